Background: an optimization exercise with open tools, aiming at small area. Do not read the settings as production practice.
Function was checked by simulation only, so behaviour that the tests miss may differ from the original.
The runs stand in the order in which they began. Some may have run side by side, so a run need not build on the results above it, and the first need not be the original design.
The series may have gaps, and a smaller design here may also do less where the tests do not look.
Power and IR drop assume default switching activity.

### design/flow/run.sh
#!/bin/bash
# synth_recipe.tcl (not shown) runs the flow's synth.tcl, then flattens the netlist and writes it again
# the make line also repeats each setting of config.mk as NAME=value (left out here)
make -C /OpenROAD-flow-scripts/flow DESIGN_CONFIG=/design/flow/config.mk WORK_HOME=/design/flow/orfs CLKGATE_MAP_FILE= SYNTH_SCRIPT=/design/flow/synth_recipe.tcl finish
### design/flow/config.mk
export PLATFORM = sky130hd
export DESIGN_NAME = wb_regfile
export DESIGN_NICKNAME = wb_regfile
export VERILOG_FILES = /design/flow/design.v
export SDC_FILE = /design/flow/constraint.sdc
export NUM_CORES = 4
export LEC_CHECK = 0
export CAP_MARGIN = 20
export CORE_MARGIN = 2
export CORE_UTILIZATION = 40
export SLEW_MARGIN = 20
### design/flow/constraint.sdc
create_clock -name core_clock -period 6.0 [get_ports {clk}]
set_input_delay 1.2000 -clock core_clock [delete_from_list [all_inputs] [get_ports {clk}]]
set_output_delay 1.2000 -clock core_clock [all_outputs]
set_load 0.01 [all_outputs]
### design/flow/design.v
package wb_regfile_pkg;
    localparam int          DW_DEFAULT = 32;
    localparam logic [5:0]  OP_RTYPE   = 6'b000000;
    localparam logic [5:0]  OP_JAL     = 6'b000011;
    localparam logic [4:0]  LINK_REG   = 5'd31;
endpackage
module wb_dest_sel
#(
    parameter int DW = wb_regfile_pkg::DW_DEFAULT
) (
    input  logic          i_valid,
    input  logic          i_regwrite,
    input  logic          i_memtoreg,
    input  logic          i_jump,
    input  logic [5:0]    i_opcode,
    input  logic [4:0]    i_rt,
    input  logic [4:0]    i_rd,
    input  logic [DW-1:0] i_result,
    input  logic [DW-1:0] i_read_data,
    output logic [4:0]    o_dest,
    output logic [DW-1:0] o_data,
    output logic          o_we
);
    always_comb begin
        o_dest = i_rt;
        o_data = i_memtoreg ? i_read_data : i_result;
        if (i_opcode == wb_regfile_pkg::OP_RTYPE) begin
            o_dest = i_rd;
        end else if (i_jump && (i_opcode == wb_regfile_pkg::OP_JAL)) begin
            o_dest = wb_regfile_pkg::LINK_REG;
            o_data = i_result;
        end
    end
    assign o_we = i_valid & i_regwrite & (o_dest != 5'd0);
endmodule
module wb_regfile
#(
    parameter int DW   = wb_regfile_pkg::DW_DEFAULT,
    parameter int NREG = 32
) (
    input  logic          clk,
    input  logic          rst,
    input  logic          valid_wb,
    input  logic          RegWriteo_wb,
    input  logic          MemtoRego_wb,
    input  logic          Jumpo_wb,
    input  logic [5:0]    opcodeo_wb,
    input  logic [4:0]    rto_wb,
    input  logic [4:0]    rdo_wb,
    input  logic [DW-1:0] resulto_wb,
    input  logic [DW-1:0] read_datao_wb,
    input  logic [4:0]    rs_addr_id,
    input  logic [4:0]    rt_addr_id,
    output logic [DW-1:0] rs_data_id,
    output logic [DW-1:0] rt_data_id,
    output logic          wb_we,
    output logic [4:0]    wb_dest,
    output logic [DW-1:0] wb_data,
    output logic [31:0]   retired_count
);
    logic [DW-1:0] r_regs [NREG];
    logic          r_wb_we;
    logic [4:0]    r_wb_dest;
    logic [DW-1:0] r_wb_data;
    logic [31:0]   r_retired_count;
    logic [4:0]    w_dest;
    logic [DW-1:0] w_data;
    logic          w_we;
    logic [DW-1:0] w_rs_data;
    logic [DW-1:0] w_rt_data;
    wb_dest_sel #(.DW(DW)) u_dest_sel (
        .i_valid     (valid_wb),
        .i_regwrite  (RegWriteo_wb),
        .i_memtoreg  (MemtoRego_wb),
        .i_jump      (Jumpo_wb),
        .i_opcode    (opcodeo_wb),
        .i_rt        (rto_wb),
        .i_rd        (rdo_wb),
        .i_result    (resulto_wb),
        .i_read_data (read_datao_wb),
        .o_dest      (w_dest),
        .o_data      (w_data),
        .o_we        (w_we)
    );
    always_ff @(posedge clk) begin
        if (rst) begin
            for (int i = 0; i < NREG; i++) r_regs[i] <= '0;
            r_wb_we         <= 1'b0;
            r_wb_dest       <= '0;
            r_wb_data       <= '0;
            r_retired_count <= '0;
        end else begin
            r_wb_we <= w_we;
            if (w_we) begin
                r_regs[w_dest] <= w_data;
                r_wb_dest      <= w_dest;
                r_wb_data      <= w_data;
            end
            if (valid_wb) r_retired_count <= r_retired_count + 32'd1;
        end
    end
    always_comb begin
        w_rs_data = (rs_addr_id == 5'd0) ? '0 : r_regs[rs_addr_id];
        w_rt_data = (rt_addr_id == 5'd0) ? '0 : r_regs[rt_addr_id];
    end
    assign rs_data_id    = w_rs_data;
    assign rt_data_id    = w_rt_data;
    assign wb_we         = r_wb_we;
    assign wb_dest       = r_wb_dest;
    assign wb_data       = r_wb_data;
    assign retired_count = r_retired_count;
endmodule
==> results of run 1 <==
==> Yosys cell counts, types with 34 or more instances <==
master    count
a21oi_1      43
buf_1        60
nand2_1     242
nor2_4       36
dfxtp_1      70
o21ai_0      66
inv_1       102
clkbuf_1    222
mux4_2      640
nor2_1     1023
edfxtp_1   1024
mux2i_1      34
a211oi_1     36
==> flip-flops by register name, summed over array words and instances, names as in the netlist <==
register         flops
r_regs            1024
r_retired_count     32
r_wb_data           32
r_wb_dest            5
r_wb_we              1
==> cell families after synthesis <==
logic type / share of synthesized area (%)
XOR/XNOR: 0.457
multiplexers: 26.5
flip-flops: 57.8
adder cells (fa/ha/maj): 0.0225
AND/OR/NAND/NOR: 10.1
AO/OA/AOI/OAI: 2.09
other: 0.00674
buffers and inverters: 3.06
==> power groups by stage <==
stage	Clock [µW]	Combinational, µW	Sequential [µW]
after CTS	7230	2540	8940
after floorplan	0	1450	9030
after global routing	7490	2640	8990
after detailed placement	0	2530	9100
after global placement	0	2520	9080
final	7180	2550	8950
==> tightest hold or removal path: cells and delay by family, from the launching register on <==
kind / cells / cell delay (ns)
flops: 1 / 0.31
compound gates: 1 / 0.05
buf+inv: 1 / 0.05
==> final cells by class <==
type                            count  area [µm²]
Tap cell                         1794        2240
Multi-Input combinational cell   2296       22100
Sequential cell                  1094       32200
Antenna cell                        2        5.00
Clock buffer                      148        3100
Timing Repair Buffer              397        4220
Fill cell                       11900       73000
Clock inverter                     61         607
Inverter                          102         383
==> through the flow <==
stage	total power [µW]	area, µm²	hold WS, ns	cells	setup WS [ns]
after global placement	11600	61100	0.439	5683	0.756
after floorplan	10500	55800	0.476	3813	1.42
after CTS	18700	64800	0.460	5892	0.751
final	18700	64800	0.457	5894	0.759
after global routing	19100	64800	0.478	5892	0.640
after detailed placement	11600	61100	0.445	5683	0.703
==> metal layers <==
layer	share of wire, %	track usage [%]	up-vias
met4	3.4	9.25	0
met3	12	6.58	370
met5	0	0	-
li1	-	-	14800
met2	47	43.5	2519
met1	38	36.6	19300
==> path summary, 6_finish.rpt <==
path / startpoint / to / slack [ns] / cells after the start
max: rt_addr_id[0] / rt_data_id[3] / 0.76 / 7
min: r_wb_dest[2] / r_wb_dest[2] / 0.46 / 2
max reg2reg: r_retired_count[0] / r_retired_count[24] / 3.63 / 7
min reg2reg: r_wb_dest[2] / r_wb_dest[2] / 0.46 / 2
==> results.sh, run 1 <==
export IMPL_grt_pass1_wl_mm=274
export IMPL_clk_latency_ns=0.72
export IMPL_area_delta_synth_final_pct=16.4
export IMPL_syn_inst=3782
export IMPL_hpwl_mm=116
export IMPL_cts_made_buffers=112
export IMPL_endpoint_kind="output pin"
export IMPL_synth_edff_count=1024
export IMPL_final_common_cell="edfxtp_1"
export IMPL_firstDrtPassIters=6
export IMPL_postCtsSetupBuffers=0
export IMPL_die_area_mm2=0.142
export IMPL_cts_resized=0
export IMPL_utilization_pct=47.0
export IMPL_vdd_ir_drop_max_v=0.000209
export IMPL_core_area_mm2=0.138
export IMPL_via_per_inst=6.28
export IMPL_die_h_um=377
export IMPL_fmaxAchievable_mhz=191
export IMPL_min_path_type="register to register"
export IMPL_hold_viol_final=0
export IMPL_row_count=136
export IMPL_p_sw_share_pct=25.0
export IMPL_clk_pin_slew_ns=0.06
export IMPL_cts_sinks=1094
export IMPL_antenna_found_initial=4
export IMPL_path_cells="buf_8, buf_12, mux4_2, mux4_2, nand2_1, o21ai_0, clkdlybuf4s50_1"
export IMPL_fin_setup_tns_ns=0
export IMPL_yosys_register_bits=1094
export IMPL_path_common_cell="mux4_2"
export IMPL_outcome="timing/DRC/antenna clean"
export IMPL_drive_gt1_share_pct=26.4
export IMPL_drc=0
export IMPL_worst_pin_slew_ns=1.06
export IMPL_max_slew_margin_pct=28.9
export IMPL_htreeDepth=3
export IMPL_first_iter_violations=4617
export IMPL_vias=37000
export IMPL_routedWlPerCell_um=32.8
export IMPL_finalSetupViolCount=0
export IMPL_rsz0062_at_grt="no"
export IMPL_pwr_share_seq_pct=47.9
export IMPL_mostFrequentLayoutCells="edfxtp_1 (1024), nor2_1 (1023), mux4_2 (640)"
export IMPL_cts_root_buffer="clkbuf_16"
export IMPL_criticalPathCategory="primary input to output pin"
export IMPL_hold_buffers=0
export IMPL_fp_dieW_um=377
export IMPL_routed_wl_mm=194
export IMPL_grt_pass1_vias=37400
export IMPL_critPathMaxStageDelay_ns=0.60
export IMPL_ctsLongestPathBuffers=3
export IMPL_crit_fanout=40
export IMPL_critPathLaunchType="primary input"
export IMPL_place_gp_congestion=0.812
export IMPL_ys_async_sr_fraction_pct=0
export IMPL_critPathSlowestCell="clkdlybuf4s50_1"
export IMPL_grt_ovfl_total=0
export IMPL_slew_violations=0
export IMPL_clkPwrFrac_pct=38.4
export IMPL_crit_arrival_ns=4.04
export IMPL_p_int_uw=14000
export IMPL_post_route_period_util_pct=87.3
export IMPL_syn_cell_area_mm2=0.0556
export IMPL_syn_avg_cell_area_um2=14.7
export IMPL_combPwrFrac_pct=13.6
export IMPL_yosysWarnings=2
export IMPL_track_usage_pct=27.3
export IMPL_synth_cell_type_count=49
export IMPL_synth_area_leaders="edfxtp_1 (55%), mux4_2 (26%), nor2_1 (6.9%)"
export IMPL_cts_tree="built"
export IMPL_fin_skew_ns=0.00994
export IMPL_path_delay_family="buffers and inverters"
export IMPL_path_buf_inv=3
export IMPL_max_cap_violations=0
export IMPL_power_switching_uw=4670
export IMPL_postRouteAntennaNets=0
export IMPL_leakagePower_uw=0.0205
export IMPL_fin_nets=4100
export IMPL_p_per_area_mw_per_mm2=288
export IMPL_synth_top_area_share_pct=55.3
export IMPL_synth_ff_type="edfxtp_1"
export IMPL_initial_core_util_pct=40.4
export IMPL_ioPinCount=230
export IMPL_ys_seq_area_share_pct=57.8
export IMPL_synth_top_area_cell="edfxtp_1"
export IMPL_grt_max_degree=82
export IMPL_min_period_ns=5.24
export IMPL_port_buffers=229
export IMPL_worstPathRequired_ns=4.80
==> inputs of run 2 (changes only) <==
--- a/design/flow/design.v
+++ b/design/flow/design.v
@@ -58,7 +58,7 @@
     output logic [DW-1:0] wb_data,
     output logic [31:0]   retired_count
 );
-    logic [DW-1:0] r_regs [NREG];
+    logic [DW-1:0] r_regs [1:NREG-1];
     logic          r_wb_we;
     logic [4:0]    r_wb_dest;
     logic [DW-1:0] r_wb_data;
@@ -66,8 +66,6 @@
     logic [4:0]    w_dest;
     logic [DW-1:0] w_data;
     logic          w_we;
-    logic [DW-1:0] w_rs_data;
-    logic [DW-1:0] w_rt_data;
     wb_dest_sel #(.DW(DW)) u_dest_sel (
         .i_valid     (valid_wb),
         .i_regwrite  (RegWriteo_wb),
@@ -82,31 +80,79 @@
         .o_data      (w_data),
         .o_we        (w_we)
     );
+    logic [DW-1:0] s_data;
+    logic [4:0]    s_dest;
+    logic          s_load;
+    assign s_data = rst ? '0 : w_data;
+    assign s_dest = rst ? '0 : w_dest;
+    assign s_load = rst | w_we;
     always_ff @(posedge clk) begin
-        if (rst) begin
-            for (int i = 0; i < NREG; i++) r_regs[i] <= '0;
-            r_wb_we         <= 1'b0;
-            r_wb_dest       <= '0;
-            r_wb_data       <= '0;
-            r_retired_count <= '0;
-        end else begin
-            r_wb_we <= w_we;
-            if (w_we) begin
-                r_regs[w_dest] <= w_data;
-                r_wb_dest      <= w_dest;
-                r_wb_data      <= w_data;
-            end
-            if (valid_wb) r_retired_count <= r_retired_count + 32'd1;
+        for (int i = 1; i < NREG; i++)
+            if (rst || (w_we && w_dest == i)) r_regs[i] <= s_data;
+        if (s_load) begin
+            r_wb_dest <= s_dest;
+            r_wb_data <= s_data;
+        end
+        r_wb_we <= w_we & ~rst;
+        if (rst) r_retired_count <= '0;
+        else if (valid_wb) r_retired_count <= r_retired_count + 32'd1;
+    end
+    logic [NREG-1:1] w_rs_sel, w_rt_sel;
+    always_comb begin
+        for (int i = 1; i < NREG; i++) begin
+            w_rs_sel[i] = (rs_addr_id == i);
+            w_rt_sel[i] = (rt_addr_id == i);
         end
     end
-    always_comb begin
-        w_rs_data = (rs_addr_id == 5'd0) ? '0 : r_regs[rs_addr_id];
-        w_rt_data = (rt_addr_id == 5'd0) ? '0 : r_regs[rt_addr_id];
+    for (genvar b = 0; b < DW; b++) begin : g_rd
+        logic [NREG-1:1] w_col;
+        for (genvar i = 1; i < NREG; i++) begin : g_col
+            assign w_col[i] = r_regs[i][b];
+        end
+        wbr_rdbit u_rs (.i_sel(w_rs_sel), .i_d(w_col), .o_y(rs_data_id[b]));
+        wbr_rdbit u_rt (.i_sel(w_rt_sel), .i_d(w_col), .o_y(rt_data_id[b]));
     end
-    assign rs_data_id    = w_rs_data;
-    assign rt_data_id    = w_rt_data;
     assign wb_we         = r_wb_we;
     assign wb_dest       = r_wb_dest;
     assign wb_data       = r_wb_data;
     assign retired_count = r_retired_count;
 endmodule
+module wbr_rdbit (
+    input  logic [31:1] i_sel,
+    input  logic [31:1] i_d,
+    output logic        o_y
+);
+    logic [10:0] w_t;
+    for (genvar g = 0; g < 10; g++) begin : g_aoi
+        wbr_aoi222 u_aoi (
+            .a0(i_sel[3*g+1]), .b0(i_d[3*g+1]),
+            .a1(i_sel[3*g+2]), .b1(i_d[3*g+2]),
+            .a2(i_sel[3*g+3]), .b2(i_d[3*g+3]),
+            .y(w_t[g])
+        );
+    end
+    wbr_nand2 u_n31 (.a(i_sel[31]), .b(i_d[31]), .y(w_t[10]));
+    logic [2:0] w_u;
+    wbr_nand4 u_c0 (.a(w_t[0]), .b(w_t[1]), .c(w_t[2]), .d(w_t[3]), .y(w_u[0]));
+    wbr_nand4 u_c1 (.a(w_t[4]), .b(w_t[5]), .c(w_t[6]), .d(w_t[7]), .y(w_u[1]));
+    wbr_nand3 u_c2 (.a(w_t[8]), .b(w_t[9]), .c(w_t[10]), .y(w_u[2]));
+    wbr_or3   u_o  (.a(w_u[0]), .b(w_u[1]), .c(w_u[2]), .y(o_y));
+endmodule
+module wbr_aoi222 (
+    input  logic a0, b0, a1, b1, a2, b2,
+    output logic y
+);
+    assign y = ~((a0 & b0) | (a1 & b1) | (a2 & b2));
+endmodule
+module wbr_nand2 (input logic a, b, output logic y);
+    assign y = ~(a & b);
+endmodule
+module wbr_nand3 (input logic a, b, c, output logic y);
+    assign y = ~(a & b & c);
+endmodule
+module wbr_nand4 (input logic a, b, c, d, output logic y);
+    assign y = ~(a & b & c & d);
+endmodule
+module wbr_or3 (input logic a, b, c, output logic y);
+    assign y = a | b | c;
+endmodule
--- a/design/flow/config.mk
+++ b/design/flow/config.mk
@@ -9,3 +9,4 @@
 export CORE_MARGIN = 2
 export CORE_UTILIZATION = 40
 export SLEW_MARGIN = 20
+export SYNTH_HIERARCHICAL = 1
==> results.sh, run 2 <==
export IMPL_crit_fanout=32
export IMPL_ys_async_sr_fraction_pct=0
export IMPL_mostFrequentLayoutCells="edfxtp_1 (1029), a222oi_1 (641), clkdlybuf4s50_1 (228)"
export IMPL_vdd_ir_drop_max_v=0.000222
export IMPL_clk_pin_slew_ns=0.06
export IMPL_leakagePower_uw=0.0168
export IMPL_fin_nets=2983
export IMPL_syn_cell_area_mm2=0.0424
export IMPL_finalSetupViolCount=0
export IMPL_fin_setup_tns_ns=0
export IMPL_path_delay_family="simple AND/OR/NAND/NOR gates"
export IMPL_drc=0
export IMPL_core_area_mm2=0.105
export IMPL_hold_buffers=0
export IMPL_fmaxAchievable_mhz=172
export IMPL_clk_latency_ns=0.68
export IMPL_outcome="timing/DRC/antenna clean"
export IMPL_grt_ovfl_total=0
export IMPL_cts_tree="built"
export IMPL_via_per_inst=7.28
export IMPL_synthMuxAreaShare_pct=1.37
export IMPL_yosys_register_bits=1062
export IMPL_fin_skew_ns=0.00462
export IMPL_grt_max_degree=80
export IMPL_finalPower_uw=17200
export IMPL_criticalPathCategory="primary input to output pin"
export IMPL_final_common_cell="edfxtp_1"
export IMPL_initial_core_util_pct=40.3
export IMPL_syn_inst=2430
export IMPL_postCtsSetupBuffers=0
export IMPL_synth_xor_xnor_area_share_pct=0.248
export IMPL_yosysWarnings=9
export IMPL_worst_pin_slew_ns=1.18
export IMPL_cts_sinks=1062
export IMPL_top_regs="r_regs: 992 flops, r_retired_count: 32 flops, r_wb_data: 32 flops"
export IMPL_crit_arrival_ns=4.62
export IMPL_path_buf_inv=3
export IMPL_row_count=119
export IMPL_largest_register_ffs=992
export IMPL_cts_resized=0
export IMPL_routedWlPerCell_um=36.3
export IMPL_min_period_ns=5.82
export IMPL_cts_made_buffers=109
export IMPL_routed_wl_mm=158
export IMPL_regMostFlops="r_regs"
export IMPL_max_slew_margin_pct=21.0
export IMPL_track_usage_pct=28.4
export IMPL_synth_ff_type="edfxtp_1"
export IMPL_grt_pass1_wl_mm=222
export IMPL_fp_dieW_um=330
export IMPL_path_cells="clkdlybuf4s50_1, nand2b_1, nor3_2, buf_12, a222oi_1, nand4_1, or3_1, clkdlybuf4s50_1"
export IMPL_hpwl_mm=91.5
export IMPL_nFillCells=8666
export IMPL_critPathSlowestCell="a222oi_1"
export IMPL_p_per_area_mw_per_mm2=331
export IMPL_rsz0062_at_grt="no"
export IMPL_synthTopCellsByCount="edfxtp_1 (1029), a222oi_1 (641), nand4_1 (138), nand2_1 (89), nand3_1 (78)"
export IMPL_slew_violations=0
export IMPL_die_area_mm2=0.109
export IMPL_die_h_um=330
export IMPL_cts_root_buffer="clkbuf_16"
export IMPL_antenna_found_initial=8
export IMPL_vias=31700
export IMPL_hold_viol_final=0
export IMPL_ctsLongestPathBuffers=3
export IMPL_synthAdderAreaFrac_pct=0.0295
export IMPL_path_common_cell="clkdlybuf4s50_1"
export IMPL_syn_avg_cell_area_um2=17.5
export IMPL_port_buffers=229
export IMPL_worstPathRequired_ns=4.80
export IMPL_max_cap_violations=0
export IMPL_firstDrtPassIters=11
export IMPL_min_path_type="register to register"
export IMPL_ys_seq_area_share_pct=74.4
export IMPL_postRouteAntennaNets=0
export IMPL_post_route_period_util_pct=97.0
export IMPL_critPathMaxStageDelay_ns=0.54
export IMPL_synth_cell_type_count=48
export IMPL_synth_comb_area_leader="compound AO/OA/AOI/OAI gates"
export IMPL_ioPinCount=230
export IMPL_synth_compound_area_share_pct=16.1
export IMPL_synthSimpleGateAreaFrac_pct=7.38
export IMPL_yosysMostFrequentCell="edfxtp_1"
export IMPL_synth_top_area_cell="edfxtp_1"
export IMPL_synth_edff_count=1029
export IMPL_grt_pass1_vias=31700
export IMPL_drive_gt1_share_pct=15.8
export IMPL_place_gp_congestion=0.891
export IMPL_critPathLaunchType="primary input"
export IMPL_endpoint_kind="output pin"
export IMPL_rrSetupSlack_ns=3.75
export IMPL_first_iter_violations=7916
export IMPL_synth_area_leaders="edfxtp_1 (73%), a222oi_1 (15%), nand4_1 (2.0%)"
export IMPL_htreeDepth=3
export IMPL_synth_top_area_share_pct=72.8
export IMPL_area_delta_synth_final_pct=22.3
==> run 2: cell types whose count changed in the layout (fill, tap and decap cells not counted), moves of 36 or more <==
cell | previous run | this run
nor2_1 | 1023 | 26
nand2_1 | 239 | 89
dfxtp_1 | 70 | 33
nand4_1 | 4 | 138
a211oi_1 | 36 | 0
inv_1 | 102 | 5
mux4_2 | 640 | 0
nand3_1 | 19 | 78
a222oi_1 | 0 | 641
o21ai_0 | 66 | 7
or3_1 | 3 | 71
==> run 2: path summary, 6_finish.rpt <==
| check | cells past startpoint | to | startpoint |
|---|---|---|---|
| max | 8 | rs_data_id[5] | rs_addr_id[2] |
| min | 2 | r_retired_count[20] | r_retired_count[20] |
| max reg2reg | 4 | r_retired_count[27] | r_retired_count[2] |
| min reg2reg | 2 | r_retired_count[20] | r_retired_count[20] |
==> run 2: where the power goes <==
part	switching, µW	internal [µW]	total, µW	leakage [µW]
Sequential	334	8910	9240	0.0102
Combinational	1010	583	1600	0.00504
Clock	2810	3520	6330	0.00158
Total	4160	13000	17200	0.0168
==> run 2: metrics by stage <==
| stage | util (%) | instance area (µm²) | setup slack [ns] | cells | hold slack (ns) |
|---|---|---|---|---|---|
| floorplan | - | 42400 | 0.943 | 2430 | 0.516 |
| global placement | 46.2 | 48600 | 0.212 | 4166 | 0.493 |
| detailed placement | 46.2 | 48600 | 0.184 | 4166 | 0.506 |
| CTS | 49.3 | 51900 | 0.157 | 4361 | 0.512 |
| global route | 49.3 | 51900 | 0.161 | 4361 | 0.531 |
| finish | 49.3 | 51900 | 0.178 | 4362 | 0.510 |
==> run 2: cell families after synthesis <==
logic type	after synthesis
compound gates	702
xor+xnor	12
fa+ha+maj	1
buf+inv	41
flops	1062
mux	42
simple gates	570
==> run 2: area by class of cell <==
| class | instances | area, µm² | area share [%] |
|---|---|---|---|
| Clock buffer | 136 | 2850 | 5.49 |
| Clock inverter | 59 | 410 | 0.791 |
| Antenna cell | 1 | 2.50 | 0.00482 |
| Multi-Input combinational cell | 1327 | 11200 | 21.5 |
| Tap cell | 1391 | 1740 | 3.36 |
| Sequential cell | 1062 | 31600 | 60.8 |
| Inverter | 5 | 18.8 | 0.0362 |
| Timing Repair Buffer | 381 | 4120 | 7.94 |
==> run 2: worst reg2reg max path: cells and delay by family, from the launching register on <==
family / cells / cell delay (ns)
simple gates: 3 / 1.37
flops: 1 / 0.41
mux: 1 / 0.37
==> run 2: per-module statistics from Yosys (local to each module, per instance), excerpt <==
module / copies in the design / cells
wb_regfile: 1 / 1411
wbr_nand4: 128 / 1
wbr_or3: 64 / 1
wbr_nand2: 64 / 1
wbr_nand3: 64 / 1
wbr_aoi222: 640 / 1
==> run 2: layer usage <==
metal	routed length, µm	up-vias	global-route usage (%)	share of wire (%)
met4	8390	12	14.3	5.3
met2	70500	3015	43.2	44
met1	55100	15600	37.0	35
li1	-	12600	-	-
met5	56	-	0.174	0.035
met3	24400	505	8.47	15
==> inputs of run 3 (changes only) <==
==> design/flow/flow/run.sh (new file) <==
#!/bin/bash
set -euo pipefail
CTS="-sink_clustering_enable -repair_clock_nets -dont_use_dummy_load -buf_list {sky130_fd_sc_hd__clkbuf_4 sky130_fd_sc_hd__clkbuf_8}"
bash standard.sh \
  "BUFFER_PORTS_ARGS=-buffer_cell sky130_fd_sc_hd__buf_1" \
  "CTS_ARGS=$CTS" \
  finish > flow_make.log 2>&1
==> design/flow/standard.sh (new file) <==
#!/bin/bash
# synth_recipe.tcl (not shown) runs the flow's synth.tcl, then flattens the netlist and writes it again
# the make line also repeats each setting of config.mk as NAME=value (left out here)
make -C /OpenROAD-flow-scripts/flow DESIGN_CONFIG=/design/flow/config.mk WORK_HOME=/design/flow/orfs CLKGATE_MAP_FILE= SYNTH_SCRIPT=/design/flow/synth_recipe.tcl "${@:-finish}"
--- a/design/flow/config.mk
+++ b/design/flow/config.mk
@@ -7,6 +7,6 @@
 export LEC_CHECK = 0
 export CAP_MARGIN = 20
 export CORE_MARGIN = 2
-export CORE_UTILIZATION = 40
+export CORE_UTILIZATION = 55
 export SLEW_MARGIN = 20
 export SYNTH_HIERARCHICAL = 1
removed: design/flow/run.sh
==> results.sh, run 3 <==
export IMPL_outcome="timing/DRC/antenna clean"
export IMPL_combPwrFrac_pct=8.9
export IMPL_hold_buffers=0
export IMPL_dr_wl_met3_mm=23.7
export IMPL_crit_arrival_ns=4.11
export IMPL_p_int_uw=11800
export IMPL_htreeDepth=4
export IMPL_die_area_mm2=0.0794
export IMPL_max_cap_violations=0
export IMPL_via_per_inst=7.95
export IMPL_post_route_period_util_pct=88.5
export IMPL_mostFrequentLayoutCells="edfxtp_1 (1029), a222oi_1 (641), buf_1 (228)"
export IMPL_slew_violations=0
export IMPL_routedWlPerCell_um=38.6
export IMPL_synth_ff_type="edfxtp_1"
export IMPL_ys_async_sr_fraction_pct=0
export IMPL_cts_sinks=1062
export IMPL_numPlacedInstances=3785
export IMPL_syn_avg_cell_area_um2=17.5
export IMPL_grt_max_degree=58
export IMPL_vdd_ir_drop_max_v=0.000181
export IMPL_place_gp_congestion=1.01
export IMPL_critPathLaunchType="primary input"
export IMPL_fin_nets=3029
export IMPL_largest_register_ffs=992
export IMPL_final_common_cell="edfxtp_1"
export IMPL_r2r_start="r_retired_count[2]"
export IMPL_worst_pin_slew_ns=1.12
export IMPL_cts_made_buffers=169
export IMPL_cts_resized=0
export IMPL_rsz0062_at_grt="no"
export IMPL_fin_setup_tns_ns=0
export IMPL_synth_top_area_cell="edfxtp_1"
export IMPL_top_layer="met4"
export IMPL_finalSetupViolCount=0
export IMPL_drive_gt1_share_pct=16.6
export IMPL_leakagePower_uw=0.0158
export IMPL_utilization_pct=64.2
export IMPL_core_area_mm2=0.0762
export IMPL_wl_met1_mm=51.5
export IMPL_grt_pass1_wl_mm=213
export IMPL_cp_startpoint="rt_addr_id[2]"
export IMPL_grt_ovfl_total=0
export IMPL_syn_inst=2430
export IMPL_multi_input_area_mm2=0.0114
export IMPL_syn_cell_area_mm2=0.0424
export IMPL_postRouteAntennaNets=0
export IMPL_cts_tree="built"
export IMPL_initial_core_util_pct=55.7
export IMPL_min_period_ns=5.31
export IMPL_clk_pin_slew_ns=0.06
export IMPL_ys_seq_area_share_pct=74.4
export IMPL_pwr_share_seq_pct=59.2
export IMPL_postCtsSetupBuffers=0
export IMPL_clk_latency_ns=0.81
export IMPL_synthTopCellsByCount="edfxtp_1 (1029), a222oi_1 (641), nand4_1 (138), nand2_1 (89), nand3_1 (78)"
export IMPL_regMostFlops="r_regs"
export IMPL_power_switching_uw=3860
export IMPL_port_buffers=229
export IMPL_p_sw_share_pct=24.7
export IMPL_fin_hold_ws_ns=0.533
export IMPL_fmaxAchievable_mhz=188
export IMPL_fin_skew_ns=0.0158
export IMPL_area_delta_synth_final_pct=15.3
export IMPL_drc=0
export IMPL_criticalPathCategory="primary input to output pin"
export IMPL_track_usage_pct=38.1
export IMPL_vias=31500
export IMPL_max_slew_margin_pct=24.8
export IMPL_yosysWarnings=9
export IMPL_hold_viol_final=0
export IMPL_crit_fanout=32
export IMPL_worstPathRequired_ns=4.80
export IMPL_ioPinCount=230
export IMPL_hold_path_startpoint="r_retired_count[20]"
export IMPL_fin_area_mm2=0.0489
export IMPL_hpwl_mm=90.0
export IMPL_grt_pass1_vias=30900
export IMPL_die_h_um=282
export IMPL_yosys_register_bits=1062
export IMPL_nFillCells=5495
export IMPL_antenna_found_initial=1
export IMPL_yosysMostFrequentCell="edfxtp_1"
export IMPL_row_count=101
export IMPL_synth_edff_count=1029
export IMPL_fin_cells=3966
export IMPL_firstDrtPassIters=14
export IMPL_clkPwrFrac_pct=31.9
export IMPL_seq_area_mm2=0.0316
export IMPL_ctsLongestPathBuffers=3
export IMPL_fp_dieW_um=282
export IMPL_synth_cell_type_count=48
export IMPL_endpoint_kind="output pin"
export IMPL_routed_wl_mm=153
export IMPL_p_per_area_mw_per_mm2=319
export IMPL_place_area_mm2=0.0464
export IMPL_cts_root_buffer="clkbuf_8"
export IMPL_top_regs="r_regs: 992 flops, r_retired_count: 32 flops, r_wb_data: 32 flops"
export IMPL_synth_top_area_share_pct=72.8
export IMPL_met2_length_mm=68.6
export IMPL_first_iter_violations=7874
export IMPL_synth_area_leaders="edfxtp_1 (73%), a222oi_1 (15%), nand4_1 (2.0%)"
export IMPL_min_path_type="register to register"
-- run 3: modules after synthesis, one instance, submodules excluded, excerpt --
| module | cells | times used | flops+latches |
|---|---|---|---|
| wbr_nand2 | 1 | 64 | 0 |
| wbr_nand3 | 1 | 64 | 0 |
| wbr_nand4 | 1 | 128 | 0 |
| wb_regfile | 1411 | 1 | 1062 |
| wbr_aoi222 | 1 | 640 | 0 |
| wbr_or3 | 1 | 64 | 0 |
-- run 3: path summary, 6_finish.rpt --
check                           depth (start not counted)             endpoint  slack, ns
worst min register to register                          2  r_retired_count[20]       0.53
worst max register to register                          4  r_retired_count[25]       3.74
worst min-delay path                                    2  r_retired_count[20]       0.53
worst max-delay path                                    8       rt_data_id[29]       0.69
-- run 3: logic make-up (layout without fill, tap and decap cells) --
| kind of cell | Yosys count | count (layout) | share of synthesized area [%] |
|---|---|---|---|
| compound gates | 702 | 702 | 16.1 |
| xor+xnor | 12 | 12 | 0.248 |
| fa+ha+maj | 1 | 1 | 0.0295 |
| buf+inv | 41 | 541 | 0.469 |
| flops | 1062 | 1062 | 74.4 |
| mux | 42 | 42 | 1.37 |
| other cells | 0 | 6 | 0 |
| simple gates | 570 | 570 | 7.38 |
-- run 3: power groups by stage --
stage / Combinational (µW) / Sequential [µW] / Clock, µW
CTS: 1340 / 9230 / 5040
detailed placement: 1340 / 9370 / 0
global route: 1420 / 9300 / 5340
global placement: 1310 / 9320 / 0
floorplan: 608 / 9300 / 0
finish: 1390 / 9250 / 4990
-- run 3: layout make-up --
cell class                 instances  area share, %
clock buffer                     169           4.76
tap                             1030           2.63
timing repair buffer             367           4.78
multi-input combinational       1327           23.2
antenna                            6         0.0307
inverter                           5         0.0384
sequential                      1062           64.5
-- run 3: through the flow --
stage                     power [µW]  setup slack [ns]
after floorplan                 9910             0.943
after detailed placement       10700             0.624
after CTS                      15600             0.772
after global routing           16100             0.707
final                          15600             0.693
after global placement         10600             0.774
-- run 3: critical path, stage by stage --
cell	delay, ns
buf_1	0.18
nand2b_1	0.58
nor3_2	0.14
buf_4	0.37
a222oi_1	0.49
nand4_1	0.34
or3_1	0.60
buf_1	0.19
-- run 3: per-layer routing --
metal,vias up,track usage (%)
met3,497,10.9
met2,3132,57.5
met5,-,0
li1,12500,-
met1,15400,49.8
met4,0,22.1
==> inputs of run 4 (changes only) <==
--- a/design/flow/design.v
+++ b/design/flow/design.v
@@ -64,46 +64,46 @@
     logic [DW-1:0] r_wb_data;
     logic [31:0]   r_retired_count;
     logic [4:0]    w_dest;
-    logic [DW-1:0] w_data;
     logic          w_we;
-    wb_dest_sel #(.DW(DW)) u_dest_sel (
-        .i_valid     (valid_wb),
-        .i_regwrite  (RegWriteo_wb),
-        .i_memtoreg  (MemtoRego_wb),
-        .i_jump      (Jumpo_wb),
-        .i_opcode    (opcodeo_wb),
-        .i_rt        (rto_wb),
-        .i_rd        (rdo_wb),
-        .i_result    (resulto_wb),
-        .i_read_data (read_datao_wb),
-        .o_dest      (w_dest),
-        .o_data      (w_data),
-        .o_we        (w_we)
-    );
+    always_comb begin
+        w_dest = rto_wb;
+        if (opcodeo_wb == wb_regfile_pkg::OP_RTYPE) w_dest = rdo_wb;
+        else if (Jumpo_wb && (opcodeo_wb == wb_regfile_pkg::OP_JAL)) w_dest = wb_regfile_pkg::LINK_REG;
+    end
+    assign w_we = valid_wb & RegWriteo_wb & (w_dest != 5'd0);
+    logic          w_jal, w_rtype, w_take_mem, w_sel_mem, w_sel_res, w_vw;
     logic [DW-1:0] s_data;
     logic [4:0]    s_dest;
     logic          s_load;
-    assign s_data = rst ? '0 : w_data;
-    assign s_dest = rst ? '0 : w_dest;
-    assign s_load = rst | w_we;
+    logic [NREG-1:1] w_wsel;
+    logic [31:0]   w_cnt_d;
+    assign w_rtype    = (opcodeo_wb == wb_regfile_pkg::OP_RTYPE);
+    assign w_jal      = ~w_rtype & Jumpo_wb & (opcodeo_wb == wb_regfile_pkg::OP_JAL);
+    assign w_take_mem = MemtoRego_wb & ~w_jal;
+    assign w_sel_mem  = ~rst & w_take_mem;
+    assign w_sel_res  = ~rst & ~w_take_mem;
+    for (genvar b = 0; b < DW; b++) begin : g_wd
+        wbr_ao22 u_mux (.a0(w_sel_mem), .b0(read_datao_wb[b]), .a1(w_sel_res), .b1(resulto_wb[b]),
+                        .y(s_data[b]));
+    end
+    assign s_dest     = rst ? '0 : w_dest;
+    assign s_load     = rst | w_we;
+    assign w_vw       = valid_wb & RegWriteo_wb;
+    wbr_wdec u_wdec (.i_a(w_dest), .i_en(w_vw), .i_rst(rst), .o_y(w_wsel));
+    wbr_counter u_cnt (.i_q(r_retired_count), .i_inc(valid_wb), .i_rst(rst), .o_d(w_cnt_d));
     always_ff @(posedge clk) begin
         for (int i = 1; i < NREG; i++)
-            if (rst || (w_we && w_dest == i)) r_regs[i] <= s_data;
+            if (w_wsel[i]) r_regs[i] <= s_data;
         if (s_load) begin
             r_wb_dest <= s_dest;
             r_wb_data <= s_data;
         end
-        r_wb_we <= w_we & ~rst;
-        if (rst) r_retired_count <= '0;
-        else if (valid_wb) r_retired_count <= r_retired_count + 32'd1;
+        r_wb_we         <= w_we & ~rst;
+        r_retired_count <= w_cnt_d;
     end
     logic [NREG-1:1] w_rs_sel, w_rt_sel;
-    always_comb begin
-        for (int i = 1; i < NREG; i++) begin
-            w_rs_sel[i] = (rs_addr_id == i);
-            w_rt_sel[i] = (rt_addr_id == i);
-        end
-    end
+    wbr_dec5 u_rs_dec (.i_a(rs_addr_id), .o_y(w_rs_sel));
+    wbr_dec5 u_rt_dec (.i_a(rt_addr_id), .o_y(w_rt_sel));
     for (genvar b = 0; b < DW; b++) begin : g_rd
         logic [NREG-1:1] w_col;
         for (genvar i = 1; i < NREG; i++) begin : g_col
@@ -156,3 +156,88 @@
 module wbr_or3 (input logic a, b, c, output logic y);
     assign y = a | b | c;
 endmodule
+module wbr_dec5 (
+    input  logic [4:0]  i_a,
+    output logic [31:1] o_y
+);
+    logic [4:0] w_n;
+    logic [3:0] w_lo_n;
+    logic [7:0] w_hi_n;
+    for (genvar k = 0; k < 5; k++) begin : g_inv
+        wbr_inv u_inv (.a(i_a[k]), .y(w_n[k]));
+    end
+    for (genvar j = 0; j < 4; j++) begin : g_lo
+        wbr_nand2 u_p (.a(j[0] ? i_a[0] : w_n[0]), .b(j[1] ? i_a[1] : w_n[1]), .y(w_lo_n[j]));
+    end
+    for (genvar k = 0; k < 8; k++) begin : g_hi
+        wbr_nand3 u_p (.a(k[0] ? i_a[2] : w_n[2]), .b(k[1] ? i_a[3] : w_n[3]),
+                       .c(k[2] ? i_a[4] : w_n[4]), .y(w_hi_n[k]));
+    end
+    for (genvar i = 1; i < 32; i++) begin : g_out
+        wbr_nor2 u_o (.a(w_lo_n[i % 4]), .b(w_hi_n[i / 4]), .y(o_y[i]));
+    end
+endmodule
+module wbr_wdec (
+    input  logic [4:0]  i_a,
+    input  logic        i_en,
+    input  logic        i_rst,
+    output logic [31:1] o_y
+);
+    logic [4:0] w_n;
+    logic [3:0] w_lo_n;
+    logic [7:0] w_hi_n;
+    for (genvar k = 0; k < 5; k++) begin : g_inv
+        wbr_inv u_inv (.a(i_a[k]), .y(w_n[k]));
+    end
+    for (genvar j = 0; j < 4; j++) begin : g_lo
+        wbr_aoi31 u_p (.a0(i_en), .a1(j[0] ? i_a[0] : w_n[0]), .a2(j[1] ? i_a[1] : w_n[1]),
+                       .b(i_rst), .y(w_lo_n[j]));
+    end
+    for (genvar k = 0; k < 8; k++) begin : g_hi
+        wbr_aoi31 u_p (.a0(k[0] ? i_a[2] : w_n[2]), .a1(k[1] ? i_a[3] : w_n[3]),
+                       .a2(k[2] ? i_a[4] : w_n[4]), .b(i_rst), .y(w_hi_n[k]));
+    end
+    for (genvar i = 1; i < 32; i++) begin : g_out
+        wbr_nor2 u_o (.a(w_lo_n[i % 4]), .b(w_hi_n[i / 4]), .y(o_y[i]));
+    end
+endmodule
+module wbr_counter (
+    input  logic [31:0] i_q,
+    input  logic        i_inc,
+    input  logic        i_rst,
+    output logic [31:0] o_d
+);
+    logic [3:0]  w_all;
+    logic [4:0]  w_pre;
+    logic [32:0] w_c;
+    for (genvar k = 0; k < 4; k++) begin : g_blk
+        assign w_all[k] = &i_q[8*k +: 8];
+    end
+    assign w_pre[0] = 1'b1;
+    for (genvar k = 0; k < 4; k++) begin : g_pre
+        assign w_pre[k+1] = w_pre[k] & w_all[k];
+    end
+    for (genvar i = 0; i < 32; i++) begin : g_bit
+        logic w_ci;
+        if (i % 8 == 0) begin : g_first
+            assign w_ci = i_inc & w_pre[i/8];
+        end else begin : g_rest
+            assign w_ci = w_c[i];
+        end
+        assign o_d[i]   = ~i_rst & (i_q[i] ^ w_ci);
+        assign w_c[i+1] = i_q[i] & w_ci;
+    end
+    assign w_c[0] = 1'b0;
+endmodule
+module wbr_inv (input logic a, output logic y);
+    assign y = ~a;
+endmodule
+module wbr_nor2 (input logic a, b, output logic y);
+    assign y = ~(a | b);
+endmodule
+module wbr_aoi31 (input logic a0, a1, a2, b, output logic y);
+    assign y = ~((a0 & a1 & a2) | b);
+endmodule
+module wbr_ao22 (input logic a0, b0, a1, b1, output logic y);
+    assign y = (a0 & b0) | (a1 & b1);
+endmodule
==> design/flow/flow/run.sh (replaced) <==
#!/bin/bash
set -euo pipefail
CTS="-sink_clustering_enable -repair_clock_nets -dont_use_dummy_load -buf_list {sky130_fd_sc_hd__clkbuf_8} -sink_clustering_size 18 -sink_clustering_max_diameter 60"
bash standard.sh \
  "BUFFER_PORTS_ARGS=-buffer_cell sky130_fd_sc_hd__buf_1" \
  "CTS_ARGS=$CTS" \
  RECOVER_POWER=100 \
  finish > flow_make.log 2>&1
--- a/design/flow/config.mk
+++ b/design/flow/config.mk
@@ -7,6 +7,6 @@
 export LEC_CHECK = 0
 export CAP_MARGIN = 20
 export CORE_MARGIN = 2
-export CORE_UTILIZATION = 55
+export CORE_UTILIZATION = 45
 export SLEW_MARGIN = 20
 export SYNTH_HIERARCHICAL = 1
==> results.sh, run 4 <==
export IMPL_outcome="complete, but fails checks"
export IMPL_failed_checks="capacitance limit, slew limit"
export IMPL_hpwl_mm=97.2
export IMPL_synth_top_area_cell="edfxtp_1"
export IMPL_vdd_ir_drop_max_v=0.000173
export IMPL_synthTopCellsByCount="edfxtp_1 (1029), a222oi_1 (640), nand4_1 (133), nor2_1 (106), nand3_1 (82)"
export IMPL_grt_util_met3_pct=10.8
export IMPL_regMostFlops="r_regs"
export IMPL_synth_cell_type_count=33
export IMPL_grt_use_met2_pct=50.0
export IMPL_cts_sinks=1062
export IMPL_worstPathRequired_ns=4.80
export IMPL_row_count=111
export IMPL_finalSetupViolCount=0
export IMPL_grt_max_degree=33
export IMPL_antenna_found_initial=10
export IMPL_drive_gt1_share_pct=10.8
export IMPL_yosysWarnings=8
export IMPL_synth_area_leaders="edfxtp_1 (74%), a222oi_1 (15%), nand4_1 (2.0%)"
export IMPL_clk_pin_slew_ns=0.11
export IMPL_slew_violations=662
export IMPL_critPathLaunchType="primary input"
export IMPL_cts_tree="built"
export IMPL_place_gp_congestion=0.940
export IMPL_cts_root_buffer="clkbuf_8"
export IMPL_worst_slack_ns=0.306
export IMPL_htreeDepth=3
export IMPL_ys_seq_area_share_pct=76.0
export IMPL_postCtsSetupBuffers=0
export IMPL_via_per_inst=7.87
export IMPL_fmaxAchievable_mhz=176
export IMPL_crit_fanout=22
export IMPL_worst_pin_slew_ns=2.89
export IMPL_r2r_cells=12
export IMPL_yosysMostFrequentCell="edfxtp_1"
export IMPL_rsz0062_at_grt="no"
export IMPL_drc=0
export IMPL_leakagePower_uw=0.0141
export IMPL_ioPinCount=230
export IMPL_endpoint_kind="output pin"
export IMPL_grt_pass1_wl_mm=220
export IMPL_top_regs="r_regs: 992 flops, r_retired_count: 32 flops, r_wb_data: 32 flops"
export IMPL_syn_avg_cell_area_um2=17.9
export IMPL_clk_latency_ns=0.72
export IMPL_syn_inst=2326
export IMPL_fin_setup_tns_ns=0
export IMPL_syn_cell_area_mm2=0.0415
export IMPL_ys_async_sr_fraction_pct=0
export IMPL_port_buffers=229
export IMPL_r2r_start="r_retired_count[3]"
export IMPL_die_h_um=308
export IMPL_post_route_period_util_pct=94.9
export IMPL_p_per_area_mw_per_mm2=307
export IMPL_synth_ff_type="edfxtp_1"
export IMPL_area_delta_synth_final_pct=12.9
export IMPL_nFillCells=7411
export IMPL_max_cap_violations=26
export IMPL_yosys_register_bits=1062
export IMPL_fin_nets=2883
export IMPL_crit_arrival_ns=4.49
export IMPL_ctsLongestPathBuffers=3
export IMPL_rrSetupSlack_ns=3.46
export IMPL_vias=31100
export IMPL_hold_depth=2
export IMPL_fin_cells=3950
export IMPL_grt_pass1_vias=30300
export IMPL_max_slew_margin_pct=-92.6
export IMPL_grt_ovfl_total=0
export IMPL_synth_top_area_share_pct=74.4
export IMPL_busiest_layer="met2"
export IMPL_final_common_cell="edfxtp_1"
export IMPL_initial_core_util_pct=45.4
export IMPL_synth_edff_count=1029
export IMPL_largest_register_ffs=992
export IMPL_mostFrequentLayoutCells="edfxtp_1 (1029), a222oi_1 (640), buf_1 (228)"
export IMPL_hold_end="r_retired_count[31]"
export IMPL_routed_wl_mm=161
export IMPL_postRouteAntennaNets=0
export IMPL_first_iter_violations=7923
export IMPL_fp_dieW_um=308
export IMPL_numPlacedInstances=3851
export IMPL_min_path_type="register to register"
export IMPL_routedWlPerCell_um=40.9
export IMPL_track_usage_pct=33.0
export IMPL_r2r_end="r_retired_count[31]"
export IMPL_cts_made_buffers=84
export IMPL_cts_resized=0
export IMPL_grt_use_met1_pct=42.2
export IMPL_fin_skew_ns=0.0429
export IMPL_pre_cts_ws_ns=0.753
export IMPL_firstDrtPassIters=17
export IMPL_core_area_mm2=0.0915
export IMPL_die_area_mm2=0.0948
export IMPL_hold_viol_final=0
export IMPL_hold_path_startpoint="r_retired_count[31]"
export IMPL_hold_buffers=0
export IMPL_criticalPathCategory="primary input to output pin"
export IMPL_min_period_ns=5.69
## run 4: worst max-delay path: stages
cell	delay [ns]
buf_1	0.11
inv_1	0.08
nand2_1	0.41
nor2_2	1.46
buf_4	0.43
a222oi_1	0.11
nand4_1	0.32
or3_1	0.19
buf_1	0.15
## run 4: through the flow
| stage | total power [µW] | hold slack, ns | utilization (%) | cell area (µm²) |
|---|---|---|---|---|
| 2_1_floorplan | 10100 | 0.538 | - | 41500 |
| 3_3_place_gp | 11000 | 0.492 | 49.9 | 45700 |
| 3_5_place_dp | 11000 | 0.529 | 50.0 | 45700 |
| 4_1_cts | 14400 | 0.551 | 51.2 | 46900 |
| 5_1_grt | 14800 | 0.571 | 51.2 | 46900 |
| 6_report | 14400 | 0.547 | 51.2 | 46900 |
## run 4: area by class of cell
| type | count | area (µm²) | area share (%) |
|---|---|---|---|
| multi-input combinational | 1242 | 10600 | 22.6 |
| inverter | 16 | 60.1 | 0.128 |
| tap | 1186 | 1480 | 3.17 |
| sequential | 1062 | 31600 | 67.3 |
| clock buffer | 84 | 1160 | 2.47 |
| antenna | 7 | 17.5 | 0.0374 |
| timing repair buffer | 353 | 2020 | 4.32 |
## run 4: how the worst max path moves through the flow
stage,depth (start not counted),slack [ns],to,start
final,9,0.31,rt_data_id[14],rt_addr_id[0]
after global routing,7,0.36,r_regs[16][18],opcodeo_wb[5]
after CTS,8,0.75,rt_data_id[30],rt_addr_id[1]
after detailed placement,8,0.75,rt_data_id[30],rt_addr_id[1]
after global placement,8,0.80,rt_data_id[30],rt_addr_id[1]
after floorplan,5,1.26,r_wb_data[0],opcodeo_wb[5]
## run 4: logic make-up (layout without fill, tap and decap cells)
family                   after synthesis  count (layout)  synth area share (%)
flip-flops                          1062            1062                  76.0
buffers and inverters                 22             453                 0.211
adder cells (fa/ha/maj)               28              28                 0.843
AO/OA/AOI/OAI                        694             694                  16.4
other                                  0               7                     0
XOR/XNOR                               4               4                0.0843
AND/OR/NAND/NOR                      516             516                  6.44
## run 4: metal layers
layer	up-vias	share of wire, %
met1	15400	34
met5	-	0.025
met4	6	6.1
li1	12000	-
met2	3098	44
met3	585	16
## run 4: power breakdown
part           switching (µW)  internal, µW  total [µW]
Sequential                370          9040        9410
Clock                    2220          1250        3480
Combinational            1160           358        1520
## run 4: modules after synthesis (local to each module, per instance), excerpt
module | cells | times used
wbr_nand2 | 1 | 72
wbr_nand3 | 1 | 80
wbr_nand4 | 1 | 128
wbr_counter | 80 | 1
wbr_nor2 | 1 | 93
wbr_ao22 | 1 | 32
wbr_aoi222 | 1 | 640
wbr_or3 | 1 | 64
wbr_inv | 1 | 15
wbr_aoi31 | 1 | 12
wb_regfile | 1110 | 1
==> inputs of run 5 (changes only) <==
--- a/design/flow/config.mk
+++ b/design/flow/config.mk
@@ -5,8 +5,8 @@
 export SDC_FILE = /design/flow/constraint.sdc
 export NUM_CORES = 4
 export LEC_CHECK = 0
-export CAP_MARGIN = 20
+export CAP_MARGIN = 5
 export CORE_MARGIN = 2
 export CORE_UTILIZATION = 45
-export SLEW_MARGIN = 20
+export SLEW_MARGIN = 5
 export SYNTH_HIERARCHICAL = 1
==> results.sh, run 5 <==
export IMPL_worstPathRequired_ns=4.80
export IMPL_fmaxAchievable_mhz=173
export IMPL_row_count=111
export IMPL_utilization_pct=50.9
export IMPL_fp_dieW_um=308
export IMPL_yosys_register_bits=1062
export IMPL_cts_tree="built"
export IMPL_ys_seq_area_share_pct=76.0
export IMPL_die_area_mm2=0.0948
export IMPL_finalSetupViolCount=0
export IMPL_rrSetupSlack_ns=3.43
export IMPL_r2r_start="r_retired_count[2]"
export IMPL_min_period_ns=5.78
export IMPL_worst_pin_slew_ns=3.20
export IMPL_critPathLaunchType="primary input"
export IMPL_yosysWarnings=8
export IMPL_port_buffers=229
export IMPL_core_area_mm2=0.0915
export IMPL_fin_area_mm2=0.0466
export IMPL_routed_wl_mm=161
export IMPL_cts_made_buffers=82
export IMPL_synthTopCellsByCount="edfxtp_1 (1029), a222oi_1 (640), nand4_1 (133), nor2_1 (106), nand3_1 (82)"
export IMPL_hpwl_mm=96.4
export IMPL_drive_gt1_share_pct=9.95
export IMPL_largest_register_ffs=992
export IMPL_syn_inst=2326
export IMPL_post_route_period_util_pct=96.3
export IMPL_postRouteAntennaNets=0
export IMPL_yosysMostFrequentCell="edfxtp_1"
export IMPL_worst_slack_ns=0.220
export IMPL_endpoint_kind="output pin"
export IMPL_ioPinCount=230
export IMPL_clk_pin_slew_ns=0.08
export IMPL_track_usage_pct=33.0
export IMPL_grt_ovfl_total=0
export IMPL_ys_async_sr_fraction_pct=0
export IMPL_top_regs="r_regs: 992 flops, r_retired_count: 32 flops, r_wb_data: 32 flops"
export IMPL_min_path_type="register to register"
export IMPL_synth_top_area_share_pct=74.4
export IMPL_r2r_cells=12
export IMPL_grt_pass1_wl_mm=220
export IMPL_hold_buffers=0
export IMPL_synth_top_area_cell="edfxtp_1"
export IMPL_hold_path_startpoint="r_retired_count[31]"
export IMPL_r2r_end="r_retired_count[31]"
export IMPL_pre_cts_ws_ns=0.766
export IMPL_leakagePower_uw=0.0140
export IMPL_max_slew_margin_pct=-113
export IMPL_synth_edff_count=1029
export IMPL_mostFrequentLayoutCells="edfxtp_1 (1029), a222oi_1 (640), buf_1 (228)"
export IMPL_path_delay_family="simple AND/OR/NAND/NOR gates"
export IMPL_vias=31200
export IMPL_regMostFlops="r_regs"
export IMPL_via_per_inst=7.94
export IMPL_crit_arrival_ns=4.58
export IMPL_synth_cell_type_count=33
export IMPL_hold_viol_final=0
export IMPL_criticalPathCategory="primary input to output pin"
export IMPL_synth_ff_type="edfxtp_1"
export IMPL_path_buf_inv=4
export IMPL_grt_max_degree=33
export IMPL_drc=0
export IMPL_area_delta_synth_final_pct=12.2
export IMPL_first_iter_violations=8156
export IMPL_fin_nets=2870
export IMPL_critPathSlowestCell="nor2_2"
export IMPL_fin_skew_ns=0.0348
export IMPL_cts_resized=0
export IMPL_path_cells="buf_1, inv_1, nand2_1, nor2_2, buf_4, a222oi_1, nand4_1, or3_1, buf_1"
export IMPL_vdd_ir_drop_max_v=0.000186
export IMPL_place_area_mm2=0.0457
export IMPL_cts_sinks=1062
export IMPL_critPathMaxStageDelay_ns=1.55
export IMPL_syn_avg_cell_area_um2=17.9
export IMPL_hold_depth=2
export IMPL_nFillCells=7430
export IMPL_failed_checks="capacitance limit, slew limit"
export IMPL_routedWlPerCell_um=41.0
export IMPL_crit_fanout=22
export IMPL_hold_end="r_retired_count[31]"
export IMPL_postCtsSetupBuffers=0
export IMPL_p_per_area_mw_per_mm2=309
export IMPL_die_h_um=308
export IMPL_max_cap_violations=34
export IMPL_final_common_cell="edfxtp_1"
export IMPL_clk_latency_ns=0.71
export IMPL_fin_setup_tns_ns=0
export IMPL_firstDrtPassIters=13
export IMPL_cts_root_buffer="clkbuf_8"
export IMPL_slew_violations=979
export IMPL_grt_pass1_vias=30300
export IMPL_initial_core_util_pct=45.4
export IMPL_htreeDepth=3
export IMPL_ctsLongestPathBuffers=3
export IMPL_place_gp_congestion=0.940
export IMPL_path_common_cell="buf_1"
export IMPL_outcome="complete, but fails checks"
export IMPL_synth_area_leaders="edfxtp_1 (74%), a222oi_1 (15%), nand4_1 (2.0%)"
export IMPL_rsz0062_at_grt="no"
export IMPL_antenna_found_initial=15
export IMPL_syn_cell_area_mm2=0.0415
==> run 5: cell types whose count changed in the layout (fill, tap and decap cells not counted), moves of 2 or more <==
cell / delta
clkbuf_1: +12
buf_12: -10
buf_4: -9
diode_2: -4
clkbuf_2: -3
clkbuf_8: -2
nor2_4: +2
==> run 5: per-module statistics from Yosys (local to each module, per instance), excerpt <==
module,flip-flops and latches,cells,area (µm²)
wb_regfile,1062,1110,31800
wbr_counter,0,80,667
wbr_aoi222,0,1,10.0
wbr_or3,0,1,6.26
wbr_aoi31,0,1,6.26
wbr_inv,0,1,3.75
wbr_nor2,0,1,3.75
==> run 5: where the power goes <==
| part | leakage [µW] | switching [µW] | internal, µW |
|---|---|---|---|
| Sequential | 0.00943 | 370 | 9040 |
| Clock | 0.000590 | 2240 | 1220 |
| Combinational | 0.00398 | 1160 | 350 |
| Total | 0.0140 | 3760 | 10600 |
==> run 5: how the worst max path moves through the flow <==
stage | startpoint | end | slack [ns] | cells past startpoint
floorplan | opcodeo_wb[5] | r_wb_data[0] | 1.26 | 5
global placement | rt_addr_id[1] | rt_data_id[30] | 0.80 | 8
detailed placement | rt_addr_id[1] | rt_data_id[30] | 0.77 | 8
CTS | rt_addr_id[1] | rt_data_id[30] | 0.73 | 8
global route | opcodeo_wb[5] | r_regs[1][14] | 0.33 | 7
finish | rs_addr_id[0] | rs_data_id[0] | 0.22 | 9
==> run 5: kinds of logic after synthesis <==
logic type / count (synthesis) / synth area share (%)
AND/OR/NAND/NOR: 516 / 6.44
buffers and inverters: 22 / 0.211
flip-flops: 1062 / 76.0
AO/OA/AOI/OAI: 694 / 16.4
adder cells (fa/ha/maj): 28 / 0.843
XOR/XNOR: 4 / 0.0843
==> run 5: worst min-delay path, delay by kind of cell (launching register included) <==
kind,cells,cell delay (ns)
flops,1,0.36
simple gates,1,0.08
xor+xnor,1,0.07
==> run 5: metal layers <==
layer	up-vias	global-route usage [%]	wire, µm
li1	12000	-	-
met1	15600	42.0	54200
met2	3081	50.0	71400
met3	577	11.4	25800
met4	16	17.5	9750
met5	-	0	101
==> run 5: metrics by stage <==
stage          std cells  power, µW  hold slack [ns]
2_1_floorplan       2326      10100            0.538
3_3_place_gp        3848      11000            0.492
3_5_place_dp        3848      11000            0.517
4_1_cts             3930      14300            0.538
5_1_grt             3931      14700            0.580
6_report            3933      14400            0.547
==> run 5: layout make-up <==
cell class | instances | area [µm²] | share of cell area, %
Sequential cell | 1062 | 31600 | 67.7
Multi-Input combinational cell | 1242 | 10600 | 22.7
Timing Repair Buffer | 342 | 1760 | 3.77
Tap cell | 1186 | 1480 | 3.19
Clock buffer | 82 | 1130 | 2.42
Inverter | 16 | 60.1 | 0.129
Antenna cell | 3 | 7.51 | 0.0161
==> inputs of run 6 (changes only) <==
--- a/design/flow/flow/run.sh
+++ b/design/flow/flow/run.sh
@@ -4,5 +4,4 @@
 bash standard.sh \
   "BUFFER_PORTS_ARGS=-buffer_cell sky130_fd_sc_hd__buf_1" \
   "CTS_ARGS=$CTS" \
-  RECOVER_POWER=100 \
   finish > flow_make.log 2>&1
--- a/design/flow/config.mk
+++ b/design/flow/config.mk
@@ -5,8 +5,8 @@
 export SDC_FILE = /design/flow/constraint.sdc
 export NUM_CORES = 4
 export LEC_CHECK = 0
-export CAP_MARGIN = 5
+export CAP_MARGIN = 20
 export CORE_MARGIN = 2
 export CORE_UTILIZATION = 45
-export SLEW_MARGIN = 5
+export SLEW_MARGIN = 20
 export SYNTH_HIERARCHICAL = 1
==> results.sh, run 6 <==
export IMPL_min_path_type="register to register"
export IMPL_r2r_end="r_retired_count[23]"
export IMPL_row_count=111
export IMPL_yosysMostFrequentCell="edfxtp_1"
export IMPL_vdd_ir_drop_max_v=0.000176
export IMPL_routed_wl_mm=161
export IMPL_fp_dieW_um=308
export IMPL_ys_async_sr_fraction_pct=0
export IMPL_hold_end="r_retired_count[31]"
export IMPL_final_common_cell="edfxtp_1"
export IMPL_ctsLongestPathBuffers=3
export IMPL_finalSetupViolCount=0
export IMPL_fin_setup_tns_ns=0
export IMPL_firstDrtPassIters=13
export IMPL_synth_area_leaders="edfxtp_1 (74%), a222oi_1 (15%), nand4_1 (2.0%)"
export IMPL_drc=0
export IMPL_p_per_area_mw_per_mm2=306
export IMPL_fin_hold_ws_ns=0.548
export IMPL_criticalPathCategory="primary input to output pin"
export IMPL_place_area_mm2=0.0457
export IMPL_die_h_um=308
export IMPL_area_delta_synth_final_pct=13.4
export IMPL_grt_max_degree=33
export IMPL_antenna_found_initial=10
export IMPL_power_switching_uw=3760
export IMPL_first_iter_violations=8261
export IMPL_postRouteAntennaNets=0
export IMPL_fin_area_mm2=0.0471
export IMPL_min_period_ns=5.33
export IMPL_syn_cell_area_mm2=0.0415
export IMPL_hold_buffers=0
export IMPL_initial_core_util_pct=45.4
export IMPL_utilization_pct=51.5
export IMPL_combPwrFrac_pct=10.7
export IMPL_postCtsSetupBuffers=0
export IMPL_syn_inst=2326
export IMPL_slew_violations=0
export IMPL_seq_area_mm2=0.0316
export IMPL_finalPower_uw=14400
export IMPL_synth_cell_type_count=33
export IMPL_routedWlPerCell_um=40.8
export IMPL_hold_depth=2
export IMPL_synthTopCellsByCount="edfxtp_1 (1029), a222oi_1 (640), nand4_1 (133), nor2_1 (106), nand3_1 (82)"
export IMPL_nFillCells=7365
export IMPL_worstPathRequired_ns=4.80
export IMPL_post_route_period_util_pct=88.9
export IMPL_cts_made_buffers=84
export IMPL_critPathLaunchType="primary input"
export IMPL_drive_gt1_share_pct=12.1
export IMPL_grt_ovfl_total=0
export IMPL_htreeDepth=3
export IMPL_cts_resized=0
export IMPL_p_int_uw=10600
export IMPL_max_slew_margin_pct=19.5
export IMPL_rrSetupSlack_ns=3.51
export IMPL_cts_root_buffer="clkbuf_8"
export IMPL_synth_top_area_cell="edfxtp_1"
export IMPL_fmaxAchievable_mhz=187
export IMPL_cts_tree="built"
export IMPL_yosys_register_bits=1062
export IMPL_track_usage_pct=33.0
export IMPL_yosysWarnings=8
export IMPL_synth_ff_type="edfxtp_1"
export IMPL_outcome="timing/DRC/antenna clean"
export IMPL_fin_skew_ns=0.0348
export IMPL_largest_register_ffs=992
export IMPL_top_regs="r_regs: 992 flops, r_retired_count: 32 flops, r_wb_data: 32 flops"
export IMPL_port_buffers=229
export IMPL_core_area_mm2=0.0915
export IMPL_fin_nets=2883
export IMPL_synth_top_area_share_pct=74.4
export IMPL_grt_pass1_vias=30300
export IMPL_hold_viol_final=0
export IMPL_clk_pin_slew_ns=0.11
export IMPL_worst_pin_slew_ns=1.21
export IMPL_max_cap_violations=0
export IMPL_crit_arrival_ns=4.13
export IMPL_clk_latency_ns=0.71
export IMPL_cts_sinks=1062
export IMPL_ioPinCount=230
export IMPL_hold_path_startpoint="r_retired_count[31]"
export IMPL_die_area_mm2=0.0948
export IMPL_crit_fanout=22
export IMPL_leakagePower_uw=0.0142
export IMPL_synth_edff_count=1029
export IMPL_r2r_start="r_retired_count[2]"
export IMPL_p_sw_share_pct=26.1
export IMPL_syn_avg_cell_area_um2=17.9
export IMPL_mostFrequentLayoutCells="edfxtp_1 (1029), a222oi_1 (640), buf_1 (228)"
export IMPL_multi_input_area_mm2=0.0107
export IMPL_grt_pass1_wl_mm=220
export IMPL_regMostFlops="r_regs"
export IMPL_vias=31100
export IMPL_pwr_share_seq_pct=65.2
export IMPL_place_gp_congestion=0.940
export IMPL_clkPwrFrac_pct=24.1
export IMPL_via_per_inst=7.87
export IMPL_hpwl_mm=97.2
export IMPL_endpoint_kind="output pin"
export IMPL_rsz0062_at_grt="no"
export IMPL_r2r_cells=12
export IMPL_ys_seq_area_share_pct=76.0
==> run 6: cell counts after synthesis <==
No cell type changed its count.
==> run 6: power groups by stage <==
| stage | clock network (µW) | logic, µW | registers (µW) |
|---|---|---|---|
| floorplan | 0 | 656 | 9450 |
| global placement | 0 | 1470 | 9480 |
| detailed placement | 0 | 1490 | 9540 |
| CTS | 3510 | 1500 | 9370 |
| global route | 3750 | 1570 | 9450 |
| finish | 3480 | 1540 | 9390 |
==> run 6: layer usage <==
layer	GRT usage [%]	up-vias	part of all wire, %
met5	0	-	0.026
met4	17.9	6	6.2
met3	10.8	567	16
met2	50.0	3037	44
met1	42.2	15500	33
li1	-	12000	-
==> run 6: cells by family after synthesis <==
kind of cell,after synthesis,share of synthesized area (%)
xor gates and xnor gates,4,0.0843
adders and majority gates,28,0.843
DFF,1062,76.0
and+or+nand+nor,516,6.44
AOI/OAI and AO/OA,694,16.4
buffers and inverters,22,0.211
==> run 6: modules after synthesis (local to each module, per instance), a selection <==
| module | cells | copies in the design |
|---|---|---|
| wbr_ao22 | 1 | 32 |
| wbr_aoi222 | 1 | 640 |
| wbr_nand2 | 1 | 72 |
| wb_regfile | 1110 | 1 |
| wbr_nand3 | 1 | 80 |
| wbr_or3 | 1 | 64 |
| wbr_nor2 | 1 | 93 |
| wbr_nand4 | 1 | 128 |
| wbr_counter | 80 | 1 |
| wbr_aoi31 | 1 | 12 |
| wbr_inv | 1 | 15 |
==> run 6: critical path: stages <==
cell and delay (ns):
buf_1 0.16, inv_1 0.08, nand2_1 0.57, nor2_4 0.27, buf_16 0.25, a222oi_1 0.50
nand4_1 0.38, or3_1 0.52, buf_1 0.17
==> run 6: worst max path at each step <==
stage | startpoint | endpoint | slack, ns | cells past startpoint
5_1_grt | rt_addr_id[0] | rt_data_id[6] | 0.65 | 9
6_report | rt_addr_id[0] | rt_data_id[4] | 0.67 | 9
2_1_floorplan | opcodeo_wb[5] | r_wb_data[0] | 1.26 | 5
3_3_place_gp | rt_addr_id[1] | rt_data_id[30] | 0.80 | 8
4_1_cts | rt_addr_id[1] | rt_data_id[30] | 0.75 | 8
3_5_place_dp | rt_addr_id[1] | rt_data_id[30] | 0.75 | 8
==> run 6: stage by stage <==
| step | instances | setup slack, ns |
|---|---|---|
| global route | 3945 | 0.647 |
| floorplan | 2326 | 1.26 |
| global placement | 3848 | 0.802 |
| CTS | 3935 | 0.753 |
| finish | 3951 | 0.665 |
| detailed placement | 3851 | 0.753 |
==> run 6: area by class of cell <==
cell class / count / area share, %
antenna: 8 / 0.0425
multi-input combinational: 1242 / 22.7
tap: 1186 / 3.15
timing repair buffer: 353 / 4.51
sequential: 1062 / 67.0
inverter: 16 / 0.128
clock buffer: 84 / 2.46
==> inputs of run 7 (changes only) <==
--- a/design/flow/config.mk
+++ b/design/flow/config.mk
@@ -7,6 +7,7 @@
 export LEC_CHECK = 0
 export CAP_MARGIN = 20
 export CORE_MARGIN = 2
-export CORE_UTILIZATION = 45
+export CORE_UTILIZATION = 52
+export PLACE_DENSITY = 0.7
 export SLEW_MARGIN = 20
 export SYNTH_HIERARCHICAL = 1
==> results.sh, run 7 <==
export IMPL_cts_tree="built"
export IMPL_top_regs="r_regs: 992 flops, r_retired_count: 32 flops, r_wb_data: 32 flops"
export IMPL_grt_pass1_wl_mm=205
export IMPL_grt_pass1_vias=29900
export IMPL_ctsLongestPathBuffers=3
export IMPL_cts_root_buffer="clkbuf_8"
export IMPL_final_common_cell="edfxtp_1"
export IMPL_place_area_mm2=0.0452
export IMPL_initial_core_util_pct=52.6
export IMPL_p_sw_share_pct=25.9
export IMPL_die_h_um=287
export IMPL_yosysWarnings=8
export IMPL_rrSetupSlack_ns=3.53
export IMPL_cts_sinks=1062
export IMPL_nFillCells=5874
export IMPL_track_usage_pct=34.6
export IMPL_r2r_cells=12
export IMPL_hpwl_mm=85.0
export IMPL_fin_hold_ws_ns=0.555
export IMPL_min_path_type="register to register"
export IMPL_min_period_ns=5.22
export IMPL_ys_seq_area_share_pct=76.0
export IMPL_numPlacedInstances=3734
export IMPL_synth_cell_type_count=33
export IMPL_clk_latency_ns=0.72
export IMPL_via_per_inst=8.01
export IMPL_finalSetupViolCount=0
export IMPL_fin_skew_ns=0.0385
export IMPL_fin_setup_tns_ns=0
export IMPL_drive_gt1_share_pct=12.0
export IMPL_synth_top_area_share_pct=74.4
export IMPL_first_iter_violations=7562
export IMPL_fin_area_mm2=0.0463
export IMPL_p_per_area_mw_per_mm2=309
export IMPL_worstPathRequired_ns=4.80
export IMPL_worst_pin_slew_ns=1.13
export IMPL_area_delta_synth_final_pct=11.6
export IMPL_syn_cell_area_mm2=0.0415
export IMPL_power_switching_uw=3700
export IMPL_syn_inst=2326
export IMPL_yosysMostFrequentCell="edfxtp_1"
export IMPL_max_slew_margin_pct=24.3
export IMPL_rsz0062_at_grt="no"
export IMPL_firstDrtPassIters=14
export IMPL_pwr_share_seq_pct=65.6
export IMPL_fmaxAchievable_mhz=192
export IMPL_r2r_end="r_retired_count[31]"
export IMPL_cp_endpoint="rs_data_id[8]"
export IMPL_routed_wl_mm=145
export IMPL_leakagePower_uw=0.0142
export IMPL_die_area_mm2=0.0822
export IMPL_routedWlPerCell_um=37.9
export IMPL_vdd_ir_drop_max_v=0.000205
export IMPL_postRouteAntennaNets=0
export IMPL_largest_register_ffs=992
export IMPL_regMostFlops="r_regs"
export IMPL_port_buffers=229
export IMPL_clkPwrFrac_pct=23.8
export IMPL_r2r_start="r_retired_count[20]"
export IMPL_ys_async_sr_fraction_pct=0
export IMPL_fp_dieW_um=287
export IMPL_yosys_register_bits=1062
export IMPL_clk_pin_slew_ns=0.11
export IMPL_cts_made_buffers=81
export IMPL_crit_arrival_ns=4.02
export IMPL_synthTopCellsByCount="edfxtp_1 (1029), a222oi_1 (640), nand4_1 (133), nor2_1 (106), nand3_1 (82)"
export IMPL_slew_violations=0
export IMPL_cp_startpoint="rs_addr_id[4]"
export IMPL_drc=0
export IMPL_hold_buffers=0
export IMPL_p_int_uw=10600
export IMPL_grt_ovfl_total=0
export IMPL_core_area_mm2=0.0790
export IMPL_postCtsSetupBuffers=0
export IMPL_row_count=103
export IMPL_endpoint_kind="output pin"
export IMPL_post_route_period_util_pct=87.0
export IMPL_grt_max_degree=36
export IMPL_synth_top_area_cell="edfxtp_1"
export IMPL_crit_fanout=18
export IMPL_place_gp_congestion=0.960
export IMPL_vias=30600
export IMPL_antenna_found_initial=4
export IMPL_synth_edff_count=1029
export IMPL_max_cap_violations=0
export IMPL_fin_nets=2891
export IMPL_syn_avg_cell_area_um2=17.9
export IMPL_hold_viol_final=0
export IMPL_combPwrFrac_pct=10.6
export IMPL_fin_cells=3820
export IMPL_mostFrequentLayoutCells="edfxtp_1 (1029), a222oi_1 (640), buf_1 (228)"
export IMPL_critPathLaunchType="primary input"
export IMPL_cts_resized=0
export IMPL_synth_area_leaders="edfxtp_1 (74%), a222oi_1 (15%), nand4_1 (2.0%)"
export IMPL_synth_ff_type="edfxtp_1"
export IMPL_ioPinCount=230
export IMPL_criticalPathCategory="primary input to output pin"
export IMPL_outcome="timing/DRC/antenna clean"
export IMPL_htreeDepth=3
run 7: modules after synthesis, one instance, submodules excluded, excerpt:
module | area, µm² | flops+latches | times used
wbr_nor2 | 3.75 | 0 | 93
wbr_ao22 | 8.76 | 0 | 32
wbr_aoi31 | 6.26 | 0 | 12
wbr_nand3 | 5.00 | 0 | 80
wbr_nand2 | 3.75 | 0 | 72
wbr_counter | 667 | 0 | 1
wbr_nand4 | 6.26 | 0 | 128
wbr_or3 | 6.26 | 0 | 64
wbr_inv | 3.75 | 0 | 15
wbr_aoi222 | 10.0 | 0 | 640
wb_regfile | 31800 | 1062 | 1
run 7: logic make-up after synthesis:
group / synth area share, %
buffers and inverters: 0.211
AOI/OAI and AO/OA: 16.4
and+or+nand+nor: 6.44
xor gates and xnor gates: 0.0843
DFF: 76.0
adders and majority gates: 0.843
run 7: area by class of cell:
cell class	count	area [µm²]	area share [%]
Sequential cell	1062	31600	68.1
Multi-Input combinational cell	1242	10400	22.3
Timing Repair Buffer	364	1920	4.15
Tap cell	1050	1310	2.84
Clock buffer	81	1110	2.41
Inverter	16	60.1	0.130
Antenna cell	5	12.5	0.0270
run 7: metal layers:
layer  wire, µm  up-vias  global-route usage [%]
met3      23400      599                    9.45
met2      64000     3101                    52.1
met4       9970        4                    20.0
li1           -    12000                       -
met5         22        -                       0
met1      47600    14900                    45.4
run 7: per-stage QoR:
step | total power [µW] | setup WS [ns] | util [%]
after floorplan | 10100 | 1.26 | -
after global placement | 10900 | 1.00 | 57.2
after detailed placement | 11000 | 0.927 | 57.2
after CTS | 14300 | 0.913 | 58.6
after global routing | 14700 | 0.721 | 58.6
final | 14300 | 0.780 | 58.7
run 7: critical path: stages:
cell and delay, ns:
buf_1 0.14, inv_1 0.14, nand3_1 0.26, nor2_2 0.95, buf_4 0.44, a222oi_1 0.16, nand4_1 0.19, or3_1 0.30
buf_1 0.20
run 7: how the worst min path moves through the flow:
stage / start / end / slack, ns / depth (start not counted)
2_1_floorplan: r_retired_count[31] / r_retired_count[31] / 0.54 / 2
3_5_place_dp: r_retired_count[31] / r_retired_count[31] / 0.52 / 2
4_1_cts: r_retired_count[31] / r_retired_count[31] / 0.55 / 2
6_report: r_retired_count[31] / r_retired_count[31] / 0.56 / 2
5_1_grt: r_retired_count[31] / r_retired_count[31] / 0.58 / 2
3_3_place_gp: r_retired_count[31] / r_retired_count[31] / 0.50 / 2
run 7: power by group through the flow:
stage	Clock [µW]	Sequential [µW]	Combinational (µW)
floorplan	0	9450	656
global placement	0	9470	1430
detailed placement	0	9540	1460
CTS	3440	9370	1460
global route	3680	9460	1550
finish	3410	9390	1510
==> inputs of run 8 (changes only) <==
--- a/design/flow/config.mk
+++ b/design/flow/config.mk
@@ -7,7 +7,7 @@
 export LEC_CHECK = 0
 export CAP_MARGIN = 20
 export CORE_MARGIN = 2
-export CORE_UTILIZATION = 52
-export PLACE_DENSITY = 0.7
+export CORE_UTILIZATION = 58
+export PLACE_DENSITY = 0.8
 export SLEW_MARGIN = 20
 export SYNTH_HIERARCHICAL = 1
==> results.sh, run 8 <==
export IMPL_outcome="timing/DRC/antenna clean"
export IMPL_clkPwrFrac_pct=22.9
export IMPL_fp_dieW_um=272
export IMPL_yosysMostFrequentCell="edfxtp_1"
export IMPL_initial_core_util_pct=58.3
export IMPL_via_per_inst=8.40
export IMPL_criticalPathCategory="primary input to output pin"
export IMPL_postRouteAntennaNets=0
export IMPL_row_count=98
export IMPL_ctsLongestPathBuffers=3
export IMPL_grt_pass1_vias=29700
export IMPL_ys_seq_area_share_pct=76.0
export IMPL_p_sw_share_pct=25.6
export IMPL_crit_fanout=32
export IMPL_synth_top_area_share_pct=74.4
export IMPL_fin_setup_tns_ns=0
export IMPL_vias=31100
export IMPL_nFillCells=4819
export IMPL_largest_register_ffs=992
export IMPL_critPathMaxStageDelay_ns=0.63
export IMPL_fin_skew_ns=0.0450
export IMPL_routed_wl_mm=140
export IMPL_track_usage_pct=36.9
export IMPL_mostFrequentLayoutCells="edfxtp_1 (1029), a222oi_1 (640), buf_1 (228)"
export IMPL_power_switching_uw=3620
export IMPL_cts_sinks=1062
export IMPL_synth_ff_type="edfxtp_1"
export IMPL_first_iter_violations=8827
export IMPL_hold_path_startpoint="r_retired_count[31]"
export IMPL_postCtsSetupBuffers=0
export IMPL_synthTopCellsByCount="edfxtp_1 (1029), a222oi_1 (640), nand4_1 (133), nor2_1 (106), nand3_1 (82)"
export IMPL_die_area_mm2=0.0738
export IMPL_path_common_cell="buf_1"
export IMPL_port_buffers=229
export IMPL_r2r_cells=12
export IMPL_combPwrFrac_pct=10.5
export IMPL_clk_pin_slew_ns=0.10
export IMPL_synth_area_leaders="edfxtp_1 (74%), a222oi_1 (15%), nand4_1 (2.0%)"
export IMPL_syn_cell_area_mm2=0.0415
export IMPL_synth_edff_count=1029
export IMPL_path_delay_family="simple AND/OR/NAND/NOR gates"
export IMPL_ys_async_sr_fraction_pct=0
export IMPL_min_path_type="register to register"
export IMPL_p_per_area_mw_per_mm2=307
export IMPL_r2r_start="r_retired_count[2]"
export IMPL_cp_depth=9
export IMPL_path_cells="buf_1, inv_1, nand2_1, nor2_2, buf_4, a222oi_1, nand4_1, or3_1, buf_1"
export IMPL_hold_depth=2
export IMPL_routedWlPerCell_um=37.9
export IMPL_p_int_uw=10500
export IMPL_vdd_ir_drop_max_v=0.000194
export IMPL_fin_nets=2870
export IMPL_endpoint_kind="output pin"
export IMPL_syn_inst=2326
export IMPL_path_buf_inv=4
export IMPL_top_regs="r_regs: 992 flops, r_retired_count: 32 flops, r_wb_data: 32 flops"
export IMPL_critPathLaunchType="primary input"
export IMPL_grt_max_degree=55
export IMPL_grt_pass1_wl_mm=199
export IMPL_synth_cell_type_count=33
export IMPL_cp_startpoint="rt_addr_id[1]"
export IMPL_fin_hold_ws_ns=0.541
export IMPL_worst_slack_ns=0.951
export IMPL_core_area_mm2=0.0712
export IMPL_hpwl_mm=80.6
export IMPL_yosys_register_bits=1062
export IMPL_drc=0
export IMPL_max_cap_violations=0
export IMPL_final_common_cell="edfxtp_1"
export IMPL_synth_top_area_cell="edfxtp_1"
export IMPL_htreeDepth=3
export IMPL_cts_tree="built"
export IMPL_die_h_um=272
export IMPL_yosysWarnings=8
export IMPL_drive_gt1_share_pct=11.4
export IMPL_critPathSlowestCell="or3_1"
export IMPL_clk_latency_ns=0.69
export IMPL_place_gp_congestion=0.964
export IMPL_worstPathRequired_ns=4.80
export IMPL_finalSetupViolCount=0
export IMPL_area_delta_synth_final_pct=10.7
export IMPL_antenna_found_initial=4
export IMPL_hold_buffers=0
export IMPL_firstDrtPassIters=14
export IMPL_leakagePower_uw=0.0140
export IMPL_post_route_period_util_pct=84.2
export IMPL_regMostFlops="r_regs"
export IMPL_worst_pin_slew_ns=1.12
export IMPL_pwr_share_seq_pct=66.6
export IMPL_cts_root_buffer="clkbuf_8"
export IMPL_fmaxAchievable_mhz=198
export IMPL_cts_resized=0
export IMPL_hold_viol_final=0
export IMPL_slew_violations=0
export IMPL_ioPinCount=230
export IMPL_grt_ovfl_total=0
export IMPL_cts_made_buffers=74
export IMPL_max_slew_margin_pct=24.8
export IMPL_syn_avg_cell_area_um2=17.9
export IMPL_rsz0062_at_grt="no"
export IMPL_min_period_ns=5.05
export IMPL_crit_arrival_ns=3.85
export IMPL_pre_cts_ws_ns=0.957
==> run 8: changes by cell type in the layout (fill, tap and decap cells not counted), sizes merged <==
cell and change:
clkbuf -6, diode -1, buf -15
==> run 8: Yosys stat by module (local to each module, per instance), excerpt <==
| module | area (µm²) | flip-flops and latches | cells |
|---|---|---|---|
| wbr_ao22 | 8.76 | 0 | 1 |
| wbr_nand2 | 3.75 | 0 | 1 |
| wbr_inv | 3.75 | 0 | 1 |
| wbr_nor2 | 3.75 | 0 | 1 |
| wbr_aoi222 | 10.0 | 0 | 1 |
| wb_regfile | 31800 | 1062 | 1110 |
| wbr_aoi31 | 6.26 | 0 | 1 |
| wbr_nand4 | 6.26 | 0 | 1 |
| wbr_nand3 | 5.00 | 0 | 1 |
| wbr_counter | 667 | 0 | 80 |
| wbr_or3 | 6.26 | 0 | 1 |
==> run 8: metal layers <==
layer	vias up	share of wire [%]	track usage, %
met5	-	0.017	0.0642
met4	4	7.2	21.2
met3	689	19	11.2
met2	3661	43	54.7
met1	14700	31	48.6
li1	12000	-	-
==> run 8: cells by family (layout without fill, tap and decap cells) <==
family,Yosys count,count (layout),share of synthesized area [%]
other,0,4,0
AOI/OAI and AO/OA,694,694,16.4
xor gates and xnor gates,4,4,0.0843
DFF,1062,1062,76.0
adders and majority gates,28,28,0.843
and+or+nand+nor,516,516,6.44
buffers and inverters,22,440,0.211
==> run 8: power by group through the flow <==
stage / Clock, µW / Sequential [µW] / Combinational, µW
final: 3230 / 9390 / 1490
after global routing: 3480 / 9460 / 1510
after detailed placement: 0 / 9540 / 1420
after global placement: 0 / 9460 / 1390
after floorplan: 0 / 9450 / 656
after CTS: 3240 / 9370 / 1420
==> run 8: tightest hold or removal path, delay by kind of cell (launching register included) <==
kind          cells  cell delay, ns
simple gates      1            0.04
flops             1            0.34
xor+xnor          1            0.13
==> run 8: metrics by stage <==
stage / power [µW] / std cells / utilization, % / area, µm²
5_1_grt: 14500 / 3694 / 64.5 / 46000
2_1_floorplan: 10100 / 2326 / - / 41500
3_5_place_dp: 11000 / 3618 / 63.0 / 44900
4_1_cts: 14000 / 3692 / 64.5 / 45900
6_report: 14100 / 3698 / 64.5 / 46000
3_3_place_gp: 10900 / 3618 / 63.0 / 44900
==> run 8: area by class of cell <==
cell class | count | area, µm² | area share [%]
Inverter | 16 | 60.1 | 0.131
Multi-Input combinational cell | 1242 | 10400 | 22.5
Tap cell | 950 | 1190 | 2.59
Timing Repair Buffer | 350 | 1770 | 3.86
Antenna cell | 4 | 10.0 | 0.0218
Clock buffer | 74 | 1020 | 2.22
Sequential cell | 1062 | 31600 | 68.6
==> run 8: final timing paths <==
kind / slack, ns / end
worst max register to register: 3.50 / r_retired_count[31]
worst min-delay path: 0.54 / r_retired_count[31]
worst min register to register: 0.54 / r_retired_count[31]
worst max-delay path: 0.95 / rt_data_id[0]
==> inputs of run 9 (changes only) <==
--- a/design/flow/config.mk
+++ b/design/flow/config.mk
@@ -7,7 +7,7 @@
 export LEC_CHECK = 0
 export CAP_MARGIN = 20
 export CORE_MARGIN = 2
-export CORE_UTILIZATION = 58
-export PLACE_DENSITY = 0.8
+export CORE_UTILIZATION = 62
+export PLACE_DENSITY = 0.85
 export SLEW_MARGIN = 20
 export SYNTH_HIERARCHICAL = 1
==> results.sh, run 9 <==
export IMPL_drc=0
export IMPL_rrSetupSlack_ns=3.50
export IMPL_routed_wl_mm=142
export IMPL_fin_area_mm2=0.0457
export IMPL_regMostFlops="r_regs"
export IMPL_synth_area_leaders="edfxtp_1 (74%), a222oi_1 (15%), nand4_1 (2.0%)"
export IMPL_hold_path_startpoint="r_retired_count[31]"
export IMPL_core_area_mm2=0.0661
export IMPL_slew_violations=0
export IMPL_rsz0062_at_grt="no"
export IMPL_cts_made_buffers=71
export IMPL_cts_tree="built"
export IMPL_track_usage_pct=39.7
export IMPL_synth_top_area_share_pct=74.4
export IMPL_worst_pin_slew_ns=1.18
export IMPL_synth_top_area_cell="edfxtp_1"
export IMPL_post_route_period_util_pct=83.7
export IMPL_ioPinCount=230
export IMPL_synthTopCellsByCount="edfxtp_1 (1029), a222oi_1 (640), nand4_1 (133), nor2_1 (106), nand3_1 (82)"
export IMPL_hold_depth=2
export IMPL_fp_dieW_um=263
export IMPL_fin_setup_tns_ns=0
export IMPL_hold_end="r_retired_count[31]"
export IMPL_antenna_found_initial=6
export IMPL_hold_viol_final=0
export IMPL_synth_cell_type_count=33
export IMPL_ys_async_sr_fraction_pct=0
export IMPL_cts_resized=0
export IMPL_r2r_end="r_retired_count[22]"
export IMPL_synth_edff_count=1029
export IMPL_drive_gt1_share_pct=11.0
export IMPL_cts_root_buffer="clkbuf_8"
export IMPL_fin_skew_ns=0.0182
export IMPL_path_buf_inv=4
export IMPL_initial_core_util_pct=62.8
export IMPL_die_area_mm2=0.0691
export IMPL_yosysWarnings=8
export IMPL_seq_area_mm2=0.0316
export IMPL_yosysMostFrequentCell="edfxtp_1"
export IMPL_crit_arrival_ns=3.82
export IMPL_nFillCells=4144
export IMPL_area_delta_synth_final_pct=10.1
export IMPL_grt_ovfl_total=0
export IMPL_largest_register_ffs=992
export IMPL_grt_pass1_vias=30800
export IMPL_max_cap_violations=0
export IMPL_yosys_register_bits=1062
export IMPL_r2r_cells=11
export IMPL_max_slew_margin_pct=21.5
export IMPL_syn_inst=2326
export IMPL_row_count=94
export IMPL_port_buffers=229
export IMPL_postRouteAntennaNets=0
export IMPL_cts_sinks=1062
export IMPL_fmaxAchievable_mhz=199
export IMPL_multi_input_area_mm2=0.0104
export IMPL_ctsLongestPathBuffers=3
export IMPL_r2r_start="r_retired_count[1]"
export IMPL_mostFrequentLayoutCells="edfxtp_1 (1029), a222oi_1 (640), buf_1 (228)"
export IMPL_firstDrtPassIters=17
export IMPL_clk_pin_slew_ns=0.08
export IMPL_top_regs="r_regs: 992 flops, r_retired_count: 32 flops, r_wb_data: 32 flops"
export IMPL_first_iter_violations=9555
export IMPL_place_area_mm2=0.0447
export IMPL_ys_seq_area_share_pct=76.0
export IMPL_htreeDepth=3
export IMPL_outcome="timing/DRC/antenna clean"
export IMPL_worstPathRequired_ns=4.80
export IMPL_via_per_inst=8.76
export IMPL_hpwl_mm=79.7
export IMPL_critPathMaxStageDelay_ns=0.59
export IMPL_finalSetupViolCount=0
export IMPL_place_gp_congestion=0.944
export IMPL_critPathSlowestCell="or3_1"
export IMPL_p_per_area_mw_per_mm2=308
export IMPL_postCtsSetupBuffers=0
export IMPL_endpoint_kind="output pin"
export IMPL_criticalPathCategory="primary input to output pin"
export IMPL_min_period_ns=5.02
export IMPL_final_common_cell="edfxtp_1"
export IMPL_syn_avg_cell_area_um2=17.9
export IMPL_vias=31500
export IMPL_syn_cell_area_mm2=0.0415
export IMPL_path_common_cell="buf_1"
export IMPL_clk_latency_ns=0.71
export IMPL_min_path_type="register to register"
export IMPL_vdd_ir_drop_max_v=0.000241
export IMPL_leakagePower_uw=0.0139
export IMPL_grt_max_degree=53
export IMPL_crit_fanout=32
export IMPL_routedWlPerCell_um=39.4
export IMPL_fin_nets=2852
export IMPL_synth_ff_type="edfxtp_1"
export IMPL_path_delay_family="simple AND/OR/NAND/NOR gates"
export IMPL_hold_buffers=0
export IMPL_path_cells="buf_1, inv_1, nand3_1, nor2_2, buf_4, a222oi_1, nand4_1, or3_1, buf_1"
export IMPL_grt_pass1_wl_mm=200
export IMPL_die_h_um=263
export IMPL_critPathLaunchType="primary input"
==> run 9: cell counts after synthesis <==
No cell type changed its count.
==> run 9: final cells by class <==
cell class / count / share of cell area (%)
Antenna cell: 3 / 0.0164
Clock buffer: 71 / 2.14
Inverter: 16 / 0.131
Multi-Input combinational cell: 1242 / 22.7
Sequential cell: 1062 / 69.0
Tap cell: 864 / 2.36
Timing Repair Buffer: 335 / 3.65
==> run 9: worst max-delay path by stage <==
stage,from,end,slack (ns),cells past startpoint
2_1_floorplan,opcodeo_wb[5],r_wb_data[0],1.26,5
3_3_place_gp,rt_addr_id[2],rt_data_id[12],0.97,9
3_5_place_dp,rs_addr_id[4],rs_data_id[19],1.13,9
4_1_cts,rs_addr_id[4],rs_data_id[19],1.11,9
5_1_grt,rs_addr_id[4],rs_data_id[31],0.92,9
6_report,rs_addr_id[4],rs_data_id[31],0.98,9
==> run 9: Yosys stat by module (local to each module, per instance), excerpt <==
module,copies in the design,area (µm²)
wb_regfile,1,31800
wbr_ao22,32,8.76
wbr_aoi222,640,10.0
wbr_aoi31,12,6.26
wbr_counter,1,667
wbr_inv,15,3.75
wbr_nand2,72,3.75
wbr_nand3,80,5.00
wbr_nand4,128,6.26
wbr_nor2,93,3.75
wbr_or3,64,6.26
==> run 9: report_power, final <==
group / internal [µW] / leakage, µW / switching [µW]
sequential: 9020 / 0.00943 / 388
clock: 1070 / 0.000510 / 2130
combinational: 361 / 0.00400 / 1130
total: 10400 / 0.0139 / 3650
==> run 9: stage by stage <==
step	cells	total power, µW	hold WS, ns	setup slack, ns	utilization [%]
floorplan	2326	10100	0.538	1.26	-
detailed placement	3517	10900	0.538	1.13	67.6
global placement	3517	10800	0.501	0.973	67.6
CTS	3588	14000	0.556	1.11	69.1
finish	3593	14100	0.559	0.976	69.2
global route	3591	14400	0.601	0.921	69.2
==> run 9: logic make-up (layout without fill, tap and decap cells) <==
family	count (synthesis)	in the layout	share of synthesized area (%)
other	0	3	0
AOI/OAI and AO/OA	694	694	16.4
DFF	1062	1062	76.0
and+or+nand+nor	516	516	6.44
buffers and inverters	22	422	0.211
adders and majority gates	28	28	0.843
xor gates and xnor gates	4	4	0.0843
==> run 9: per-layer routing <==
metal / track usage, % / up-vias / share of wire [%]
li1: - / 11900 / -
met1: 49.5 / 14700 / 28
met2: 59.6 / 3964 / 43
met3: 14.0 / 898 / 20
met4: 25.6 / 4 / 8.7
met5: 0.0693 / - / 0.023
==> run 9: worst register-to-register path, stage by stage, from the launching register on <==
cell and delay (ns):
dfxtp_1 0.36, nand3_1 0.11, nor2_1 0.08, and2_2 0.20, ha_1 0.19, ha_1 0.20
ha_1 0.20, ha_1 0.20, ha_1 0.20, ha_1 0.20, ha_1 0.27, nor2b_1 0.13

==> re-timing with driven ports <==
No port has a modelled driver above. Below, the same layouts with a new extraction and two added sets of constraints. Step 1, drivers: a clkbuf_16 drives clk and a buf_2 each remaining input, both assumed. Step 2, shift: input delay + t, output delay - t, t = (earliest + latest rising clock arrival at the registers) / 2. This alone moves slack from input paths to output paths. Three values: ideal ports, drivers, drivers and shift; two values: the first two.
run | shift t [ns] | setup WS [ns] | worst register clock-pin slew, ns | pins driven straight from the clock port
run 1 | 0.789 | 0.759 / 0.695 / 0.695 | 0.07 / 0.07 | 1
run 2 | 0.760 | 0.178 / 0.150 / 0.150 | 0.06 / 0.06 | 1
run 3 | 0.863 | 0.693 / 0.655 / 0.406 | 0.07 / 0.07 | 1
run 4 | 0.768 | 0.306 / 0.285 / -0.275 | 0.11 / 0.11 | 1
run 5 | 0.771 | 0.220 / 0.192 / -0.404 | 0.12 / 0.12 | 1
run 6 | 0.767 | 0.665 / 0.642 / 0.642 | 0.11 / 0.11 | 1
run 7 | 0.767 | 0.780 / 0.753 / 0.753 | 0.11 / 0.11 | 1
run 8 | 0.743 | 0.951 / 0.924 / 0.767 | 0.11 / 0.11 | 1
run 9 | 0.764 | 0.976 / 0.952 / 0.952 | 0.11 / 0.11 | 1
For run 5, which loses most, drivers alone change the setup slack by -0.028 ns; drivers and shift together by -0.624 ns.
